What follows belongs to an exercise in optimizing a design on an open flow for small area and few clock cycles; a production flow would make more cautious choices.
Function was checked by simulation only, so behaviour that the tests miss may differ from the original.
Order is by start time. A run may have started before the one above it ended, and the first run may already hold edits.
Not every run is shown, and edits may drop behaviour that the tests do not exercise.
No activity file was given, so power comes from the tool's default toggle rates.

## design/flow/config.mk

```make
export PLATFORM = sky130hd
export DESIGN_NAME = search_list
export DESIGN_NICKNAME = search_list
export VERILOG_FILES = /design/flow/design.v
export SDC_FILE = /design/flow/constraint.sdc
export NUM_CORES = 4
export LEC_CHECK = 0
export CAP_MARGIN = 20
export CORE_MARGIN = 2
export CORE_UTILIZATION = 40
export SLEW_MARGIN = 20
```

## design/flow/constraint.sdc

```tcl
create_clock -name core_clock -period 6.0 [get_ports {clk}]
set_input_delay 1.2000 -clock core_clock [delete_from_list [all_inputs] [get_ports {clk}]]
set_output_delay 1.2000 -clock core_clock [all_outputs]
set_load 0.01 [all_outputs]
```

## design/flow/design.v

```verilog
package search_list_pkg;
   localparam int data_w = 64;
   localparam int addr_w = 48;
   localparam logic [data_w-1:0] null_ptr = '1;
   localparam int key_hi = 63;
   localparam int key_lo = 32;
   typedef struct packed {
      logic [data_w-1:0] fact_value;
      logic [data_w-1:0] ptr;
   } job_t;
   typedef struct packed {
      logic [data_w-1:0] dim_value;
      logic [data_w-1:0] next_ptr;
   } node_t;
   typedef struct packed {
      logic [data_w-1:0] fact_value;
      node_t             node;
   } join_t;
   typedef struct packed {
      logic [data_w-1:0] dim_value;
      logic [data_w-1:0] fact_value;
   } match_t;
   typedef enum logic [1:0] {
      issue_idle,
      issue_old,
      issue_new
   } issue_state_e;
endpackage
module job_fifo #(
   parameter int  fifo_depth  = 16,
   parameter int  afull_level = 12,
   parameter int  width       = 2 * search_list_pkg::data_w
) (
   input  logic     clk,
   input  logic     rst,
   input  logic     write_en,
   input  logic [width-1:0] write_data,
   output logic     afull,
   output logic     empty,
   input  logic     read_en,
   output logic [width-1:0] read_data
);
   localparam int ptr_w = (fifo_depth > 1) ? $clog2(fifo_depth) : 1;
   localparam int cnt_w = $clog2(fifo_depth + 1);
   logic [width-1:0] mem [fifo_depth];
   logic [ptr_w-1:0] wr_ptr;
   logic [ptr_w-1:0] rd_ptr;
   logic [cnt_w-1:0] count;
   always_ff @(posedge clk)
   begin
      if (write_en)
         mem[wr_ptr] <= write_data;
   end
   always_ff @(posedge clk)
   begin
      if (rst)
      begin
         wr_ptr <= '0;
         rd_ptr <= '0;
      end
      else
      begin
         if (write_en)
            wr_ptr <= (wr_ptr == ptr_w'(fifo_depth - 1)) ? '0 : wr_ptr + 1'b1;
         if (read_en)
            rd_ptr <= (rd_ptr == ptr_w'(fifo_depth - 1)) ? '0 : rd_ptr + 1'b1;
      end
   end
   always_ff @(posedge clk)
   begin
      if (rst)
         count <= '0;
      else if (write_en && !read_en)
         count <= count + 1'b1;
      else if (read_en && !write_en)
         count <= count - 1'b1;
   end
   assign read_data = mem[rd_ptr];
   assign empty     = (count == '0);
   assign afull     = (count >= cnt_w'(afull_level));
endmodule
module response_join #(
   parameter int fifo_depth  = 16,
   parameter int afull_level = 12
) (
   input  logic                                clk,
   input  logic                                rst,
   input  logic                                issue_strobe,
   input  logic [search_list_pkg::data_w-1:0]  issue_fact,
   input  logic                                rs0_write_en,
   input  logic [search_list_pkg::data_w-1:0]  rs0_data,
   input  logic                                rs1_write_en,
   input  logic [search_list_pkg::data_w-1:0]  rs1_data,
   output logic                                rs0_afull,
   output logic                                rs1_afull,
   output logic                                join_afull,
   output logic                                join_empty,
   input  logic                                join_read_en,
   output search_list_pkg::join_t              join_entry
);
   localparam int lead_w = $clog2(fifo_depth) + 2;
   logic fact_empty;
   logic dim_empty;
   logic next_empty;
   logic [lead_w-1:0] lead0;
   logic [lead_w-1:0] lead1;
   job_fifo #(.fifo_depth(fifo_depth), .afull_level(afull_level),
              .width(search_list_pkg::data_w)) fact_q (
      .clk(clk), .rst(rst), .write_en(issue_strobe), .write_data(issue_fact),
      .afull(join_afull), .empty(fact_empty), .read_en(join_read_en),
      .read_data(join_entry.fact_value));
   job_fifo #(.fifo_depth(fifo_depth), .afull_level(afull_level),
              .width(search_list_pkg::data_w)) dim_q (
      .clk(clk), .rst(rst), .write_en(rs0_write_en), .write_data(rs0_data),
      .afull(rs0_afull), .empty(dim_empty), .read_en(join_read_en),
      .read_data(join_entry.node.dim_value));
   job_fifo #(.fifo_depth(fifo_depth), .afull_level(afull_level),
              .width(search_list_pkg::data_w)) next_q (
      .clk(clk), .rst(rst), .write_en(rs1_write_en), .write_data(rs1_data),
      .afull(rs1_afull), .empty(next_empty), .read_en(join_read_en),
      .read_data(join_entry.node.next_ptr));
   assign join_empty = fact_empty || dim_empty || next_empty;
   always_ff @(posedge clk)
   begin
      if (rst)
      begin
         lead0 <= '0;
         lead1 <= '0;
      end
      else
      begin
         lead0 <= lead0 + lead_w'(issue_strobe) - lead_w'(rs0_write_en);
         lead1 <= lead1 + lead_w'(issue_strobe) - lead_w'(rs1_write_en);
      end
   end
endmodule
module request_issuer (
   input  logic                                clk,
   input  logic                                rst,
   input  logic                                new_job_empty,
   input  search_list_pkg::job_t               new_job,
   output logic                                new_job_read_en,
   input  logic                                rec_empty,
   input  search_list_pkg::job_t               rec_job,
   output logic                                rec_read_en,
   input  logic                                rq0_afull,
   input  logic                                rq1_afull,
   input  logic                                join_afull,
   output logic                                rq0_vld,
   output logic [search_list_pkg::addr_w-1:0]  rq0_address,
   output logic                                rq1_vld,
   output logic [search_list_pkg::addr_w-1:0]  rq1_address,
   output logic                                issue_strobe,
   output logic [search_list_pkg::data_w-1:0]  issue_fact,
   output search_list_pkg::issue_state_e       state
);
   search_list_pkg::issue_state_e     next_state;
   search_list_pkg::job_t             pick;
   logic                              new_valid;
   logic [search_list_pkg::addr_w-1:0] base;
   assign new_valid = (new_job.ptr != search_list_pkg::null_ptr);
   always_comb
   begin
      if (rq0_afull || rq1_afull || join_afull)
         next_state = search_list_pkg::issue_idle;
      else if (!rec_empty)
         next_state = search_list_pkg::issue_old;
      else if (!new_job_empty && new_valid)
         next_state = search_list_pkg::issue_new;
      else
         next_state = search_list_pkg::issue_idle;
   end
   always_ff @(posedge clk)
   begin
      if (rst)
         state <= search_list_pkg::issue_idle;
      else
         state <= next_state;
   end
   assign new_job_read_en = (!new_job_empty && !new_valid) ||
                            (next_state == search_list_pkg::issue_new);
   assign rec_read_en     = (next_state == search_list_pkg::issue_old);
   assign pick = (next_state == search_list_pkg::issue_old) ? rec_job : new_job;
   assign base = pick.ptr[search_list_pkg::addr_w-1:0];
   assign issue_strobe = (next_state != search_list_pkg::issue_idle);
   assign issue_fact   = pick.fact_value;
   assign rq0_vld      = issue_strobe;
   assign rq1_vld      = issue_strobe;
   assign rq0_address  = {base[search_list_pkg::addr_w-2:0], 1'b0};
   assign rq1_address  = {base[search_list_pkg::addr_w-2:0], 1'b1};
endmodule
module node_decider #(
   parameter int fifo_depth  = 16,
   parameter int afull_level = 12
) (
   input  logic                   clk,
   input  logic                   rst,
   input  logic                   join_empty,
   input  search_list_pkg::join_t join_entry,
   output logic                   join_read_en,
   output logic                   rec_empty,
   output search_list_pkg::job_t  rec_job,
   input  logic                   rec_read_en,
   output logic                   output_empty,
   input  logic                   output_read_en,
   output search_list_pkg::match_t output_data
);
   logic                    hit;
   logic                    last;
   logic                    rec_afull;
   logic                    out_afull;
   logic                    rec_write_en;
   logic                    out_write_en;
   search_list_pkg::job_t   rec_in;
   search_list_pkg::match_t out_in;
   assign hit  = (join_entry.node.dim_value[search_list_pkg::key_hi:search_list_pkg::key_lo] ==
                  join_entry.fact_value[search_list_pkg::key_hi:search_list_pkg::key_lo]);
   assign last = (join_entry.node.next_ptr == search_list_pkg::null_ptr);
   assign out_write_en = !join_empty && hit && !out_afull;
   assign rec_write_en = !join_empty && !hit && !last && !rec_afull;
   assign join_read_en = out_write_en || rec_write_en || (!join_empty && !hit && last);
   assign rec_in.fact_value = join_entry.fact_value;
   assign rec_in.ptr        = join_entry.node.next_ptr;
   assign out_in.dim_value  = join_entry.node.dim_value;
   assign out_in.fact_value = join_entry.fact_value;
   job_fifo #(.fifo_depth(fifo_depth), .afull_level(afull_level),
              .width(2 * search_list_pkg::data_w)) rec_q (
      .clk(clk), .rst(rst), .write_en(rec_write_en), .write_data(rec_in),
      .afull(rec_afull), .empty(rec_empty), .read_en(rec_read_en),
      .read_data(rec_job));
   job_fifo #(.fifo_depth(fifo_depth), .afull_level(afull_level),
              .width(2 * search_list_pkg::data_w)) out_q (
      .clk(clk), .rst(rst), .write_en(out_write_en), .write_data(out_in),
      .afull(out_afull), .empty(output_empty), .read_en(output_read_en),
      .read_data(output_data));
endmodule
module completion_monitor #(
   parameter int done_hold = 4
) (
   input  logic                          clk,
   input  logic                          rst,
   input  logic                          rq_strobe,
   input  logic                          rs0_write_en,
   input  logic                          rs1_write_en,
   input  logic                          new_job_empty,
   input  logic                          join_empty,
   input  logic                          rec_empty,
   input  logic                          output_empty,
   input  search_list_pkg::issue_state_e state,
   output logic                          done
);
   localparam int cnt_w = 16;
   localparam int run_w = $clog2(done_hold + 1);
   logic [cnt_w-1:0] pend0;
   logic [cnt_w-1:0] pend1;
   logic [run_w-1:0] run;
   logic             idle;
   always_ff @(posedge clk)
   begin
      if (rst)
      begin
         pend0 <= '0;
         pend1 <= '0;
      end
      else
      begin
         pend0 <= pend0 + cnt_w'(rq_strobe) - cnt_w'(rs0_write_en);
         pend1 <= pend1 + cnt_w'(rq_strobe) - cnt_w'(rs1_write_en);
      end
   end
   assign idle = new_job_empty && join_empty && rec_empty && output_empty &&
                 !rq_strobe && (pend0 == '0) && (pend1 == '0);
   always_ff @(posedge clk)
   begin
      if (rst || !idle)
         run <= '0;
      else if (run != run_w'(done_hold))
         run <= run + 1'b1;
   end
   assign done = (run == run_w'(done_hold));
endmodule
module search_list #(
   parameter int fifo_depth  = 16,
   parameter int afull_level = 12,
   parameter int done_hold   = 4
) (
   input  logic                                clk,
   input  logic                                rst,
   input  logic                                new_job_empty,
   input  logic [2*search_list_pkg::data_w-1:0] new_job,
   output logic                                new_job_read_en,
   output logic                                rq0_vld,
   output logic [search_list_pkg::addr_w-1:0]  rq0_address,
   input  logic                                rq0_afull,
   output logic                                rq1_vld,
   output logic [search_list_pkg::addr_w-1:0]  rq1_address,
   input  logic                                rq1_afull,
   input  logic                                rs0_write_en,
   input  logic [search_list_pkg::data_w-1:0]  rs0_data,
   output logic                                rs0_afull,
   input  logic                                rs1_write_en,
   input  logic [search_list_pkg::data_w-1:0]  rs1_data,
   output logic                                rs1_afull,
   output logic                                output_empty,
   input  logic                                output_read_en,
   output logic [2*search_list_pkg::data_w-1:0] output_data,
   output logic                                done
);
   logic                               issue_strobe;
   logic [search_list_pkg::data_w-1:0] issue_fact;
   logic                               join_afull;
   logic                               join_empty;
   logic                               join_read_en;
   search_list_pkg::join_t             join_entry;
   logic                               rec_empty;
   logic                               rec_read_en;
   search_list_pkg::job_t              rec_job;
   search_list_pkg::issue_state_e      state;
   request_issuer issuer (
      .clk(clk), .rst(rst), .new_job_empty(new_job_empty), .new_job(new_job),
      .new_job_read_en(new_job_read_en), .rec_empty(rec_empty), .rec_job(rec_job),
      .rec_read_en(rec_read_en), .rq0_afull(rq0_afull), .rq1_afull(rq1_afull),
      .join_afull(join_afull), .rq0_vld(rq0_vld), .rq0_address(rq0_address),
      .rq1_vld(rq1_vld), .rq1_address(rq1_address), .issue_strobe(issue_strobe),
      .issue_fact(issue_fact), .state(state));
   response_join #(.fifo_depth(fifo_depth), .afull_level(afull_level)) joiner (
      .clk(clk), .rst(rst), .issue_strobe(issue_strobe), .issue_fact(issue_fact),
      .rs0_write_en(rs0_write_en), .rs0_data(rs0_data), .rs1_write_en(rs1_write_en),
      .rs1_data(rs1_data), .rs0_afull(rs0_afull), .rs1_afull(rs1_afull),
      .join_afull(join_afull), .join_empty(join_empty), .join_read_en(join_read_en),
      .join_entry(join_entry));
   node_decider #(.fifo_depth(fifo_depth), .afull_level(afull_level)) decider (
      .clk(clk), .rst(rst), .join_empty(join_empty), .join_entry(join_entry),
      .join_read_en(join_read_en), .rec_empty(rec_empty), .rec_job(rec_job),
      .rec_read_en(rec_read_en), .output_empty(output_empty),
      .output_read_en(output_read_en), .output_data(output_data));
   completion_monitor #(.done_hold(done_hold)) monitor (
      .clk(clk), .rst(rst), .rq_strobe(issue_strobe), .rs0_write_en(rs0_write_en),
      .rs1_write_en(rs1_write_en), .new_job_empty(new_job_empty),
      .join_empty(join_empty), .rec_empty(rec_empty), .output_empty(output_empty),
      .state(state), .done(done));
endmodule
```

## design/flow/run.sh

```bash
#!/bin/bash
# synth_recipe.tcl (not shown) runs the flow's synth.tcl, then flattens the netlist and writes it again
# the make line also repeats each setting of config.mk as NAME=value (left out here)
make -C /OpenROAD-flow-scripts/flow DESIGN_CONFIG=/design/flow/config.mk WORK_HOME=/design/flow/orfs CLKGATE_MAP_FILE= SYNTH_SCRIPT=/design/flow/synth_recipe.tcl finish
```

==> metrics.md, run 1 <==
| Metric | Value |
|---|---|
| Port Buf Inserts | `roughly 490` |
| GPL Wtd Cong | `0.7892` |
| Crit path kind | `flip-flop to flip-flop` |
| RSZ-0062 raised after global routing | `false` |
| DP Worst Slack | `about 0.15 ns` |
| Area share of the largest cell type after synthesis | `0.7777` |
| Max-Cap Viols | `0` |
| Gr usage total | `0.2093` |
| TritonCTS clock tree | `built` |
| Final instance area | `slightly above 300000 um2` |
| Placed cell area | `approximately 290000 um2` |
| Critical Path Start Type | `flip-flop` |
| Io pins | `~500` |
| DRT Wirelength | `a little over 700000 um` |
| Die Width | `819.9 um` |
| Cts bufs inserted | `approximately 700` |
| Core area | `roughly 660000 um2` |
| Post-DP HPWL | `about 430000 um` |
| Core Rows | `299` |
| Post-DRT Antenna Nets | `0` |
| Worst-path maximum fanout | `30` |
| HP Start | `decider.rec_q.rd_ptr[3]` |
| Initial Utilization | `0.4015` |
| Sink Count | `approximately 7000` |
| Yosys warning count | `5` |
| Syn nets | `~11000` |
| Largest net degree at the start of global routing | `between 100 and 150` |
| Met3 Wirelength | `53860 um` |
| H-Tree Depth | `6` |
| Leakage Power | `approximately 0.094 uW` |
| Via count | `roughly 120k` |
| Die area | `between 600000 and 700000 um2` |
| Clk slew on worst S/H paths | `approximately 0.06 ns` |
| Number of synthesized flops with an enable pin | `~6900` |
| Post-route DRC | `0` |
| Vias/cell | `approximately 5.8` |
| Achievable Freq | `between 0.15 and 0.2 GHz` |
| Share of layout cells above drive strength 1 | `0.2972` |
| Setup ws final | `0.2837 ns` |
| Minimum clock period | `5.716 ns` |
| Final hold slack | `0.4966 ns` |
| Syn Std Cell Area | `around 270000 um2` |
| Most used DFF post-synth | `edfxtp_1` |
| Die height | `between 800 and 900 um` |
| Met2 Wirelength | `365400 um` |
| Synth Register Bits | `approximately 7000` |
| Detailed Route Iter0 Violations | `15030` |
| Commonest non-fill, non-tap cell in the layout | `edfxtp_1` |
| Status | `no timing/DRC/antenna violations` |
| Syn Inst Count | `11030` |
| Final core occ | `0.4671` |
| Worst slew pin tran | `between 1 and 1.5 ns` |
| Synth async-reset ratio | `0` |
| Antenna violations before repair | `96` |
| Max clock buf depth | `4` |
| Hold crit path type | `flip-flop to flip-flop` |
| VDD IR max | `308.2 uV` |
| WP data required | `roughly 7 ns` |
| Top routing layer in use | `met5` |
| First-pass GRT wire length | `between 900000 and 1000000 um` |
| Clock Tree Root | `clkbuf_16` |
| Max_slew headroom | `0.2483` |
| First-pass iteration count of the detailed router | `6` |
| Final slew viol count | `0` |
| WL/cell | `33.14 um` |
| Crit. End Element | `flip-flop` |
| Nets | `12510` |
| Critical Path AT | `between 6 and 7 ns` |
| Commonest non-fill, non-tap cells in the layout | `6896 x edfxtp_1, 1950 x mux4_2, 716 x clkbuf_16, 491 x clkdlybuf4s50_1, 360 x buf_4` |
| Hold Buf Count CTS | `0` |
| Hold Fails Final Rpt | `0` |
| Synth Area per Inst | `24.15 um2` |
| Final Skew | `between 0.09 and 0.1 ns` |
| Sequential-to-total area share from yosys stat | `0.7867` |
| Top post-synthesis cells by area | `edfxtp_1 78%, mux4_2 16%, dfxtp_1 0.90%` |
| Area Growth Syn to Fin | `16.35%` |
| Pwr/cell area | `~400 nW/um2` |
| Clock Latency Late Sink | `approximately 1.1 ns` |
| Final setup violation count | `0` |
| Vias in the first global route | `~130k` |
| Post-synthesis cell type count | `64` |
| Gr ovfl total | `0` |
| Period utilisation layout | `0.9527` |
| Met1 Wirelength | `roughly 280000 um` |
| Synth area leader | `edfxtp_1` |
worst max-delay path, cell delays in order (launching register included):
cell	delay, ns
dfxtp_4	0.44
buf_12	0.27
buf_4	0.27
mux4_2	0.54
a32oi_1	0.26
o21ai_2	0.22
xor2_1	0.23
nor4_1	0.39
nand4_1	0.32
or2_4	0.38
a31o_4	0.24
inv_2	0.22
ha_1	0.25
inv_1	0.08
buf_4	0.15
fa_1	0.41
a21o_1	0.21
a21oi_1	0.17
xnor2_1	0.10
or3_1	0.32
a21oi_1	0.14
worst paths after layout:
kind	endpoint	slack, ns	depth (start not counted)
worst max register to register	joiner.next_q.count[4]	0.28	20
worst min register to register	flip-flop	0.50	2
worst min-delay path	flip-flop	0.50	2
worst max-delay path	joiner.next_q.count[4]	0.28	20
sequential cells by signal, summed over array words and instances (netlist names), 5 cells and up, named ones only:
signal,count
decider.out_q.count,5
joiner.dim_q.mem,1024
joiner.fact_q.mem,1024
decider.rec_q.count,5
joiner.next_q.count,5
joiner.dim_q.count,5
decider.rec_q.mem,1776
decider.out_q.mem,2048
monitor.pend1,16
monitor.pend0,16
joiner.next_q.mem,1024
joiner.fact_q.count,5
metrics by stage:
step	std cells	total power (uW)	TNS [ns]
detailed placement	20300	80370	0
floorplan	11030	71910	-751.71
global route	21640	126800	0
finish	21670	122900	0
global placement	20300	79600	0
CTS	21610	123900	0
synthesized netlist by cell type (8+ instances only):
master	n
edfxtp_1	6896
mux4_2	1950
clkbuf_1	325
a22oi_1	163
nand2_1	150
nor2_1	143
buf_1	132
dfxtp_1	120
mux2_2	111
buf_4	109
a21oi_1	97
ha_1	93
nand4_1	88
inv_1	80
mux2i_1	76
xnor2_1	57
buf_2	46
and2_1	44
xor2_1	32
o21ai_0	31
nor4_1	25
nor2b_1	24
nor3_1	24
a21o_1	18
nand3_1	18
and3_1	17
a221oi_1	16
or3_1	15
a211oi_1	14
buf_6	8
nand2b_1	8
o21bai_1	8
timing repair:
action,4_1_cts,5_1_grt
gates resized for setup,0,1
setup buffers,0,6
setup endpoints to repair,0,3
metal layers:
metal	GRT usage	vias up
met5	0	-
met4	0.05571	34
met3	0.03730	1025
met2	0.3607	5316
met1	0.2759	68640
li1	-	49700
cells by family (layout without fill, tap and decap cells):
kind of cell | Yosys count | after routing | synth area share
AOI/OAI and AO/OA | 395 | 395 | 0.01011
xor gates and xnor gates | 89 | 89 | 0.002927
adders and majority gates | 100 | 100 | 0.004896
buffers and inverters | 704 | 2418 | 0.01191
DFF | 7016 | 7016 | 0.7867
muxes | 2137 | 2137 | 0.1725
other | 2 | 48 | 0.00002820
and+or+nand+nor | 584 | 584 | 0.01098
cell type report:
type,count,area [um2]
antenna,46,115.1
clock buffer,863,18520
clock inverter,446,4649
fill,53280,353500
inverter,83,314.1
multi-input combinational,3307,54470
sequential,7016,209500
tap,8879,11110
timing repair buffer,1026,11120
report_power, final:
| part | internal, uW | switching [uW] |
|---|---|---|
| clock | 24900 | 18900 |
| combinational | 7710 | 12500 |
| sequential | 58400 | 431 |
| total | 91000 | 31900 |
Testbench counts, summed over its fixed seeds: cycles 12,308.
==> inputs of run 2 (changes only) <==
==> design/flow/design.v (replaced) <==
package search_list_pkg;
   localparam int data_w = 64;
   localparam int addr_w = 48;
   localparam logic [data_w-1:0] null_ptr = '1;
   localparam int key_hi = 63;
   localparam int key_lo = 32;
   typedef struct packed {
      logic [data_w-1:0] fact_value;
      logic [data_w-1:0] ptr;
   } job_t;
   typedef struct packed {
      logic [data_w-1:0] dim_value;
      logic [data_w-1:0] next_ptr;
   } node_t;
   typedef struct packed {
      logic [data_w-1:0] fact_value;
      node_t             node;
   } join_t;
   typedef struct packed {
      logic [data_w-1:0] dim_value;
      logic [data_w-1:0] fact_value;
   } match_t;
   typedef enum logic [1:0] {
      issue_idle,
      issue_old,
      issue_new
   } issue_state_e;
endpackage
module search_list #(
   parameter int depth = 8
) (
   input  logic         clk,
   input  logic         rst,
   input  logic         new_job_empty,
   input  logic [127:0] new_job,
   output logic         new_job_read_en,
   output logic         rq0_vld,
   output logic [47:0]  rq0_address,
   input  logic         rq0_afull,
   output logic         rq1_vld,
   output logic [47:0]  rq1_address,
   input  logic         rq1_afull,
   input  logic         rs0_write_en,
   input  logic [63:0]  rs0_data,
   output logic         rs0_afull,
   input  logic         rs1_write_en,
   input  logic [63:0]  rs1_data,
   output logic         rs1_afull,
   output logic         output_empty,
   input  logic         output_read_en,
   output logic [127:0] output_data,
   output logic         done
);
   logic [63:0]      q [depth];      
   logic [depth-1:0] qv;
   logic [63:0]      d_r;            
   logic             dv;
   logic [46:0]      p_r;            
   logic             pn_r;
   logic             pv;
   logic             prev_nje;
   logic        d_av, p_av, p_null, hit, rq_ok;
   logic [63:0] d_w, head;
   logic [46:0] p_w;
   logic        both, fire_hit, fire_drop, fire_re, pop, ohold;
   assign head  = q[0];
   assign d_av  = dv | rs0_write_en;
   assign d_w   = dv ? d_r : rs0_data;
   assign p_av  = pv | rs1_write_en;
   assign p_w   = pv ? p_r : rs1_data[46:0];
   assign p_null = pv ? pn_r : (&rs1_data);
   assign both  = d_av & p_av & qv[0];
   assign hit   = (d_w[63:32] == head[63:32]);
   assign rq_ok = !rq0_afull && !rq1_afull;
   assign ohold    = both & hit;
   assign fire_hit = ohold & output_read_en;
   assign output_empty = !ohold;
   assign output_data  = {d_w, head};
   assign fire_drop = both & !hit & p_null;
   assign fire_re   = both & !hit & !p_null & rq_ok;
   assign pop       = fire_hit | fire_drop | fire_re;
   logic        nj_null, room, issue_new, push;
   logic [46:0] addr;
   logic [63:0] push_fact;
   assign nj_null   = &new_job[63:0];
   assign room      = !(&qv) | pop;
   assign issue_new = !new_job_empty && !nj_null && rq_ok && !fire_re && room;
   assign new_job_read_en = !new_job_empty && (nj_null || issue_new);
   assign push      = fire_re | issue_new;
   assign push_fact = fire_re ? head : new_job[127:64];
   assign addr      = fire_re ? p_w : new_job[46:0];
   assign rq0_vld   = push;
   assign rq1_vld   = push;
   assign rq0_address = {addr, 1'b0};
   assign rq1_address = {addr, 1'b1};
   logic dv_n, pv_n;
   assign dv_n = d_av & !pop;
   assign pv_n = p_av & !pop;
   assign rs0_afull = dv_n;
   assign rs1_afull = pv_n;
   always_ff @(posedge clk)
   begin
      if (rst)
      begin
         dv <= 1'b0;
         pv <= 1'b0;
      end
      else
      begin
         dv <= dv_n;
         pv <= pv_n;
      end
      if (!dv)
         d_r <= rs0_data;
      if (!pv)
      begin
         p_r  <= rs1_data[46:0];
         pn_r <= &rs1_data;
      end
   end
   logic [depth-1:0] mv;
   always_comb
   begin
      mv[0] = qv[0] & pop;
      for (int i = 1; i < depth; i++)
         mv[i] = qv[i] & (!qv[i-1] | mv[i-1]);
   end
   always_ff @(posedge clk)
   begin
      for (int i = 0; i < depth - 1; i++)
         if (mv[i+1])
            q[i] <= q[i+1];
      if (push)
         q[depth-1] <= push_fact;
      if (rst)
         qv <= '0;
      else
      begin
         for (int i = 0; i < depth - 1; i++)
            qv[i] <= (qv[i] & !mv[i]) | mv[i+1];
         qv[depth-1] <= (qv[depth-1] & !mv[depth-1]) | push;
      end
   end
   always_ff @(posedge clk)
      prev_nje <= new_job_empty;
   assign done = prev_nje && !(|qv);
endmodule
==> metrics.md, run 2 <==
| Metric | Value |
|---|---|
| Syn Inst Count | `about 1100` |
| Mux share of post-synthesis cell area | `0.1272` |
| CP Cell Sequence | `clkdlybuf4s50_1 > mux2_2 > xor2_1 > nor4_1 > buf_4 > nand4_1 > nor2_4 > buf_4 > nor4_4 > buf_4 > buf_12 > mux2_2 > clkdlybuf4s50_1` |
| Synth Register Bits | `between 600 and 700` |
| Initial Utilization | `0.4038` |
| Crit path top cell by count | `buf_4` |
| Adder-cell share of the synthesized area | `0` |
| Number of synthesized flops with an enable pin | `around 510` |
| Port Buf Inserts | `492` |
| Clock Latency Late Sink | `slightly below 0.6 ns` |
| Post-synth top cells | `512 x edfxtp_1, 133 x mux2_2, 123 x dfxtp_1` |
| Minimum clock period | `around 5.7 ns` |
| Crit. End Element | `output pin` |
| RSZ-0062 raised after global routing | `false` |
| Gr usage total | `0.1919` |
| First-pass iteration count of the detailed router | `8` |
| Syn nets | `1350` |
| Syn Std Cell Area | `~22000 um2` |
| Die area | `roughly 58000 um2` |
| GPL Wtd Cong | `0.7892` |
| Top reg by flops | `q` |
| Cts bufs inserted | `67` |
| Core Rows | `86` |
| Max FFs per register | `roughly 510` |
| Hold crit path type | `flip-flop to flip-flop` |
| Antenna violations before repair | `14` |
| Largest family of logic cells by synthesized area | `multiplexers` |
| WL/cell | `23.39 um` |
| Top post-synthesis cells by area | `edfxtp_1 69%, dfxtp_1 11%, mux2_2 6.7%` |
| Critical Path AT | `approximately 4.5 ns` |
| Status | `no timing/DRC/antenna violations` |
| Critical Path Start Type | `input pin` |
| Clk slew on worst S/H paths | `around 0.06 ns` |
| Leakage Power | `slightly above 0.01 uW` |
| Die Width | `between 200 and 250 um` |
| Via count | `~11000` |
| Post-DP HPWL | `roughly 39000 um` |
| XOR/XNOR share of the synthesized area | `0.01260` |
| Achievable Freq | `around 0.17 GHz` |
| WP data required | `roughly 4.8 ns` |
| CP max-delay cell | `clkdlybuf4s50_1` |
| Hold Fails Final Rpt | `0` |
| Commonest non-fill, non-tap cells in the layout | `512 x edfxtp_1, 492 x clkdlybuf4s50_1, 133 x mux2_2, 121 x dfxtp_1, 88 x mux2_4` |
| Crit path kind | `input pin to output pin` |
| Worst slew pin tran | `0.6568 ns` |
| Io pins | `495` |
| Largest net degree at the start of global routing | `65` |
| Yosys warning count | `2` |
| Post-synthesis cell type count | `35` |
| Area share of the largest cell type after synthesis | `0.6911` |
| Complex-gate fraction of the synthesized area | `0.006917` |
| Sink Count | `around 640` |
| Top Registers | `q x512, d_r x64, p_r x47` |
| First-pass GRT wire length | `around 80000 um` |
| TritonCTS clock tree | `built` |
| Placed cells | `about 2300` |
| Crit-path max cell delay | `0.59 ns` |
| Final slew viol count | `0` |
| Share of layout cells above drive strength 1 | `0.2229` |
| Core area | `55090 um2` |
| Max clock buf depth | `3` |
| Max-Cap Viols | `0` |
| Synth Area per Inst | `between 20 and 25 um2` |
| Vias/cell | `~4.7` |
| Final core occ | `0.5490` |
| Final setup violation count | `0` |
| H-Tree Depth | `3` |
| Sequential-to-total area share from yosys stat | `0.8018` |
| Commonest non-fill, non-tap cell in the layout | `edfxtp_1` |
| Gr ovfl total | `0` |
| Pwr/cell area | `about 320 nW/um2` |
| Synth async-reset ratio | `0` |
| Max_slew headroom | `0.5621` |
| Synth area leader | `edfxtp_1` |
| Vias in the first global route | `~12000` |
| VDD IR max | `around 240 uV` |
| Die height | `~240 um` |
| Area Growth Syn to Fin | `35.96%` |
| Period utilisation layout | `0.9531` |
| Detailed Route Iter0 Violations | `722` |
| Worst-path maximum fanout | `17` |
| Count leader, synth | `edfxtp_1` |
| Post-synthesis simple-gate area fraction | `0.02486` |
| Clock Tree Root | `clkbuf_16` |
| Post-DRT Antenna Nets | `0` |
| Most used DFF post-synth | `edfxtp_1` |
| Nets | `1871` |
| Post-route DRC | `0` |
| Final Skew | `~0.016 ns` |
| Non-filler cells, final | `~2400` |
| DRT Wirelength | `roughly 57000 um` |
==> run 2: cell count changes after synthesis, sizes merged, moves of 110 or more <==
cell / previous run / this run
a22oi: 163 / 0
buf: 295 / 69
clkbuf: 326 / 7
edfxtp: 6896 / 512
mux2: 111 / 221
mux4: 1950 / 0
nand2: 150 / 9
nor2: 143 / 11
==> run 2: worst max-delay path, delay by kind of cell <==
| kind | cells | cell delay (ns) |
|---|---|---|
| buffers and inverters | 6 | 1.71 |
| multiplexers | 2 | 0.54 |
| AND/OR/NAND/NOR | 4 | 0.92 |
| XOR/XNOR | 1 | 0.15 |
==> run 2: timing repair <==
| item | 4_1_cts | 5_1_grt |
|---|---|---|
| resized for setup | 0 | 1 |
| pin swaps | 1 | 0 |
| hold buffers | 0 | 0 |
| setup buffers | 2 | 1 |
| hold endpoints to repair | 0 | 0 |
| setup endpoints to repair | 1 | 96 |
==> run 2: cell type report <==
class	count	area, um2
fillers	4392	24850
flip-flops and latches	635	17840
repair buffers	528	5333
multi-input cells	371	3897
clock buffers	96	1879
well taps	748	935.9
clock inverters	26	320.3
diodes	10	25.02
inverters	4	15.01
==> run 2: routing by layer <==
| metal | wire length, um | part of all wire | vias up | track usage |
|---|---|---|---|---|
| met5 | 24 | 0.00042 | - | 0 |
| met4 | 1676 | 0.030 | 4 | 0.07453 |
| met3 | 3499 | 0.062 | 90 | 0.05036 |
| met2 | 28830 | 0.51 | 389 | 0.3339 |
| met1 | 22540 | 0.40 | 5795 | 0.2273 |
| li1 | - | - | 5206 | - |
==> run 2: final timing paths <==
kind,slack [ns],cells past startpoint,start,end
hold reg to reg,0.41,0,q[2][50],q[1][50]
hold / removal,0.41,0,q[2][50],q[1][50]
setup / recovery,0.28,13,rs0_data[44],rq1_address[47]
setup reg to reg,1.58,11,dv,q[7][4]
==> run 2: stage by stage <==
step                area [um2]  setup WS [ns]  hold WS [ns]  setup TNS, ns  total power, uW
floorplan                22250       -0.01537        0.4003       -0.01537             5230
global placement         27980       -0.01215        0.4004       -0.01215             5640
detailed placement       27980       -0.01215        0.4045       -0.01215             5650
CTS                      30200        0.02420        0.4107              0             9803
global route             30250        0.03839        0.4121              0            10030
finish                   30250         0.2815        0.4115              0             9679
==> run 2: power by group <==
| part | internal, uW | switching (uW) | leakage [uW] | total, uW |
|---|---|---|---|---|
| logic | 426 | 271 | 0.00354 | 697 |
| clock network | 2460 | 1670 | 0.00107 | 4120 |
| registers | 4830 | 29.9 | 0.00566 | 4860 |
| total | 7710 | 1970 | 0.0103 | 9680 |
==> run 2: kinds of logic after synthesis <==
kind of cell / after synthesis
flip-flops: 635
multiplexers: 222
AND/OR/NAND/NOR: 95
buffers and inverters: 80
XOR/XNOR: 32
other: 2
AO/OA/AOI/OAI: 20
Testbench counts for the RTL of run 2, summed over its fixed seeds: cycles 14,658.
==> inputs of run 3 (changes only) <==
--- a/design/flow/design.v
+++ b/design/flow/design.v
@@ -29,3 +29,3 @@
 module search_list #(
-   parameter int depth = 8
+   parameter int depth = 9
 ) (
==> design/flow/flow/run.sh (new file) <==
#!/bin/bash
# Standard layout, with the port buffers made from the smallest buffer cell
# instead of the one buffer_ports picks by itself.
set -euo pipefail
export BUFFER_PORTS_ARGS="-buffer_cell sky130_fd_sc_hd__buf_1"
bash standard.sh > orfs_make.log 2>&1
==> design/flow/standard.sh (new file) <==
#!/bin/bash
# synth_recipe.tcl (not shown) runs the flow's synth.tcl, then flattens the netlist and writes it again
# the make line also repeats each setting of config.mk as NAME=value (left out here)
make -C /OpenROAD-flow-scripts/flow DESIGN_CONFIG=/design/flow/config.mk WORK_HOME=/design/flow/orfs CLKGATE_MAP_FILE= SYNTH_SCRIPT=/design/flow/synth_recipe.tcl "${@:-finish}"
--- a/design/flow/config.mk
+++ b/design/flow/config.mk
@@ -9,3 +9,5 @@
 export CORE_MARGIN = 2
-export CORE_UTILIZATION = 40
+export CORE_UTILIZATION = 60
+export CTS_CLUSTER_DIAMETER = 80
+export CTS_CLUSTER_SIZE = 30
 export SLEW_MARGIN = 20
removed: design/flow/run.sh
==> metrics.md, run 3 <==
| Metric | Value |
|---|---|
| Status | `no timing/DRC/antenna violations` |
| Gr ovfl total | `0` |
| Post-CTS setup buffers | `0` |
| Crit. End Element | `output pin` |
| Crit path kind | `flip-flop to output pin` |
| Critical Path AT | `about 4.2 ns` |
| Worst slew pin tran | `approximately 1.0 ns` |
| Initial Utilization | `0.6080` |
| Hold Fails Final Rpt | `0` |
| Via count | `12010` |
| Max_slew headroom | `0.3253` |
| Vias in the first global route | `between 10000 and 15000` |
| HP Start | `q[2][2]` |
| Hold worst-path end | `q[1][2]` |
| R2R depth | `9` |
| Critical Path Start Type | `flip-flop` |
| Cts repair resizes | `0` |
| Final instance area | `27370 um2` |
| Synth Register Bits | `700` |
| Post-DRT Antenna Nets | `0` |
| FF-to-FF End | `q[4][45]` |
| Met1 Wirelength | `~24000 um` |
| Yosys warning count | `2` |
| WP data required | `about 4.8 ns` |
| Post-synthesis cell type count | `48` |
| Port Buf Inserts | `492` |
| R2R setup slack | `roughly 1.5 ns` |
| Die Width | `204.9 um` |
| Placed cells | `2111` |
| Top reg by flops | `q` |
| First-pass iteration count of the detailed router | `5` |
| Max FFs per register | `between 500 and 600` |
| Synth async-reset ratio | `0` |
| DRT Wirelength | `about 58000 um` |
| GPL Wtd Cong | `~1` |
| Syn Std Cell Area | `24210 um2` |
| Achievable Freq | `around 0.18 GHz` |
| Placed cell area | `approximately 26000 um2` |
| Cts bufs inserted | `30` |
| Most used DFF post-synth | `edfxtp_1` |
| Area of the multi-input gates | `between 3000 and 4000 um2` |
| Post-route DRC | `0` |
| Number of synthesized flops with an enable pin | `576` |
| Count leader, synth | `edfxtp_1` |
| Syn nets | `between 1000 and 1500` |
| Post-DP HPWL | `41480 um` |
| Antenna violations before repair | `12` |
| Syn Inst Count | `about 1200` |
| CP startpoint | `dv` |
| Hold depth | `0` |
| Vias/cell | `5.541` |
| Die area | `41970 um2` |
| Hold crit path type | `flip-flop to flip-flop` |
| Period utilisation layout | `0.9039` |
| Max clock buf depth | `3` |
| Top Registers | `q x576, d_r x64, p_r x47` |
| Final setup violation count | `0` |
| Commonest non-fill, non-tap cell in the layout | `edfxtp_1` |
| Core area | `~40000 um2` |
| Total power | `around 8300 uW` |
| Hold Buf Count CTS | `0` |
| Top routing layer in use | `met4` |
| Commonest non-fill, non-tap cells in the layout | `576 x edfxtp_1, 492 x buf_1, 142 x mux2_2, 122 x dfxtp_1, 76 x mux2_4` |
| VDD IR max | `about 250 uV` |
| Sink Count | `700` |
| Reg-to-Reg Start | `dv` |
| Top post-synthesis cells by area | `edfxtp_1 71%, dfxtp_1 10%, mux2_2 6.6%` |
| RSZ-0062 raised after global routing | `false` |
| Setup TNS | `0 ns` |
| Nets | `1882` |
| Area Growth Syn to Fin | `13.04%` |
| TritonCTS clock tree | `built` |
| Non-filler cells, final | `about 2200` |
| Clk slew on worst S/H paths | `0.11 ns` |
| Synth area leader | `edfxtp_1` |
| Post-synth top cells | `576 x edfxtp_1, 142 x mux2_2, 124 x dfxtp_1` |
| WL/cell | `26.66 um` |
| Met2 Wirelength | `around 30000 um` |
| Largest net degree at the start of global routing | `65` |
| Met3 Wirelength | `between 2000 and 3000 um` |
| Minimum clock period | `approximately 5.4 ns` |
| Sequential Area | `19780 um2` |
| Clock Latency Late Sink | `0.61 ns` |
| Clock Tree Root | `clkbuf_16` |
| Pwr/cell area | `roughly 300 nW/um2` |
| Share of layout cells above drive strength 1 | `0.1868` |
| First-pass GRT wire length | `~79000 um` |
| H-Tree Depth | `1` |
| Io pins | `just under 500` |
| Max-Cap Viols | `0` |
| Fillers | `~2600` |
| Leakage Power | `0.008771 uW` |
| Core Rows | `between 70 and 80` |
| Die height | `roughly 200 um` |
| Final slew viol count | `0` |
| Final Skew | `roughly 0.027 ns` |
| Synth Area per Inst | `21.02 um2` |
| Worst-path maximum fanout | `47` |
| Area share of the largest cell type after synthesis | `0.7144` |
| Sequential-to-total area share from yosys stat | `0.8170` |
| Gr usage total | `0.2676` |
| Detailed Route Iter0 Violations | `1025` |
[run 3: critical path, cell delays in order, from the launching register on]
cell,delay [ns]
dfxtp_4,0.72
mux2_2,0.45
xor2_1,0.15
nor4_1,0.40
nand4_1,0.43
nor2_4,0.32
nor4_4,0.05
buf_4,0.40
mux2_4,0.42
buf_1,0.19
[run 3: worst max-delay path by stage]
stage	to	cells after the start
floorplan	q[6][0]	8
global placement	rq0_address[20]	10
detailed placement	rq1_address[24]	10
CTS	rq1_address[24]	9
global route	rq1_address[24]	9
finish	rq0_address[18]	9
[run 3: cell families after synthesis]
group	Yosys count	synth area share
AO/OA/AOI/OAI	27	0.009561
XOR/XNOR	32	0.01158
buffers and inverters	82	0.02444
flip-flops	700	0.8170
multiplexers	220	0.1141
other	2	0.0003102
AND/OR/NAND/NOR	89	0.02305
[run 3: cell type report]
class | count | area share
antenna | 10 | 0.0009143
clock buffer | 34 | 0.02912
clock inverter | 13 | 0.004937
inverter | 6 | 0.0008229
multi-input combinational | 370 | 0.1426
sequential | 700 | 0.7229
tap | 525 | 0.02400
timing repair buffer | 510 | 0.07470
[run 3: power by group]
part	switching, uW	internal [uW]
clock	1430	997
sequential	35.1	5310
combinational	275	208
total	1740	6520
[run 3: stage by stage]
stage | setup WS (ns) | hold slack [ns] | util
detailed placement | 0.8227 | 0.4045 | 0.6632
CTS | 0.5803 | 0.4175 | 0.6866
floorplan | 0.007669 | 0.4003 | -
global route | 0.4263 | 0.4241 | 0.6871
global placement | 0.8497 | 0.4002 | 0.6632
finish | 0.5763 | 0.4148 | 0.6873
[run 3: routing by layer]
layer,global-route usage,vias to the layer above
met5,0,-
met2,0.4626,426
met3,0.03102,60
li1,-,5316
met4,0.06963,0
met1,0.3658,6211
Testbench counts for the RTL of run 3, summed over its fixed seeds: cycles 13,521.
==> inputs of run 4 (changes only) <==
--- a/design/flow/design.v
+++ b/design/flow/design.v
@@ -29,3 +29,3 @@
 module search_list #(
-   parameter int depth = 9
+   parameter int depth = 8
 ) (
--- a/design/flow/config.mk
+++ b/design/flow/config.mk
@@ -7,2 +7,3 @@
 export LEC_CHECK = 0
+export ABC_AREA = 1
 export CAP_MARGIN = 20
==> metrics.md, run 4 <==
| Metric | Value |
|---|---|
| Post-DP HPWL | `a little over 40000 um` |
| CP Cell Sequence | `buf_4 > nand2_1 > nand2_1 > nand2_1 > nand2_1 > inv_1 > nand2_1 > nor2_1 > nand2_1 > nor2_1 > nand2_1 > nand3_4 > inv_2 > nand2_1 > nand2_1 > buf_1` |
| Achievable Freq | `roughly 0.18 GHz` |
| Synth Register Bits | `about 640` |
| Vias in the first global route | `between 10000 and 15000` |
| Max-Cap Viols | `0` |
| Cts repair resizes | `0` |
| Post-DRT Antenna Nets | `0` |
| DRT Wirelength | `between 50000 and 60000 um` |
| Pwr/cell area | `around 300 nW/um2` |
| R2R depth | `17` |
| Synth async-reset ratio | `0` |
| Crit path kind | `flip-flop to output pin` |
| Max_slew headroom | `0.3748` |
| Io pins | `approximately 500` |
| CP max-delay cell | `inv_2` |
| Critical Path Start Type | `flip-flop` |
| WL/cell | `20.94 um` |
| Antenna violations before repair | `8` |
| Largest net degree at the start of global routing | `69` |
| Port Buf Inserts | `roughly 500` |
| Area share of the largest cell type after synthesis | `0.6856` |
| Hold Buf Count CTS | `0` |
| Count leader, synth | `nand2_1` |
| Share of layout cells above drive strength 1 | `0.03246` |
| Minimum clock period | `approximately 5.5 ns` |
| Die Width | `197.3 um` |
| Top Registers | `q x512, d_r x64, p_r x47` |
| Final Skew | `between 0.02 and 0.025 ns` |
| Cts bufs inserted | `26` |
| Area Growth Syn to Fin | `12.81%` |
| Hold crit path type | `flip-flop to flip-flop` |
| TritonCTS clock tree | `built` |
| Initial Utilization | `0.6111` |
| GPL Wtd Cong | `slightly below 1` |
| R2R setup slack | `between 1 and 1.5 ns` |
| Non-filler cells, final | `about 2700` |
| WP data required | `between 4 and 5 ns` |
| Clock Latency Late Sink | `between 0.5 and 0.6 ns` |
| Nets | `2431` |
| Worst slew pin tran | `0.9379 ns` |
| Placed cells | `approximately 2600` |
| Crit-path max cell delay | `between 0.8 and 0.9 ns` |
| Sequential-to-total area share from yosys stat | `0.7954` |
| Total power | `approximately 7500 uW` |
| Via count | `~14000` |
| Clk slew on worst S/H paths | `roughly 0.11 ns` |
| Syn nets | `1991` |
| Detailed Route Iter0 Violations | `1216` |
| Critical Path AT | `~4.3 ns` |
| VDD IR max | `~270 uV` |
| Post-synthesis cell type count | `25` |
| Post-synth top cells | `740 x nand2_1, 512 x edfxtp_1, 123 x dfxtp_1` |
| Crit. End Element | `output pin` |
| Gr ovfl total | `0` |
| Worst-path maximum fanout | `between 60 and 70` |
| Period utilisation layout | `0.9204` |
| Status | `no timing/DRC/antenna violations` |
| First-pass GRT wire length | `approximately 78000 um` |
| Most used DFF post-synth | `edfxtp_1` |
| Clock Tree Root | `clkbuf_16` |
| Hold depth | `0` |
| Final setup violation count | `0` |
| Max FFs per register | `slightly above 500` |
| Post-CTS setup buffers | `0` |
| Setup ws final | `between 0.4 and 0.5 ns` |
| Final core occ | `0.6894` |
| Crit path top cell by count | `nand2_1` |
| RSZ-0062 raised after global routing | `false` |
| Yosys warning count | `2` |
| Syn Inst Count | `approximately 1700` |
| Die area | `just under 40000 um2` |
| Number of synthesized flops with an enable pin | `approximately 510` |
| Core Rows | `70` |
| Gr usage total | `0.2790` |
| Post-route DRC | `0` |
| Synth Area per Inst | `between 10 and 15 um2` |
| First-pass iteration count of the detailed router | `6` |
| Commonest non-fill, non-tap cell in the layout | `nand2_1` |
| Max clock buf depth | `3` |
| Sink Count | `635` |
| Hold Fails Final Rpt | `0` |
| Syn Std Cell Area | `roughly 22000 um2` |
| DP Worst Slack | `around 0.85 ns` |
| Synth area leader | `edfxtp_1` |
| Vias/cell | `roughly 5.3` |
| Top reg by flops | `q` |
| Setup TNS | `0 ns` |
| Leakage Power | `between 0.009 and 0.01 uW` |
| Commonest non-fill, non-tap cells in the layout | `739 x nand2_1, 512 x edfxtp_1, 492 x buf_1, 121 x dfxtp_1, 66 x inv_1` |
| Top post-synthesis cells by area | `edfxtp_1 69%, nand2_1 12%, dfxtp_1 11%` |
| H-Tree Depth | `1` |
| Core area | `approximately 37000 um2` |
| Final slew viol count | `0` |
| Die height | `between 150 and 200 um` |
-- run 4: cell count changes after synthesis, moves of 31 or more --
cell and delta:
mux2_2 -142, xor2_1 -32, nand3_1 +45, inv_1 +63
edfxtp_1 -64, nand2_1 +732, mux2_4 -76, nor2_1 +31
o21ai_0 +37
-- run 4: routing by layer --
layer  vias up  wire length (um)  global-route usage
met1      6836             23460              0.3898
met4         6              2645              0.1295
li1       6617                 -                   -
met2       612             25130              0.4255
met5         -                34                   0
met3       116              4427             0.06061
-- run 4: final timing paths --
check	from	to
worst min-delay path	q[7][17]	q[6][17]
worst max register to register	dv	q[3][40]
worst min register to register	q[7][17]	q[6][17]
worst max-delay path	dv	rq0_address[15]
-- run 4: through the flow --
stage,instance area (um2),hold slack [ns]
floorplan,22430,0.4003
detailed placement,24470,0.4045
finish,25300,0.4076
global placement,24470,0.4002
global route,25300,0.4070
CTS,25290,0.4037
-- run 4: cell families (layout without fill, tap and decap cells) --
group | after synthesis | after routing | synth area share
buffers and inverters | 173 | 633 | 0.04095
other | 2 | 7 | 0.0003349
flip-flops | 635 | 635 | 0.7954
AO/OA/AOI/OAI | 50 | 50 | 0.01127
AND/OR/NAND/NOR | 867 | 867 | 0.1521
-- run 4: layout make-up --
class	instances	area, um2
diodes	5	12.51
well taps	468	585.6
flip-flops and latches	635	17840
clock buffers	42	742.0
fillers	2700	11400
repair buffers	512	2022
multi-input cells	919	3739
inverters	73	280.3
clock inverters	6	78.83
-- run 4: power breakdown --
part | switching [uW] | internal [uW] | total, uW
Combinational | 344 | 145 | 489
Sequential | 29.5 | 4820 | 4850
Clock | 1270 | 887 | 2160
Total | 1640 | 5860 | 7500
-- run 4: critical path: cells and delay by family, from the launching register on --
| kind | cells | cell delay [ns] |
|---|---|---|
| buffers and inverters | 4 | 1.80 |
| flip-flops | 1 | 0.36 |
| AND/OR/NAND/NOR | 12 | 1.47 |
Testbench counts for the RTL of run 4, summed over its fixed seeds: cycles 14,658.
==> inputs of run 5 (changes only) <==
--- a/design/flow/design.v
+++ b/design/flow/design.v
@@ -29,3 +29,3 @@
 module search_list #(
-   parameter int depth = 8
+   parameter int depth = 10
 ) (
==> metrics.md, run 5 <==
| Metric | Value |
|---|---|
| Status | `no timing/DRC/antenna violations` |
| Met3 Wirelength | `slightly below 5000 um` |
| Die Width | `about 210 um` |
| Final slew viol count | `0` |
| Synth Register Bits | `between 700 and 800` |
| Clk slew on worst S/H paths | `roughly 0.11 ns` |
| Post-CTS setup buffers | `0` |
| Die height | `around 210 um` |
| Achievable Freq | `0.1877 GHz` |
| Vias/cell | `5.307` |
| Synth area leader | `edfxtp_1` |
| Syn Std Cell Area | `26290 um2` |
| Nets | `2546` |
| Commonest non-fill, non-tap cell in the layout | `nand2_1` |
| Worst slew pin tran | `around 1.0 ns` |
| Final setup violation count | `0` |
| Port Buf Inserts | `492` |
| Gr ovfl total | `0` |
| Antenna violations before repair | `7` |
| First-pass iteration count of the detailed router | `6` |
| Via count | `approximately 15000` |
| Post-synthesis cell type count | `28` |
| Core Rows | `between 70 and 80` |
| Sequential-to-total area share from yosys stat | `0.8262` |
| Yosys warning count | `2` |
| Count leader, synth | `nand2_1` |
| Met1 Wirelength | `approximately 27000 um` |
| Detailed Route Iter0 Violations | `1475` |
| Commonest non-fill, non-tap cells in the layout | `766 x nand2_1, 640 x edfxtp_1, 492 x buf_1, 124 x dfxtp_1, 43 x nor2_1` |
| Pwr/cell area | `302.3 nW/um2` |
| Core area | `between 40000 and 50000 um2` |
| Vias in the first global route | `14200` |
| Clock Tree Root | `clkbuf_16` |
| Top Registers | `q x640, d_r x64, p_r x47` |
| Post-DP HPWL | `roughly 46000 um` |
| First-pass GRT wire length | `between 90000 and 100000 um` |
| Synth Area per Inst | `14.31 um2` |
| Critical Path AT | `4.13 ns` |
| Cts bufs inserted | `31` |
| WP data required | `approximately 4.8 ns` |
| Top post-synthesis cells by area | `edfxtp_1 73%, nand2_1 11%, dfxtp_1 9.5%` |
| Largest net degree at the start of global routing | `~70` |
| Post-DRT Antenna Nets | `0` |
| Max_slew headroom | `0.3180` |
| Initial Utilization | `0.6090` |
| VDD IR max | `312.9 uV` |
| Cts repair resizes | `0` |
| TritonCTS clock tree | `built` |
| Area share of the largest cell type after synthesis | `0.7310` |
| Syn nets | `around 2100` |
| WL/cell | `roughly 23 um` |
| Max FFs per register | `between 600 and 700` |
| Top reg by flops | `q` |
| Syn Inst Count | `1837` |
| Top routing layer in use | `met4` |
| Leakage Power | `0.01055 uW` |
| Gr usage total | `0.2805` |
| Sink Count | `approximately 770` |
| GPL Wtd Cong | `1.036` |
| Hold Buf Count CTS | `0` |
| Final core occ | `0.6836` |
| Max-Cap Viols | `0` |
| Period utilisation layout | `0.8877` |
| Hold Fails Final Rpt | `0` |
| RSZ-0062 raised after global routing | `false` |
| Crit path kind | `flip-flop to output pin` |
| Io pins | `between 400 and 500` |
| Synth async-reset ratio | `0` |
| Total power | `between 8000 and 9000 uW` |
| Crit. End Element | `output pin` |
| Max clock buf depth | `3` |
| DRT Wirelength | `65650 um` |
| Die area | `about 46000 um2` |
| Area Growth Syn to Fin | `12.25%` |
| H-Tree Depth | `1` |
| Most used DFF post-synth | `edfxtp_1` |
| Hold crit path type | `flip-flop to flip-flop` |
| Share of layout cells above drive strength 1 | `0.03684` |
| Met2 Wirelength | `31290 um` |
| Post-route DRC | `0` |
| Minimum clock period | `between 5 and 6 ns` |
| Final Skew | `between 0.02 and 0.025 ns` |
| Post-synth top cells | `767 x nand2_1, 640 x edfxtp_1, 125 x dfxtp_1` |
| Critical Path Start Type | `flip-flop` |
| Worst-path maximum fanout | `67` |
| Number of synthesized flops with an enable pin | `between 600 and 700` |
| Clock Latency Late Sink | `around 0.63 ns` |
[run 5: cell types whose count changed after synthesis, moves of 3 or more]
cell,change
nand3b_1,+22
nand2_1,+27
buf_4,-4
o21ai_0,-26
buf_2,+5
edfxtp_1,+128
inv_1,-31
nor4_1,-3
a21oi_1,+3
nor3_1,-3
nand3_1,-20
[run 5: final cells by class]
type | count | area, um2
clock buffers | 49 | 864.6
flip-flops and latches | 765 | 21720
fillers | 3026 | 13660
clock inverters | 9 | 107.6
inverters | 41 | 157.7
well taps | 585 | 732.0
repair buffers | 513 | 2017
multi-input cells | 930 | 3896
diodes | 6 | 15.01
[run 5: power breakdown]
part / switching [uW] / leakage, uW / total [uW] / internal [uW]
combinational: 359 / 0.00325 / 502 / 143
sequential: 30.3 / 0.00682 / 5830 / 5800
clock: 1530 / 0.000473 / 2590 / 1060
[run 5: logic make-up (layout without fill, tap and decap cells)]
logic type,after synthesis,after routing,share of synthesized area
simple gates,899,899,0.1381
buf+inv,142,612,0.02979
other cells,2,8,0.0002856
compound gates,29,29,0.005711
flops,765,765,0.8262
[run 5: worst max-delay path, stage by stage, from the launching register on]
cell,delay (ns)
dfxtp_2,0.35
buf_4,0.58
nor2_1,0.17
nor3_1,0.64
nand3_4,0.40
clkinv_2,0.13
buf_4,0.59
nand2_1,0.18
nand2_1,0.15
buf_1,0.25
[run 5: metrics by stage]
stage	std cells	setup WS (ns)	TNS [ns]	hold slack [ns]	cell area, um2
final	2898	0.6736	0	0.4201	29510
after global placement	2834	1.015	0	0.4002	28520
after CTS	2892	0.6815	0	0.4176	29500
after floorplan	1837	-0.01187	-3.000	0.4003	26290
after detailed placement	2834	0.9702	0	0.4045	28520
after global routing	2898	0.4132	0	0.4153	29510
[run 5: worst paths after layout]
check	from	to	slack, ns	depth (start not counted)
worst max register to register	dv	q[1][2]	1.87	17
worst max-delay path	dv	rq1_address[34]	0.67	9
worst min-delay path	q[6][41]	q[5][41]	0.42	0
worst min register to register	q[6][41]	q[5][41]	0.42	0
[run 5: routing by layer]
layer / track usage / vias up
met5: 0 / -
met4: 0.09004 / 0
met3: 0.04115 / 108
met2: 0.4568 / 676
met1: 0.3981 / 7471
li1: - / 7124
Testbench counts for the RTL of run 5, summed over its fixed seeds: cycles 12,623.
==> inputs of run 6 (changes only) <==
--- a/design/flow/design.v
+++ b/design/flow/design.v
@@ -29,3 +29,3 @@
 module search_list #(
-   parameter int depth = 10
+   parameter int depth = 9
 ) (
@@ -55,3 +55,5 @@
    logic [depth-1:0] qv;
-   logic [63:0]      d_r;            
+   logic [depth-1:0] mv;             
+   logic [31:0]      dl_r;
+   logic             dh_r;
    logic             dv;
@@ -62,3 +64,4 @@
    logic        d_av, p_av, p_null, hit, rq_ok;
-   logic [63:0] d_w, head;
+   logic [31:0] dl_w;
+   logic [63:0] head;
    logic [46:0] p_w;
@@ -67,3 +70,3 @@
    assign d_av  = dv | rs0_write_en;
-   assign d_w   = dv ? d_r : rs0_data;
+   assign dl_w  = dv ? dl_r : rs0_data[31:0];
    assign p_av  = pv | rs1_write_en;
@@ -72,3 +75,3 @@
    assign both  = d_av & p_av & qv[0];
-   assign hit   = (d_w[63:32] == head[63:32]);
+   assign hit   = dv ? dh_r : (rs0_data[63:32] == head[63:32]);
    assign rq_ok = !rq0_afull && !rq1_afull;
@@ -77,3 +80,3 @@
    assign output_empty = !ohold;
-   assign output_data  = {d_w, head};
+   assign output_data  = {head[63:32], dl_w, head};
    assign fire_drop = both & !hit & p_null;
@@ -98,3 +101,3 @@
    assign pv_n = p_av & !pop;
-   assign rs0_afull = dv_n;
+   assign rs0_afull = dv_n | !((qv[0] & !mv[0]) | mv[1]);
    assign rs1_afull = pv_n;
@@ -113,3 +116,6 @@
       if (!dv)
-         d_r <= rs0_data;
+      begin
+         dl_r <= rs0_data[31:0];
+         dh_r <= hit;
+      end
       if (!pv)
@@ -120,3 +126,2 @@
    end
-   logic [depth-1:0] mv;
    always_comb
==> metrics.md, run 6 <==
| Metric | Value |
|---|---|
| Status | `no timing/DRC/antenna violations` |
| Hold crit path type | `flip-flop to flip-flop` |
| Core Rows | `between 70 and 80` |
| Share of layout cells above drive strength 1 | `0.03825` |
| Clock Tree Root | `clkbuf_16` |
| H-Tree Depth | `1` |
| Pwr/cell area | `300.7 nW/um2` |
| Syn nets | `1865` |
| Crit. End Element | `output pin` |
| Post-DP HPWL | `between 30000 and 40000 um` |
| First-pass iteration count of the detailed router | `7` |
| Synth async-reset ratio | `0` |
| Count leader, synth | `edfxtp_1` |
| Detailed Route Iter0 Violations | `approximately 1200` |
| Synth Area per Inst | `roughly 15 um2` |
| Max_slew headroom | `0.3529` |
| Yosys warning count | `2` |
| Via count | `between 10000 and 15000` |
| Synth area leader | `edfxtp_1` |
| Post-route DRC | `0` |
| P_int | `6248 uW` |
| Sequential-to-total area share from yosys stat | `0.8187` |
| Cts bufs inserted | `29` |
| Syn Inst Count | `roughly 1600` |
| Area share of the largest cell type after synthesis | `0.7401` |
| DRT Wirelength | `roughly 54000 um` |
| Final slew viol count | `0` |
| Sink Count | `~670` |
| RSZ-0062 raised after global routing | `false` |
| Combinational Power Share | `0.047` |
| Post-CTS setup buffers | `0` |
| Clock power frac | `0.306` |
| Top Registers | `q x576, p_r x47, dl_r x32` |
| Max FFs per register | `between 500 and 600` |
| Top post-synthesis cells by area | `edfxtp_1 74%, nand2_1 8.0%, dfxtp_1 7.9%` |
| Die area | `between 40000 and 50000 um2` |
| Vias/cell | `5.306` |
| Period utilisation layout | `0.8171` |
| Synth Register Bits | `~670` |
| Commonest non-fill, non-tap cell in the layout | `edfxtp_1` |
| Worst-path maximum fanout | `27` |
| Achievable Freq | `between 0.2 and 0.25 GHz` |
| Nets | `around 2300` |
| Clk slew on worst S/H paths | `0.11 ns` |
| Die height | `~200 um` |
| Number of synthesized flops with an enable pin | `577` |
| Max clock buf depth | `3` |
| Sw Share | `0.2093` |
| VDD IR max | `214.6 uV` |
| Hold Fails Final Rpt | `0` |
| Top reg by flops | `q` |
| Critical Path Start Type | `input pin` |
| Gr usage total | `0.2597` |
| Placed cells | `~2500` |
| Initial Utilization | `0.6072` |
| Die Width | `slightly above 200 um` |
| Non-filler cells, final | `between 2000 and 3000` |
| Syn Std Cell Area | `23410 um2` |
| Minimum clock period | `around 4.9 ns` |
| Final Skew | `between 0.03 and 0.04 ns` |
| Post-synthesis cell type count | `33` |
| Net Sw Power | `1654 uW` |
| Worst slew pin tran | `0.9707 ns` |
| Gr ovfl total | `0` |
| Cts repair resizes | `0` |
| Clock Latency Late Sink | `roughly 0.59 ns` |
| Crit path kind | `input pin to output pin` |
| GPL Wtd Cong | `around 0.99` |
| Port Buf Inserts | `about 490` |
| Area Growth Syn to Fin | `12.25%` |
| Most used DFF post-synth | `edfxtp_1` |
| Core area | `between 30000 and 40000 um2` |
| Setup TNS | `0 ns` |
| Post-synth top cells | `577 x edfxtp_1, 500 x nand2_1, 92 x dfxtp_1` |
| Reg power frac | `0.647` |
| Antenna violations before repair | `10` |
| Largest net degree at the start of global routing | `65` |
| Fillers | `2783` |
| TritonCTS clock tree | `built` |
| Post-DRT Antenna Nets | `0` |
| WP data required | `4.80 ns` |
| Commonest non-fill, non-tap cells in the layout | `577 x edfxtp_1, 499 x nand2_1, 492 x buf_1, 91 x dfxtp_1, 78 x nor2_1` |
| Critical Path AT | `approximately 3.7 ns` |
| Leakage Power | `around 0.0092 uW` |
| Io pins | `495` |
| Vias in the first global route | `approximately 13000` |
| Max-Cap Viols | `0` |
| First-pass GRT wire length | `between 70000 and 80000 um` |
| Final setup violation count | `0` |
| Hold Buf Count CTS | `0` |
| WL/cell | `21.00 um` |
-- run 6: cell types whose count changed after synthesis, sizes merged, moves of 4 or more --
| cell | change |
|---|---|
| nand2 | -268 |
| edfxtp | -63 |
| a31oi | +39 |
| nor2 | +34 |
| dfxtp | -33 |
| buf | +29 |
| inv | +29 |
| o21ai | +25 |
| nand3b | -22 |
| nand3 | -17 |
| xnor2 | +6 |
| clkbuf | -5 |
| nor4 | +4 |
-- run 6: cell type report --
type / instances / area (um2) / share of cell area
Multi-Input combinational cell: 737 / 3201 / 0.1218
Clock buffer: 43 / 819.5 / 0.03118
Sequential cell: 669 / 19170 / 0.7294
Timing Repair Buffer: 510 / 2007 / 0.07636
Antenna cell: 5 / 12.51 / 0.0004761
Tap cell: 518 / 648.1 / 0.02466
Inverter: 70 / 269.0 / 0.01024
Clock inverter: 10 / 155.1 / 0.005903
-- run 6: routing by layer --
metal,part of all wire,vias up,global-route usage,routed length (um)
li1,-,6289,-,-
met1,0.44,6653,0.3909,23580
met2,0.46,572,0.4064,24570
met3,0.082,72,0.04470,4393
met4,0.022,8,0.05646,1209
met5,0.00080,-,0,43
-- run 6: logic make-up after synthesis --
family,after synthesis,share of synthesized area
flops,669,0.8187
simple gates,634,0.1073
buf+inv,195,0.04826
compound gates,92,0.02196
xor+xnor,8,0.002993
other cells,2,0.0003208
mux,1,0.0004809
-- run 6: stage by stage --
stage          cell area (um2)  worst slack, ns  total power (uW)  hold slack [ns]  utilization
4_1_cts                  26270           0.9955              7958           0.4066       0.6813
3_5_place_dp             25290           0.9984              5587           0.4045       0.6560
3_3_place_gp             25290            1.074              5581           0.4002       0.6560
2_1_floorplan            23410          0.07560              5421           0.4003            -
5_1_grt                  26270           0.8068              8151           0.4080       0.6814
6_report                 26280            1.097              7902           0.3936       0.6816
-- run 6: worst max-delay path, cell delays in order --
cell and delay, ns:
buf_1 0.13, inv_1 0.09, nand2_1 0.06, nand2_1 0.05, inv_1 0.05, nand2_1 0.04
nor2_1 0.18, nand2_1 0.08, nor2_1 0.42, nand3_1 0.21, nand2_1 0.14, nand3_1 0.09
nand4_1 0.14, nand2_1 0.19, nand2_4 0.39, buf_1 0.22
-- run 6: path summary, 6_finish.rpt --
kind,startpoint,end,slack [ns],cells after the start
hold reg to reg,q[8][52],q[7][52],0.39,0
setup / recovery,rs0_data[61],rq1_vld,1.10,16
setup reg to reg,q[0][61],q[6][48],2.01,13
hold / removal,q[8][52],q[7][52],0.39,0
-- run 6: power groups by stage --
stage | Combinational [uW] | Sequential [uW] | Clock (uW)
2_1_floorplan | 210 | 5210 | 0
3_3_place_gp | 369 | 5210 | 0
3_5_place_dp | 372 | 5220 | 0
4_1_cts | 375 | 5110 | 2470
5_1_grt | 415 | 5120 | 2620
6_report | 375 | 5110 | 2420
Testbench counts for the RTL of run 6, summed over its fixed seeds: cycles 13,521.
==> inputs of run 7 (changes only) <==
--- a/design/flow/design.v
+++ b/design/flow/design.v
@@ -29,3 +29,3 @@
 module search_list #(
-   parameter int depth = 9
+   parameter int depth = 8
 ) (
==> metrics.md, run 7 <==
| Metric | Value |
|---|---|
| Status | `no timing/DRC/antenna violations` |
| Detailed Route Iter0 Violations | `about 840` |
| Syn nets | `roughly 1800` |
| First-pass GRT wire length | `just under 70000 um` |
| Final setup violation count | `0` |
| Gr ovfl total | `0` |
| Die height | `slightly below 200 um` |
| Via count | `12800` |
| Top Registers | `q x512, p_r x47, dl_r x32` |
| Non-filler cells, final | `2425` |
| Largest family of logic cells by synthesized area | `simple AND/OR/NAND/NOR gates` |
| First-pass iteration count of the detailed router | `5` |
| DP Worst Slack | `0.9165 ns` |
| Mux share of post-synthesis cell area | `0.0005266` |
| Post-synthesis simple-gate area fraction | `0.1161` |
| Post-CTS setup buffers | `0` |
| Clk slew on worst S/H paths | `0.11 ns` |
| Post-route DRC | `0` |
| Commonest non-fill, non-tap cell in the layout | `edfxtp_1` |
| Area share of the largest cell type after synthesis | `0.7203` |
| Achievable Freq | `between 0.15 and 0.2 GHz` |
| Sequential-to-total area share from yosys stat | `0.8055` |
| Max FFs per register | `512` |
| Most used DFF post-synth | `edfxtp_1` |
| VDD IR max | `about 220 uV` |
| Clock Latency Late Sink | `0.57 ns` |
| H-Tree Depth | `1` |
| Post-DP HPWL | `roughly 36000 um` |
| Core Rows | `69` |
| Gr usage total | `0.2581` |
| Die area | `37170 um2` |
| Post-synth top cells | `513 x edfxtp_1, 499 x nand2_1, 91 x dfxtp_1` |
| Synth Register Bits | `approximately 600` |
| Nets | `approximately 2200` |
| Syn Inst Count | `1524` |
| Crit path kind | `flip-flop to output pin` |
| Max clock buf depth | `3` |
| Period utilisation layout | `0.8631` |
| Largest net degree at the start of global routing | `between 50 and 60` |
| Leakage Power | `roughly 0.0085 uW` |
| Final hold slack | `around 0.42 ns` |
| Critical Path AT | `3.98 ns` |
| R2R depth | `11` |
| Final Skew | `~0.027 ns` |
| HP Start | `q[2][30]` |
| Hold worst-path end | `q[1][30]` |
| Worst-path maximum fanout | `50` |
| FF-to-FF End | `q[7][34]` |
| GPL Wtd Cong | `1.130` |
| Die Width | `just under 200 um` |
| Syn Std Cell Area | `between 20000 and 25000 um2` |
| Post-DRT Antenna Nets | `0` |
| Post-synthesis cell type count | `29` |
| Synth async-reset ratio | `0` |
| DRT Wirelength | `49440 um` |
| Minimum clock period | `5.178 ns` |
| Vias/cell | `roughly 5.3` |
| Area Growth Syn to Fin | `12.57%` |
| Max_slew headroom | `0.3040` |
| Hold Buf Count CTS | `0` |
| Vias in the first global route | `between 10000 and 15000` |
| Io pins | `495` |
| Yosys warning count | `2` |
| Synth area leader | `edfxtp_1` |
| Hold crit path type | `flip-flop to flip-flop` |
| RSZ-0062 raised after global routing | `false` |
| Hold depth | `0` |
| Number of synthesized flops with an enable pin | `around 510` |
| Final core occ | `0.6818` |
| Pwr/cell area | `293.7 nW/um2` |
| Reg-to-Reg Start | `pv` |
| Max-Cap Viols | `0` |
| R2R setup slack | `around 2 ns` |
| TritonCTS clock tree | `built` |
| Critical Path Start Type | `flip-flop` |
| Crit. End Element | `output pin` |
| Commonest non-fill, non-tap cells in the layout | `513 x edfxtp_1, 498 x nand2_1, 492 x buf_1, 90 x dfxtp_1, 77 x nor2_1` |
| Top reg by flops | `q` |
| XOR/XNOR share of the synthesized area | `0.004915` |
| Port Buf Inserts | `a little under 500` |
| Cts repair resizes | `0` |
| Core area | `between 30000 and 40000 um2` |
| Count leader, synth | `edfxtp_1` |
| WL/cell | `20.39 um` |
| Cts bufs inserted | `25` |
| Synth Area per Inst | `between 10 and 15 um2` |
| Placed cells | `2373` |
| Setup TNS | `0 ns` |
| Sink Count | `just over 600` |
| Setup ws final | `between 0.8 and 0.9 ns` |
| Worst slew pin tran | `approximately 1.0 ns` |
| Final slew viol count | `0` |
| Complex-gate fraction of the synthesized area | `0.02212` |
| Top post-synthesis cells by area | `edfxtp_1 72%, nand2_1 8.8%, dfxtp_1 8.5%` |
| Antenna violations before repair | `7` |
| Hold Fails Final Rpt | `0` |
| WP data required | `about 4.8 ns` |
| Share of layout cells above drive strength 1 | `0.03524` |
| Adder-cell share of the synthesized area | `0` |
| Clock Tree Root | `clkbuf_16` |
| Initial Utilization | `0.6056` |
run 7: cell count changes after synthesis, sizes merged, moves of 2 or more:
| cell | before | now |
|---|---|---|
| edfxtp | 577 | 513 |
| nor2 | 80 | 78 |
| buf | 110 | 108 |
| o21ai | 37 | 32 |
| xnor2 | 6 | 9 |
| a21oi | 12 | 10 |
run 7: logic make-up (layout without fill, tap and decap cells):
group           count (synthesis)  after routing
other cells                     2              8
buf+inv                       192            626
simple gates                  629            629
compound gates                 84             84
mux                             1              1
xor+xnor                       12             12
flops                         604            604
run 7: area by class of cell:
type / instances / area (um2)
Fill cell: 2472 / 11240
Clock buffer: 39 / 709.4
Clock inverter: 7 / 92.59
Inverter: 69 / 261.5
Sequential cell: 604 / 17230
Antenna cell: 6 / 15.01
Multi-Input combinational cell: 728 / 3139
Timing Repair Buffer: 511 / 2052
Tap cell: 461 / 576.8
run 7: worst max-delay path by stage:
stage                 start  slack, ns  depth (start not counted)               to
6_report                 pv       0.82                         12  rq1_address[34]
5_1_grt                  pv       0.51                         12  rq0_address[23]
2_1_floorplan  rs0_data[56]       0.21                         11          q[6][0]
3_3_place_gp   rs0_data[36]       0.98                         12  rq1_address[34]
3_5_place_dp   rs0_data[36]       0.92                         12  rq1_address[34]
4_1_cts                  pv       0.76                         12  rq1_address[34]
run 7: power breakdown:
part | leakage [uW] | total, uW | internal (uW) | switching (uW)
Clock | 0.000388 | 2080 | 893 | 1190
Sequential | 0.00540 | 4630 | 4600 | 30.2
Combinational | 0.00273 | 362 | 121 | 241
run 7: critical path, stage by stage (launching register included):
cell	delay, ns
dfxtp_2	1.02
inv_2	0.08
nand2_2	0.14
or2_1	0.11
nor2_1	0.04
nand2_1	0.11
nand2_1	0.07
or2_1	0.24
nor2_4	0.53
buf_4	0.40
nor2_1	0.07
a31oi_1	0.28
buf_1	0.29
run 7: metal layers:
layer  vias up  global-route usage  wire [um]
li1       5988                   -          -
met5         -                   0         12
met2       564              0.4300      23810
met1      6190              0.3549      20600
met3        55             0.04874       3891
met4         2             0.06430       1124
run 7: through the flow:
stage	instance area, um2	power, uW
floorplan	21390	4918
global placement	23260	5074
detailed placement	23260	5081
CTS	24060	7130
global route	24070	7301
finish	24070	7071
Testbench counts for the RTL of run 7, summed over its fixed seeds: cycles 14,658.
==> inputs of run 8 (changes only) <==
--- a/design/flow/config.mk
+++ b/design/flow/config.mk
@@ -7,3 +7,2 @@
 export LEC_CHECK = 0
-export ABC_AREA = 1
 export CAP_MARGIN = 20
==> metrics.md, run 8 <==
| Metric | Value |
|---|---|
| Achievable Freq | `roughly 0.18 GHz` |
| Final Skew | `0.02338 ns` |
| Top post-synthesis cells by area | `edfxtp_1 72%, dfxtp_1 8.5%, mux2_2 5.8%` |
| Placed cell area | `between 20000 and 25000 um2` |
| Area Growth Syn to Fin | `12.14%` |
| Crit path top cell by count | `buf_1` |
| Hold Fails Final Rpt | `0` |
| Max-Cap Viols | `0` |
| Post-synth top cells | `513 x edfxtp_1, 110 x mux2_2, 91 x dfxtp_1` |
| Crit. End Element | `output pin` |
| Syn Std Cell Area | `around 21000 um2` |
| HP Start | `q[4][54]` |
| Worst path depth | `11` |
| Critical Path AT | `4.22 ns` |
| Top Registers | `q x512, p_r x47, dl_r x32` |
| Top reg by flops | `q` |
| Yosys warning count | `2` |
| Core Rows | `a little under 70` |
| Mux share of post-synthesis cell area | `0.1124` |
| Area share of the largest cell type after synthesis | `0.7187` |
| Cts bufs inserted | `25` |
| Core area | `between 30000 and 40000 um2` |
| Post-route DRC | `0` |
| Minimum clock period | `roughly 5.4 ns` |
| Cts repair resizes | `0` |
| Clock Latency Late Sink | `approximately 0.56 ns` |
| Clk slew on worst S/H paths | `0.12 ns` |
| DP Worst Slack | `about 0.58 ns` |
| Commonest non-fill, non-tap cells in the layout | `513 x edfxtp_1, 492 x buf_1, 110 x mux2_2, 89 x dfxtp_1, 78 x mux2_4` |
| Post-synthesis simple-gate area fraction | `0.02609` |
| Commonest non-fill, non-tap cell in the layout | `edfxtp_1` |
| Port Buf Inserts | `between 400 and 500` |
| Worst slew pin tran | `1.037 ns` |
| Number of synthesized flops with an enable pin | `513` |
| Gr ovfl total | `0` |
| Post-DP HPWL | `between 30000 and 40000 um` |
| Via count | `~11000` |
| WL/cell | `around 27 um` |
| Max clock buf depth | `3` |
| R2R setup slack | `roughly 1.9 ns` |
| FF-to-FF End | `q[3][60]` |
| Adder-cell share of the synthesized area | `0` |
| Sequential Area | `17230 um2` |
| Total power | `7000 uW` |
| Status | `no timing/DRC/antenna violations` |
| Max FFs per register | `approximately 510` |
| First-pass iteration count of the detailed router | `7` |
| Sink Count | `604` |
| Nets | `around 1700` |
| Worst Setup EP | `new_job_read_en` |
| Synth Area per Inst | `~20 um2` |
| Worst-path maximum fanout | `13` |
| Count leader, synth | `edfxtp_1` |
| Die Width | `193.0 um` |
| Complex-gate fraction of the synthesized area | `0.007413` |
| Share of layout cells above drive strength 1 | `0.1668` |
| Hold depth | `0` |
| Die area | `37250 um2` |
| Post-CTS setup buffers | `0` |
| Critical Path Start Type | `input pin` |
| Final slew viol count | `0` |
| GPL Wtd Cong | `approximately 1.1` |
| Clock Tree Root | `clkbuf_16` |
| First-pass GRT wire length | `between 70000 and 80000 um` |
| R2R depth | `10` |
| Gr usage total | `0.2759` |
| Antenna violations before repair | `8` |
| Crit-path max cell delay | `around 0.44 ns` |
| Io pins | `between 400 and 500` |
| Non-filler cells, final | `slightly below 2000` |
| Fillers | `between 2000 and 2500` |
| Post-synthesis cell type count | `42` |
| DRT Wirelength | `about 53000 um` |
| RSZ-0062 raised after global routing | `false` |
| Post-DRT Antenna Nets | `0` |
| Die height | `around 190 um` |
| Area of the multi-input gates | `approximately 3500 um2` |
| Vias/cell | `5.588` |
| XOR/XNOR share of the synthesized area | `0.01307` |
| CP startpoint | `rs0_data[32]` |
| Final setup violation count | `0` |
| Worst path top cell family by delay | `simple AND/OR/NAND/NOR gates` |
| Pwr/cell area | `291.2 nW/um2` |
| Setup ws final | `a little under 0.6 ns` |
| Largest family of logic cells by synthesized area | `multiplexers` |
| Initial Utilization | `0.6056` |
| Hold crit path type | `flip-flop to flip-flop` |
| H-Tree Depth | `1` |
| Synth Register Bits | `~600` |
| Syn nets | `approximately 1300` |
| Leakage Power | `between 0.007 and 0.008 uW` |
| Final instance area | `around 24000 um2` |
| Reg-to-Reg Start | `q[0][32]` |
| VDD IR max | `272.3 uV` |
| Max_slew headroom | `0.3088` |
| TritonCTS clock tree | `built` |
| Vias in the first global route | `between 10000 and 15000` |
| Sequential-to-total area share from yosys stat | `0.8036` |
| Detailed Route Iter0 Violations | `between 1000 and 1500` |
| Synth area leader | `edfxtp_1` |
| Largest net degree at the start of global routing | `between 60 and 70` |
| Crit path kind | `input pin to output pin` |
| CP max-delay cell | `a32o_1` |
| Most used DFF post-synth | `edfxtp_1` |
| Hold Buf Count CTS | `0` |
| Worst path bufs/invs | `3` |
| Synth async-reset ratio | `0` |
| WP data required | `between 4 and 5 ns` |
| Syn Inst Count | `1054` |
| CP Cell Sequence | `buf_1 > xnor2_1 > nand4_1 > nor4_1 > a32o_1 > a211o_1 > nand3_1 > buf_4 > or3_1 > a41o_1 > buf_1` |
| Period utilisation layout | `0.9033` |
| Placed cells | `between 1500 and 2000` |
[run 8: kinds of logic after synthesis]
| kind of cell | Yosys count |
|---|---|
| multiplexers | 188 |
| AO/OA/AOI/OAI | 21 |
| other | 2 |
| AND/OR/NAND/NOR | 97 |
| flip-flops | 604 |
| XOR/XNOR | 32 |
| buffers and inverters | 110 |
[run 8: area by class of cell]
class,count,share of cell area
tap,461,0.02400
timing repair buffer,506,0.08277
clock buffer,32,0.02712
clock inverter,6,0.002707
sequential,604,0.7168
antenna,7,0.0007287
multi-input combinational,340,0.1451
inverter,5,0.0007808
[run 8: worst min-delay path by stage]
stage / endpoint
floorplan: q[0][0]
global route: q[3][57]
detailed placement: q[1][31]
global placement: q[3][50]
finish: q[3][54]
CTS: q[3][54]
[run 8: stage by stage]
stage / TNS, ns / hold slack [ns] / util
finish: 0 / 0.4175 / 0.6791
global route: 0 / 0.4206 / 0.6789
CTS: 0 / 0.4105 / 0.6786
detailed placement: 0 / 0.4045 / 0.6583
global placement: 0 / 0.4005 / 0.6583
floorplan: -0.1933 / 0.4003 / -
[run 8: power breakdown]
part / leakage (uW) / internal [uW] / switching, uW
sequential: 0.00540 / 4590 / 34.2
combinational: 0.00185 / 172 / 209
clock: 0.000346 / 796 / 1200
total: 0.00760 / 5560 / 1440
[run 8: routing by layer]
layer,up-vias,GRT usage,routed length [um]
met5,-,0,0
met3,58,0.03330,3564
met1,5548,0.3926,22010
met2,543,0.4603,25790
li1,4809,-,-
met4,0,0.07139,1276

## what the ideal ports hide
The results above use ideal ports. As a check the final layouts listed here were re-extracted and re-timed, cells and wires unchanged.
Step 1 (the two cells are an assumption about what drives the block):
set clk [get_ports {clk}]
set_driving_cell -lib_cell sky130_fd_sc_hd__clkbuf_16 $clk
set_driving_cell -lib_cell sky130_fd_sc_hd__buf_2 [delete_from_list [all_inputs] $clk]
Step 2 moves the port delays by t, midway between the first and last clock arrival at a register: inputs arrive t later, outputs are due t later. That takes back most of the time a late clock gives input paths.
Three values: ideal ports, drivers, drivers and shift; two values: the first two.
run | t, ns | setup slack, ns | slew at the worst register clock pin (ns)
run 1 | 1.217 | 0.284 / 0.229 / 0.279 | 0.07 / 0.07
run 2 | 0.633 | 0.282 / 0.260 / 0.260 | 0.06 / 0.06
run 3 | 0.655 | 0.576 / 0.519 / 0.770 | 0.11 / 0.11
run 4 | 0.633 | 0.478 / 0.417 / 0.772 | 0.11 / 0.11
run 5 | 0.682 | 0.674 / 0.613 / 0.878 | 0.11 / 0.11
run 6 | 0.629 | 1.097 / 1.057 / 1.057 | 0.11 / 0.11
run 7 | 0.611 | 0.822 / 0.768 / 0.887 | 0.11 / 0.11
run 8 | 0.610 | 0.580 / 0.556 / 0.556 | 0.12 / 0.12
After both steps setup and hold are still met in every run listed. For run 6, which loses most, drivers alone change the setup slack by -0.040 ns; drivers and shift together by -0.040 ns.
